Background: an optimization exercise with open tools, aiming at small area. Do not read the settings as production practice. At most, simulation tests tie the RTL to the original design; equivalence was not proved. Order is by start time. A run may have started before the one above it ended, and the first run may already hold edits. The series may have gaps, and a smaller design here may also do less where the tests do not look. The RTL of runs 2 to 4 was laid out without a check of its function. Power is estimated from default activity; no workload was simulated.

--- design/flow/design.v ---
`timescale 1ns/1ns
package jhp_pkg;
    typedef logic [8-1:0]               byte_t;
    typedef logic [15:0]                          seg_len_t;   
    typedef logic [15:0]                          dim_t;       
    typedef logic [3:0]                           ncomp_t;
    typedef logic [3:0]                           samp_t;      
    typedef logic [$clog2(2)-1:0]       qt_id_t;
    typedef logic [$clog2(64)-1:0]   qt_idx_t;
    typedef logic [1:0]                           comp_idx_t;
    typedef enum logic [2:0] {
        HUNT, MARKER_ID, LEN_HI, LEN_LO, BODY
    } scan_state_t;
    typedef enum logic [3:0] {
        SOF_PREC, SOF_H_HI, SOF_H_LO, SOF_W_HI, SOF_W_LO, SOF_NCOMP,
        SOF_C_ID, SOF_C_SAMP, SOF_C_QT, SOF_TAIL,
        DQT_INFO, DQT_READ, SOS_BODY, IGNORE
    } seg_state_t;
endpackage
`timescale 1ns/1ns
module jpeg_header_parser (
    input  logic                       clk,
    input  logic                       rst_n,
    input  logic                       byte_valid,
    input  logic [7:0]                 byte_in,
    output logic                       byte_credit,
    output logic [15:0]                img_height,
    output logic [15:0]                img_width,
    output logic [3:0]                 num_components,
    output logic [3*4-1:0] comp_h_samp,      
    output logic [3*4-1:0] comp_v_samp,      
    output logic [3-1:0]   comp_quant_id,    
    output logic                       start_scan,
    input  logic                       qt_rd_table,
    input  logic [5:0]                 qt_rd_index,
    output logic [7:0]                 qt_rd_data
);
    localparam int NPOS = 128;           
    localparam int WS   = 8;             
    localparam int NWP  = NPOS / WS;
    localparam int WSB  = $clog2(WS);
    logic [7:0] fmem [4];
    logic [1:0] wr_ptr, rd_ptr;
    logic [2:0] fcount;
    logic       avail, pop;
    logic [7:0] b;
    assign avail       = (fcount != 3'd0);
    assign b           = fmem[rd_ptr];
    assign byte_credit = pop;
    always_ff @(posedge clk) begin
        if (byte_valid)
            fmem[wr_ptr] <= byte_in;
    end
    always_ff @(posedge clk or negedge rst_n) begin
        if (!rst_n) begin
            wr_ptr <= '0;
            rd_ptr <= '0;
            fcount <= '0;
        end else begin
            if (byte_valid)
                wr_ptr <= wr_ptr + 2'd1;
            if (pop)
                rd_ptr <= rd_ptr + 2'd1;
            fcount <= fcount + {2'b00, byte_valid} - {2'b00, pop};
        end
    end
    localparam logic [2:0] HUNT = 3'd0, MID = 3'd1, LHI = 3'd2, LLO = 3'd3, BODY = 3'd4;
    localparam logic [1:0] SG_OTH = 2'd0, SG_SOF = 2'd1, SG_DQT = 2'd2, SG_SOS = 2'd3;
    logic [2:0]  fst;
    logic [15:0] rem;            
    logic [1:0]  seg;
    logic [5:0]  cnt;            
    logic        info;           
    logic        keep;           
    logic        tbl;            
    logic        clr;            
    logic [6:0]  ph;             
    logic        in_body, last, standalone;
    logic        is_sof, is_dqt;
    logic        do_write, aligned;
    logic [6:0]  wpos;
    assign in_body    = (fst == BODY);
    assign last       = (rem == 16'd3);
    assign standalone = (b == 8'h00) || (b == 8'h01) || (b[7:4] == 4'hD && b[3:0] <= 4'd9);
    assign is_sof     = in_body && (seg == SG_SOF);
    assign is_dqt     = in_body && (seg == SG_DQT);
    assign do_write   = is_dqt && !info && keep;
    assign wpos       = {tbl, cnt} - ph - 7'd1;
    assign aligned    = (wpos[WSB-1:0] == '0);
    assign pop        = avail && !start_scan && (!do_write || aligned);
    always_ff @(posedge clk or negedge rst_n) begin
        if (!rst_n) begin
            fst        <= HUNT;
            start_scan <= 1'b0;
            clr        <= 1'b1;
            ph         <= '0;
        end else begin
            clr <= 1'b0;
            ph  <= ph + 7'd1;
            if (pop) begin
                case (fst)
                    HUNT: if (b == 8'hFF) fst <= MID;
                    MID: begin
                        if (standalone)       fst <= HUNT;
                        else if (b != 8'hFF)  fst <= LHI;
                    end
                    LHI: fst <= LLO;
                    LLO: fst <= (rem[15:8] != 8'd0 || b > 8'd2) ? BODY : HUNT;
                    default: begin
                        if (last) begin
                            fst <= HUNT;
                            if (seg == SG_SOS)
                                start_scan <= 1'b1;      
                        end
                    end
                endcase
            end
        end
    end
    always_ff @(posedge clk) begin
        if (pop) begin
            case (fst)
                MID: begin
                    case (b)
                        8'hC0: seg <= SG_SOF;
                        8'hDB:  seg <= SG_DQT;
                        8'hDA:  seg <= SG_SOS;
                        default:      seg <= SG_OTH;
                    endcase
                end
                LHI: rem[15:8] <= b;
                LLO: begin
                    rem[7:0] <= b;
                    cnt      <= '0;
                    info     <= 1'b1;
                end
                BODY: begin
                    rem <= rem - 16'd1;
                    if (seg == SG_SOF) begin
                        if (cnt[3:0] != 4'd15)
                            cnt <= cnt + 6'd1;
                    end else if (seg == SG_DQT) begin
                        if (info) begin
                            info <= 1'b0;
                            keep <= (b[3:1] == 3'd0);
                            tbl  <= b[0];
                        end else begin
                            cnt <= cnt + 6'd1;
                            if (cnt == 6'd63)
                                info <= 1'b1;
                        end
                    end
                end
                default: ;
            endcase
        end
    end
    logic [7:0] fb;
    logic       sof_pop;
    assign fb      = clr ? 8'h00 : b;
    assign sof_pop = pop && is_sof;
    always_ff @(posedge clk) begin
        if (clr || (sof_pop && cnt[3:0] == 4'd1)) img_height[15:8] <= fb;
        if (clr || (sof_pop && cnt[3:0] == 4'd2)) img_height[7:0]  <= fb;
        if (clr || (sof_pop && cnt[3:0] == 4'd3)) img_width[15:8]  <= fb;
        if (clr || (sof_pop && cnt[3:0] == 4'd4)) img_width[7:0]   <= fb;
        if (clr || (sof_pop && cnt[3:0] == 4'd5)) num_components   <= fb[3:0];
        for (int c = 0; c < 3; c++) begin
            if (clr || (sof_pop && cnt[3:0] == 4'(7 + 3*c) && num_components > 4'(c))) begin
                comp_h_samp[4*c +: 4] <= fb[7:4];
                comp_v_samp[4*c +: 4] <= fb[3:0];
            end
            if (clr || (sof_pop && cnt[3:0] == 4'(8 + 3*c) && num_components > 4'(c)))
                comp_quant_id[c] <= fb[0];
        end
    end
    logic [8*NPOS-1:0] ring;
    logic              wr_en;
    logic [6:0]        rpos;
    assign wr_en = pop && do_write;
    logic [8*NPOS-1:0] ring_nxt;
    always_comb begin
        ring_nxt = {ring[7:0], ring[8*NPOS-1:8]};      
        for (int k = 0; k < NWP; k++)
            if (wr_en && wpos[6:WSB] == (7-WSB)'(k))
                ring_nxt[8*WS*k +: 8] = b;
    end
    always_ff @(posedge clk) ring <= ring_nxt;
    always_ff @(posedge clk) begin
        rpos <= {qt_rd_table, qt_rd_index} - ph - 7'd1;
    end
    logic [NPOS-1:0] rsel;
    always_comb begin
        rsel = '0;
        rsel[rpos] = 1'b1;
    end
    always_comb begin
        qt_rd_data = '0;
        for (int p = 0; p < NPOS; p++)
            qt_rd_data = qt_rd_data | (ring[8*p +: 8] & {8{rsel[p]}});
    end
endmodule
--- design/flow/run.sh ---
#!/bin/bash
# synth_recipe.tcl (not shown) runs the flow's synth.tcl, then flattens the netlist and writes it again
# the make line also repeats each setting of config.mk as NAME=value (left out here)
make -C /OpenROAD-flow-scripts/flow DESIGN_CONFIG=/design/flow/config.mk WORK_HOME=/design/flow/orfs CLKGATE_MAP_FILE= SYNTH_SCRIPT=/design/flow/synth_recipe.tcl finish
--- design/flow/config.mk ---
export PLATFORM = sky130hd
export DESIGN_NAME = jpeg_header_parser
export DESIGN_NICKNAME = jpeg_header_parser
export VERILOG_FILES = /design/flow/design.v
export SDC_FILE = /design/flow/constraint.sdc
export NUM_CORES = 4
export LEC_CHECK = 0
export CAP_MARGIN = 20
export CORE_MARGIN = 2
export CORE_UTILIZATION = 40
export PLACE_DENSITY = 0.6
export SLEW_MARGIN = 20
--- design/flow/constraint.sdc ---
create_clock -name core_clock -period 5.0 [get_ports {clk}]
set_input_delay 1.0000 -clock core_clock [delete_from_list [all_inputs] [get_ports {clk}]]
set_output_delay 1.0000 -clock core_clock [all_outputs]
set_load 0.01 [all_outputs]
==> results.sh, run 1 <==
export IMPL_synth_cell_type_count=91
export IMPL_synth_seq_cells=1172
export IMPL_postSynthAreaPerCell_um2=11.9
export IMPL_hold_worst_slack_ns=0.332
export IMPL_synth_cell_area_um2=36600
export IMPL_cpMaxStageDelayCell="nor4_1"
export IMPL_drt_first_iter_violations=5221
export IMPL_status="complete, but fails checks"
export IMPL_post_route_min_period_ns=5.12
export IMPL_p_leak_nw=18.0
export IMPL_gp_congestion=1.11
export IMPL_arrival_ns=4.12
export IMPL_post_drt_via_cell_ratio=6.39
export IMPL_placedInstanceArea_um2=42100
export IMPL_wl_met3_um=24300
export IMPL_ys_flop_type="dfxtp_1"
export IMPL_wl_per_cell_um=37.7
export IMPL_async_flop_share=0.0162
export IMPL_io_buffers=90
export IMPL_cap_violations=0
export IMPL_finish_instance_area_um2=47700
export IMPL_die_area_um2=94000
export IMPL_drive_above_1_share=0.243
export IMPL_grt_pass1_vias=29500
export IMPL_startpoint_type="flop"
export IMPL_routed_wl_um=184000
export IMPL_cts_made_buffers=113
export IMPL_hold_class="flop to flop"
export IMPL_core_um2=90400
export IMPL_crit_family="simple AND/OR/NAND/NOR gates"
export IMPL_setup_ws_ns=-0.118
export IMPL_maxSlewHeadroom=0.338
export IMPL_dp_slack_ns=-0.414
export IMPL_failed_checks="setup timing"
export IMPL_drc_errors=0
export IMPL_clock_fmax_ghz=0.195
export IMPL_rows=110
export IMPL_grt_overflow=0
export IMPL_cp_required_ns=4.00
export IMPL_h_tree_depth=3
export IMPL_drtAntennaViolNets=0
export IMPL_nets=3649
export IMPL_crit_type="flop to primary output"
export IMPL_grt_pass1_wl_um=246000
export IMPL_crit_path_end_kind="primary output"
export IMPL_cts_buffer_depth=3
export IMPL_synth_top_area_frac=0.563
export IMPL_yosysWarnings=1
export IMPL_gr_usage_all_layers=0.383
export IMPL_drt_pass1_iterations=7
export IMPL_grt_start_max_net_pins=29
export IMPL_die_x_um=307
export IMPL_slew_violations=0
export IMPL_antenna_found_initial=9
export IMPL_synthCells=3080
export IMPL_worst_path_max_fanout=7
export IMPL_synth_area_leader_cell="dfxtp_1"
export IMPL_yosysSeqAreaShare=0.676
export IMPL_routed_top_layer="met5"
export IMPL_m1WireLength_um=68300
export IMPL_hpwlAfterDp_um=136000
export IMPL_cpPeakStageDelay_ns=0.50
export IMPL_fin_skew_ns=0.0263
export IMPL_clkTransAtPathRegs_ns=0.07
export IMPL_root_buffer="clkbuf_16"
export IMPL_synth_area_top_cells="dfxtp_1, edfxtp_1, a22oi_1"
export IMPL_via_count=31100
export IMPL_io_pins=91
export IMPL_clock_sinks=1172
export IMPL_period_share=1.02
export IMPL_finalHoldViolations=0
export IMPL_powerDensity_nw_per_um2=471
export IMPL_cp_cell_sequence="buf_6 -> or2_4 -> buf_6 -> and4_4 -> or3_4 -> buf_12 -> buf_12 -> buf_4 -> and3_1 -> a31oi_1 -> nand4_1 -> nor4_1 -> nand4_1 -> buf_2"
export IMPL_cp_num_buf_inv=6
export IMPL_worstSkewPairLatency_ns=0.73
export IMPL_rsz0062_at_grt="true"
export IMPL_ir_worst_vdd_mv=0.374
export IMPL_syn2layout_area_growth_pct=30.3
export IMPL_worst_slew_pin_slew_ns=0.989
export IMPL_tritoncts="done"
export IMPL_hold_buffers=0
export IMPL_syn_nets=3129
export IMPL_initial_core_util=0.405
export IMPL_synth_edf_count=122
export IMPL_fp_dieH_um=307
export IMPL_setup_violations=8
export IMPL_worst_r2r_setup_slack_ns=0.99
export IMPL_utilization=0.528
export IMPL_met2_length_um=73900
==> logic make-up (layout without fill, tap and decap cells) <==
family / after synthesis / after routing / synth area share
flip-flops: 1172 / 1172 / 0.676
XOR/XNOR: 50 / 50 / 0.0120
adder cells (fa/ha/maj): 31 / 31 / 0.0112
multiplexers: 60 / 60 / 0.0168
AO/OA/AOI/OAI: 846 / 846 / 0.166
buffers and inverters: 206 / 820 / 0.0229
AND/OR/NAND/NOR: 714 / 714 / 0.0948
other: 1 / 9 / 0.000102
==> layout by cell type, fill, tap and decap left out, types with 17 or more instances in the layout <==
cell | netlist | final
a22oi_2 | 2 | 24
clkinv_2 | 0 | 20
nor3_1 | 64 | 53
a31oi_1 | 26 | 25
a221oi_1 | 46 | 28
xnor2_1 | 35 | 33
nand3_1 | 100 | 96
nand2_1 | 235 | 229
o21ai_0 | 167 | 161
inv_1 | 29 | 27
and3_1 | 29 | 25
ha_1 | 28 | 26
a221oi_2 | 1 | 18
o22ai_1 | 36 | 29
buf_4 | 1 | 406
nand4_1 | 48 | 48
a21o_1 | 18 | 18
nor4_1 | 31 | 21
clkdlybuf4s50_1 | 0 | 82
a222oi_1 | 27 | 27
nor2_1 | 120 | 96
a21oi_1 | 76 | 69
dfrtp_1 | 18 | 18
a22oi_1 | 216 | 194
mux2i_1 | 47 | 47
edfxtp_1 | 122 | 122
buf_12 | 0 | 44
clkbuf_16 | 0 | 120
clkbuf_1 | 132 | 17
a22o_1 | 58 | 58
buf_6 | 4 | 28
dfxtp_1 | 1031 | 1026
clkbuf_8 | 0 | 28
a32oi_1 | 52 | 49
==> through the flow <==
step	setup TNS (ns)	power (mW)	instances
after floorplan	0	11.7	3080
after global placement	-1.58	13.4	4600
after detailed placement	-2.51	13.4	4600
after CTS	-0.352	22.3	4831
after global routing	-1.05	23.0	4870
final	-0.619	22.5	4878
==> registers in the layout, indices dropped and copies added (netlist names), 2 cells and up <==
signal          cells
rpos                7
fst                 3
rem                16
comp_h_samp        12
rd_ptr              2
ph                  7
cnt                 6
fmem               32
fcount              3
num_components      4
seg                 2
wr_ptr              2
ring             1024
img_width          16
img_height         16
comp_v_samp        12
comp_quant_id       3
==> timing repair <==
action | 4_1_cts | 5_1_grt
pin swaps | 49 | 69
setup buffers | 21 | 38
gates resized for setup | 200 | 79
cloned | 1 | 2
setup endpoints to repair | 8 | 8
==> cell usage after synthesis, types with 26 or more instances <==
| master | number |
|---|---|
| dfxtp_1 | 1031 |
| nand2_1 | 235 |
| a22oi_1 | 216 |
| o21ai_0 | 167 |
| clkbuf_1 | 132 |
| edfxtp_1 | 122 |
| nor2_1 | 120 |
| nand3_1 | 100 |
| a21oi_1 | 76 |
| nor3_1 | 64 |
| a22o_1 | 58 |
| a32oi_1 | 52 |
| nand4_1 | 48 |
| mux2i_1 | 47 |
| a221oi_1 | 46 |
| o22ai_1 | 36 |
| xnor2_1 | 35 |
| nor4_1 | 31 |
| and3_1 | 29 |
| inv_1 | 29 |
| ha_1 | 28 |
| a222oi_1 | 27 |
| a31oi_1 | 26 |
| buf_2 | 26 |
==> layout make-up <==
cell class / instances / area, um2
timing repair buffer: 580 / 5330
tap: 1176 / 1470
clock buffer: 164 / 3410
clock inverter: 45 / 514
antenna: 8 / 20.0
fill: 7815 / 42700
sequential: 1172 / 24800
multi-input combinational: 1702 / 12100
inverter: 31 / 116
==> worst paths after layout <==
check / startpoint / end / cells past startpoint
max: rpos[1] / qt_rd_data[7] / 14
min: ring[742] / ring[734] / 0
max reg2reg: cnt[0] / ring[583] / 12
min reg2reg: ring[742] / ring[734] / 0
max in group asynchronous: rst_n / wr_ptr[1] / 1
min in group asynchronous: rst_n / fcount[2] / 1
==> routing by layer <==
metal | up-vias | global-route usage
met4 | 4 | 0.288
met1 | 15200 | 0.479
met2 | 2603 | 0.543
met5 | - | 0.00672
met3 | 811 | 0.132
li1 | 12600 | -
==> where the power goes <==
part           total, mW  leakage, nW  internal, mW  switching, mW
registers           10.2         9.71          9.94          0.270
clock network       8.95         1.94          5.15           3.79
logic               3.33         6.40          1.14           2.19
==> run 2: changes to the inputs <==
--- a/design/flow/design.v
+++ b/design/flow/design.v
@@ -17,6 +17,73 @@
         DQT_INFO, DQT_READ, SOS_BODY, IGNORE
     } seg_state_t;
 endpackage
+`timescale 1ns/1ns
+module qt_rd_mux (
+    input  logic [1023:0] ring,
+    input  logic [127:0]  rsel,
+    output logic [7:0]    qt_rd_data
+);
+    for (genvar i = 0; i < 8; i++) begin : g_bit
+        logic [42:0] l1;     
+        logic [10:0] l2;     
+        logic [2:0]  l3;     
+        for (genvar g = 0; g < 42; g++) begin : g_l1
+            jhp_aoi222 u (
+                .a0(ring[8*(3*g)   + i]), .s0(rsel[3*g]),
+                .a1(ring[8*(3*g+1) + i]), .s1(rsel[3*g+1]),
+                .a2(ring[8*(3*g+2) + i]), .s2(rsel[3*g+2]),
+                .y (l1[g]));
+        end
+        jhp_aoi22 u_l1_last (
+            .a0(ring[8*126 + i]), .s0(rsel[126]),
+            .a1(ring[8*127 + i]), .s1(rsel[127]),
+            .y (l1[42]));
+        for (genvar g = 0; g < 10; g++) begin : g_l2
+            jhp_nand4 u (.a(l1[4*g]), .b(l1[4*g+1]), .c(l1[4*g+2]), .d(l1[4*g+3]), .y(l2[g]));
+        end
+        jhp_nand3 u_l2_last (.a(l1[40]), .b(l1[41]), .c(l1[42]), .y(l2[10]));
+        jhp_nor4 u_l3_0 (.a(l2[0]), .b(l2[1]), .c(l2[2]), .d(l2[3]), .y(l3[0]));
+        jhp_nor4 u_l3_1 (.a(l2[4]), .b(l2[5]), .c(l2[6]), .d(l2[7]), .y(l3[1]));
+        jhp_nor3 u_l3_2 (.a(l2[8]), .b(l2[9]), .c(l2[10]), .y(l3[2]));
+        jhp_nand3 u_l4 (.a(l3[0]), .b(l3[1]), .c(l3[2]), .y(qt_rd_data[i]));
+    end
+endmodule
+module jhp_aoi222 (
+    input  logic a0, s0, a1, s1, a2, s2,
+    output logic y
+);
+    assign y = ~((a0 & s0) | (a1 & s1) | (a2 & s2));
+endmodule
+module jhp_aoi22 (
+    input  logic a0, s0, a1, s1,
+    output logic y
+);
+    assign y = ~((a0 & s0) | (a1 & s1));
+endmodule
+module jhp_nand4 (
+    input  logic a, b, c, d,
+    output logic y
+);
+    assign y = ~(a & b & c & d);
+endmodule
+module jhp_nand3 (
+    input  logic a, b, c,
+    output logic y
+);
+    assign y = ~(a & b & c);
+endmodule
+module jhp_nor4 (
+    input  logic a, b, c, d,
+    output logic y
+);
+    assign y = ~(a | b | c | d);
+endmodule
+module jhp_nor3 (
+    input  logic a, b, c,
+    output logic y
+);
+    assign y = ~(a | b | c);
+endmodule
 `timescale 1ns/1ns
 module jpeg_header_parser (
     input  logic                       clk,
@@ -194,9 +261,5 @@
         rsel = '0;
         rsel[rpos] = 1'b1;
     end
-    always_comb begin
-        qt_rd_data = '0;
-        for (int p = 0; p < NPOS; p++)
-            qt_rd_data = qt_rd_data | (ring[8*p +: 8] & {8{rsel[p]}});
-    end
-endmodule
+    qt_rd_mux qt_rd_mux_inst (.ring, .rsel, .qt_rd_data);
+endmodule
--- a/design/flow/config.mk
+++ b/design/flow/config.mk
@@ -7,6 +7,7 @@
 export LEC_CHECK = 0
 export CAP_MARGIN = 20
 export CORE_MARGIN = 2
-export CORE_UTILIZATION = 40
-export PLACE_DENSITY = 0.6
+export CORE_UTILIZATION = 60
+export PLACE_DENSITY = 0.75
 export SLEW_MARGIN = 20
+export SYNTH_HIERARCHICAL = 1
==> results.sh, run 2 <==
export IMPL_die_x_um=242
export IMPL_finalHoldViolations=0
export IMPL_placedInstanceArea_um2=36100
export IMPL_setup_ws_ns=-0.148
export IMPL_rows=87
export IMPL_fin_skew_ns=0.0247
export IMPL_cts_buffer_depth=3
export IMPL_cap_violations=0
export IMPL_drt_pass1_iterations=14
export IMPL_crit_type="flop to primary output"
export IMPL_hold_class="flop to flop"
export IMPL_grt_pass1_wl_um=140000
export IMPL_syn_nets=2374
export IMPL_io_pins=91
export IMPL_root_buffer="clkbuf_16"
export IMPL_startpoint_type="flop"
export IMPL_clkTransAtPathRegs_ns=0.07
export IMPL_path_common_cell="buf_6"
export IMPL_n_antenna_cell=0
export IMPL_gr_usage_all_layers=0.313
export IMPL_synth_top_area_frac=0.607
export IMPL_cp_required_ns=4.00
export IMPL_largest_register_ffs=1024
export IMPL_yosysWarnings=7
export IMPL_wl_per_cell_um=27.8
export IMPL_utilization=0.729
export IMPL_syn2layout_area_growth_pct=20.5
export IMPL_post_drt_via_cell_ratio=6.68
export IMPL_core_um2=56200
export IMPL_regArea_um2=24800
export IMPL_drtAntennaViolNets=0
export IMPL_setup_violations=8
export IMPL_io_buffers=90
export IMPL_cp_num_buf_inv=4
export IMPL_crit_family="simple AND/OR/NAND/NOR gates"
export IMPL_powerDensity_nw_per_um2=514
export IMPL_final_cell_mix="dfxtp_1, a222oi_1, mux2_2"
export IMPL_clock_fmax_ghz=0.194
export IMPL_clock_sinks=1172
export IMPL_finish_instance_area_um2=41000
export IMPL_tritoncts="done"
export IMPL_nets=2606
export IMPL_status="complete, but fails checks"
export IMPL_p_leak_nw=15.5
export IMPL_fp_dieH_um=242
export IMPL_regMostFlops="ring"
export IMPL_initial_core_util=0.605
export IMPL_h_tree_depth=3
export IMPL_maxSlewHeadroom=0.263
export IMPL_rsz0062_at_grt="true"
export IMPL_worstSkewPairLatency_ns=0.67
export IMPL_synth_area_top_cells="dfxtp_1, edfxtp_1, a222oi_1"
export IMPL_drive_above_1_share=0.226
export IMPL_cp_cell_sequence="inv_2 -> ha_4 -> nand2b_4 -> or4_4 -> xor2_4 -> nand2_4 -> buf_6 -> buf_4 -> nor3_2 -> a222oi_1 -> nand4_1 -> nor4_4 -> nand3_2 -> buf_6"
export IMPL_post_route_min_period_ns=5.15
export IMPL_crit_path_end_kind="primary output"
export IMPL_worst_slew_pin_slew_ns=1.11
export IMPL_synth_area_leader_cell="dfxtp_1"
export IMPL_postSynthAreaPerCell_um2=14.6
export IMPL_via_count=22700
export IMPL_antenna_found_initial=1
export IMPL_synth_seq_cells=1172
export IMPL_fillers=3507
export IMPL_ys_flop_type="dfxtp_1"
export IMPL_async_flop_share=0.0162
export IMPL_place_inst=3172
export IMPL_cpPeakStageDelay_ns=0.55
export IMPL_drt_first_iter_violations=3711
export IMPL_synth_cell_area_um2=34000
export IMPL_grt_pass1_vias=22800
export IMPL_hold_buffers=0
export IMPL_yosysSeqAreaShare=0.729
export IMPL_layout_commonest_cell="dfxtp_1"
export IMPL_arrival_ns=4.15
export IMPL_ir_worst_vdd_mv=0.476
export IMPL_hpwlAfterDp_um=60900
export IMPL_failed_checks="setup timing"
export IMPL_cpMaxStageDelayCell="nor4_4"
export IMPL_final_cells=3402
export IMPL_dp_slack_ns=-0.313
export IMPL_synth_most_common_cell="dfxtp_1"
export IMPL_routed_wl_um=94700
export IMPL_drc_errors=0
export IMPL_gp_congestion=0.935
export IMPL_period_share=1.03
export IMPL_die_area_um2=58600
export IMPL_cts_made_buffers=104
export IMPL_synth_edf_count=122
export IMPL_yosys_top_cells_count="dfxtp_1, a222oi_1, mux2_2, edfxtp_1, nor2_1"
export IMPL_grt_start_max_net_pins=32
export IMPL_multi_input_area_um2=9690
export IMPL_synth_cell_type_count=65
export IMPL_grt_overflow=0
export IMPL_power_mw=21.1
export IMPL_slew_violations=0
export IMPL_worst_path_max_fanout=8
export IMPL_synthCells=2325
## run 2: cells by family after synthesis
family          Yosys count  synth area share
flops                  1172             0.729
fa+ha+maj                31            0.0121
simple gates            439            0.0739
buf+inv                  85           0.00994
compound gates          416             0.115
other cells               1          0.000110
xor+xnor                 45            0.0116
mux                     136            0.0477
## run 2: what timing repair did
action                     4_1_cts  5_1_grt
setup buffers                   21       12
gates cloned                     3        1
setup endpoints to repair        8        8
pin swaps                       73       67
resized for setup              157       73
## run 2: metal layers
metal | vias up | wire length, um | global-route usage | share of wire
met3 | 346 | 9140 | 0.0705 | 0.097
met4 | 0 | 4960 | 0.155 | 0.052
met2 | 1392 | 43800 | 0.497 | 0.46
met5 | - | 0 | 0 | 0
li1 | 9691 | - | - | -
met1 | 11300 | 36700 | 0.408 | 0.39
## run 2: report_power, final
group          internal [mW]  total, mW  switching, mW
clock                   4.97       8.48           3.51
sequential              9.92       10.2          0.245
combinational          0.765       2.43           1.66
total                   15.7       21.1           5.42
## run 2: modules after synthesis (local to each module, per instance), excerpt
module | cells inside | copies in the design | flip-flops and latches
jhp_aoi222 | 1 | 336 | 0
jhp_aoi22 | 1 | 8 | 0
jhp_nand4 | 1 | 80 | 0
jhp_nor3 | 1 | 8 | 0
jhp_nand3 | 1 | 16 | 0
jpeg_header_parser | 1861 | 1 | 1172
jhp_nor4 | 1 | 16 | 0
## run 2: through the flow
stage | hold WS (ns) | TNS [ns]
2_1_floorplan | 0.330 | 0
3_3_place_gp | 0.332 | -1.40
3_5_place_dp | 0.336 | -2.14
4_1_cts | 0.344 | -0.140
5_1_grt | 0.349 | -1.17
6_report | 0.339 | -0.752
## run 2: area by class of cell
class | instances | area share
clock inverter | 49 | 0.0172
tap | 756 | 0.0231
sequential | 1172 | 0.605
inverter | 25 | 0.00229
multi-input combinational | 1068 | 0.237
timing repair buffer | 186 | 0.0429
clock buffer | 146 | 0.0729
## run 2: final timing paths
path | slack, ns | startpoint | depth (start not counted) | end
setup / recovery | -0.15 | rpos[1] | 14 | qt_rd_data[4]
hold / removal | 0.34 | ring[130] | 0 | ring[122]
setup reg to reg | 1.27 | ph[0] | 10 | ring[512]
hold reg to reg | 0.34 | ring[130] | 0 | ring[122]
max in group asynchronous | 3.64 | rst_n | 1 | fst[2]
min in group asynchronous | 0.82 | rst_n | 1 | wr_ptr[0]
## run 2: worst register-to-register path: cells and delay by family (launching register included)
family / cells / cell delay (ns)
simple gates: 3 / 1.51
flops: 1 / 0.41
mux: 1 / 0.44
compound gates: 1 / 0.16
fa+ha+maj: 2 / 0.58
buf+inv: 2 / 0.18
xor+xnor: 1 / 0.31
==> run 3: changes to the inputs <==
--- a/design/flow/design.v
+++ b/design/flow/design.v
@@ -141,18 +141,17 @@
     logic        keep;           
     logic        tbl;            
     logic        clr;            
-    logic [6:0]  ph;             
+    logic [6:0]  m;              
+    logic [6:0]  wpos;           
     logic        in_body, last, standalone;
     logic        is_sof, is_dqt;
-    logic        do_write, aligned;
-    logic [6:0]  wpos;
+    logic        do_write, aligned, wr_en;
     assign in_body    = (fst == BODY);
     assign last       = (rem == 16'd3);
     assign standalone = (b == 8'h00) || (b == 8'h01) || (b[7:4] == 4'hD && b[3:0] <= 4'd9);
     assign is_sof     = in_body && (seg == SG_SOF);
     assign is_dqt     = in_body && (seg == SG_DQT);
     assign do_write   = is_dqt && !info && keep;
-    assign wpos       = {tbl, cnt} - ph - 7'd1;
     assign aligned    = (wpos[WSB-1:0] == '0);
     assign pop        = avail && !start_scan && (!do_write || aligned);
     always_ff @(posedge clk or negedge rst_n) begin
@@ -160,10 +159,10 @@
             fst        <= HUNT;
             start_scan <= 1'b0;
             clr        <= 1'b1;
-            ph         <= '0;
+            m          <= '0;
         end else begin
             clr <= 1'b0;
-            ph  <= ph + 7'd1;
+            m   <= m - 7'd1;
             if (pop) begin
                 case (fst)
                     HUNT: if (b == 8'hFF) fst <= MID;
@@ -183,6 +182,12 @@
                 endcase
             end
         end
+    end
+    always_ff @(posedge clk) begin
+        if (pop && is_dqt && info)
+            wpos <= (m - 7'd2) ^ {b[0], 6'd0};
+        else if (!wr_en)
+            wpos <= wpos - 7'd1;
     end
     always_ff @(posedge clk) begin
         if (pop) begin
@@ -242,8 +247,6 @@
         end
     end
     logic [8*NPOS-1:0] ring;
-    logic              wr_en;
-    logic [6:0]        rpos;
     assign wr_en = pop && do_write;
     logic [8*NPOS-1:0] ring_nxt;
     always_comb begin
@@ -253,13 +256,14 @@
                 ring_nxt[8*WS*k +: 8] = b;
     end
     always_ff @(posedge clk) ring <= ring_nxt;
-    always_ff @(posedge clk) begin
-        rpos <= {qt_rd_table, qt_rd_index} - ph - 7'd1;
-    end
+    logic [6:0] rpos;
+    logic [7:0] rdata;
+    assign rpos = {qt_rd_table, qt_rd_index} + m;
     logic [NPOS-1:0] rsel;
     always_comb begin
         rsel = '0;
         rsel[rpos] = 1'b1;
     end
-    qt_rd_mux qt_rd_mux_inst (.ring, .rsel, .qt_rd_data);
-endmodule
+    always_ff @(posedge clk) qt_rd_data <= rdata;
+    qt_rd_mux qt_rd_mux_inst (.ring, .rsel, .qt_rd_data(rdata));
+endmodule
--- a/design/flow/config.mk
+++ b/design/flow/config.mk
@@ -8,6 +8,7 @@
 export CAP_MARGIN = 20
 export CORE_MARGIN = 2
 export CORE_UTILIZATION = 60
+export GPL_TIMING_DRIVEN = 0
 export PLACE_DENSITY = 0.75
 export SLEW_MARGIN = 20
 export SYNTH_HIERARCHICAL = 1
==> results.sh, run 3 <==
export IMPL_rr_worst_depth=13
export IMPL_synthCells=2543
export IMPL_routed_wl_um=95200
export IMPL_io_buffers=90
export IMPL_final_cell_mix="dfxtp_1, a222oi_1, nand2_1"
export IMPL_via_count=23900
export IMPL_timing_rr_start="m[0]"
export IMPL_root_buffer="clkbuf_16"
export IMPL_io_pins=91
export IMPL_hold_class="input pin to async pin"
export IMPL_worstSetupStartpoint="qt_rd_index[0]"
export IMPL_wl_per_cell_um=26.4
export IMPL_gp_congestion=0.974
export IMPL_fp_dieH_um=244
export IMPL_synth_cell_area_um2=34400
export IMPL_post_route_min_period_ns=5.00
export IMPL_grt_overflow=0
export IMPL_rows=87
export IMPL_worst_slew_pin_slew_ns=1.36
export IMPL_post_drt_via_cell_ratio=6.63
export IMPL_cp_endpoint="qt_rd_data[5]"
export IMPL_powerDensity_nw_per_um2=515
export IMPL_synth_most_common_cell="dfxtp_1"
export IMPL_crit_path_end_kind="flop"
export IMPL_r2r_end="qt_rd_data[5]"
export IMPL_regMostFlops="ring"
export IMPL_power_mw=21.1
export IMPL_async_flop_share=0.0161
export IMPL_antenna_found_initial=1
export IMPL_utilization=0.722
export IMPL_drt_pass1_iterations=13
export IMPL_drc_errors=0
export IMPL_worst_r2r_setup_slack_ns=0.39
export IMPL_maxSlewHeadroom=0.0951
export IMPL_crit_type="input pin to flop"
export IMPL_syn2layout_area_growth_pct=18.8
export IMPL_setup_violations=1
export IMPL_postSynthAreaPerCell_um2=13.5
export IMPL_fillers=3708
export IMPL_p_leak_nw=14.8
export IMPL_grt_start_max_net_pins=20
export IMPL_grt_pass1_wl_um=141000
export IMPL_worst_path_max_fanout=10
export IMPL_cts_buffer_depth=3
export IMPL_startpoint_type="input pin"
export IMPL_synth_seq_cells=1179
export IMPL_largest_register_ffs=1024
export IMPL_period_share=1.00
export IMPL_yosysSeqAreaShare=0.726
export IMPL_core_um2=56600
export IMPL_cap_violations=0
export IMPL_h_tree_depth=3
export IMPL_synth_edf_count=128
export IMPL_die_area_um2=59300
export IMPL_synth_cell_type_count=79
export IMPL_gr_usage_all_layers=0.312
export IMPL_tritoncts="done"
export IMPL_layout_commonest_cell="dfxtp_1"
export IMPL_worstSkewPairLatency_ns=0.67
export IMPL_syn_nets=2587
export IMPL_clock_fmax_ghz=0.200
export IMPL_arrival_ns=5.52
export IMPL_yosysWarnings=7
export IMPL_initial_core_util=0.608
export IMPL_cts_made_buffers=107
export IMPL_fin_skew_ns=0.0268
export IMPL_drt_first_iter_violations=4107
export IMPL_hpwlAfterDp_um=63500
export IMPL_clock_sinks=1179
export IMPL_hold_buffers=0
export IMPL_yosys_top_cells_count="dfxtp_1, a222oi_1, nand2_1, edfxtp_1, o21ai_0"
export IMPL_ir_worst_vdd_mv=0.450
export IMPL_drive_above_1_share=0.144
export IMPL_finalHoldViolations=0
export IMPL_die_x_um=244
export IMPL_grt_pass1_vias=23500
export IMPL_setup_ws_ns=-0.00205
export IMPL_synth_area_leader_cell="dfxtp_1"
export IMPL_clkTransAtPathRegs_ns=0.06
export IMPL_slew_violations=0
export IMPL_synth_top_area_frac=0.600
export IMPL_status="complete, but fails checks"
export IMPL_failed_checks="setup timing"
export IMPL_cp_required_ns=5.52
export IMPL_nets=2805
export IMPL_synth_area_top_cells="dfxtp_1, edfxtp_1, a222oi_1"
export IMPL_drtAntennaViolNets=0
export IMPL_ys_flop_type="dfxtp_1"
-- run 3: changes by cell type after synthesis, moves of 7 or more --
cell | before | now
nand2_2 | 8 | 0
or2_2 | 10 | 1
nand2_1 | 31 | 174
o21ai_0 | 8 | 127
buf_2 | 9 | 29
or4_1 | 8 | 1
a21oi_1 | 26 | 116
nand3_1 | 36 | 52
mux2i_1 | 0 | 14
nor3_1 | 58 | 17
mux2_2 | 125 | 8
o21ai_1 | 1 | 25
nor2_1 | 112 | 74
-- run 3: worst min path at each step --
| stage | from | end | slack (ns) |
|---|---|---|---|
| final | rst_n | fst[1] | 0.30 |
| after global routing | rst_n | m[3] | 0.33 |
| after CTS | ring[252] | ring[244] | 0.34 |
| after detailed placement | ring[511] | ring[503] | 0.33 |
| after global placement | ring[144] | ring[136] | 0.33 |
| after floorplan | ring[0] | ring[1016] | 0.33 |
-- run 3: metal layers --
layer,GRT usage,part of all wire,vias to the layer above
li1,-,-,10400
met1,0.416,0.39,11700
met3,0.0639,0.10,311
met4,0.185,0.058,0
met2,0.475,0.45,1507
met5,0,0,-
-- run 3: through the flow --
stage	hold WS (ns)	setup TNS, ns	cells	setup slack (ns)	instance area, um2
floorplan	0.330	0	2543	0.804	34400
global placement	0.331	-9.18	3389	-1.22	36300
detailed placement	0.334	-10.03	3390	-1.34	36300
CTS	0.336	-0.00358	3591	-0.00358	40400
global route	0.331	-0.477	3603	-0.0910	40900
finish	0.300	-0.00205	3604	-0.00205	40900
-- run 3: final cells by class --
class / instances / area [um2] / share of cell area
well taps: 756 / 946 / 0.0231
repair buffers: 109 / 1070 / 0.0262
diodes: 1 / 2.50 / 0.0000612
multi-input cells: 1258 / 9690 / 0.237
plain buffers: 77 / 418 / 0.0102
inverters: 29 / 109 / 0.00266
flip-flops and latches: 1179 / 25000 / 0.611
clock inverters: 36 / 419 / 0.0103
clock buffers: 159 / 3250 / 0.0795
-- run 3: cell families (layout without fill, tap and decap cells) --
logic type | count (synthesis) | count (layout) | share of synthesized area
flops | 1179 | 1179 | 0.726
mux | 25 | 25 | 0.00865
simple gates | 496 | 496 | 0.0758
compound gates | 668 | 668 | 0.155
buf+inv | 106 | 410 | 0.0133
other cells | 1 | 2 | 0.000109
xor+xnor | 42 | 42 | 0.0115
fa+ha+maj | 26 | 26 | 0.00988
-- run 3: repair_timing --
| action | 4_1_cts | 5_1_grt |
|---|---|---|
| setup buffers | 6 | 12 |
| gates resized for setup | 65 | 97 |
| pin swaps | 27 | 34 |
| endpoints found under the setup margin | 8 | 8 |
-- run 3: Yosys stat by module, one instance, submodules excluded, a selection --
module	cells inside	flip-flops and latches	times used
jpeg_header_parser	2079	1179	1
jhp_aoi22	1	0	8
jhp_nor4	1	0	16
jhp_aoi222	1	0	336
jhp_nor3	1	0	8
jhp_nand4	1	0	80
jhp_nand3	1	0	16
-- run 3: worst max-delay path: stages --
cell and delay [ns]:
clkdlybuf4s50_1 0.44, ha_2 0.23, fa_2 0.42, a211o_1 0.38, and3_4 0.22, buf_4 0.19
o21ai_1 0.27, and3b_1 0.31, nand2_1 0.41, a21oi_2 0.20, a222oi_1 0.35, nand4_1 0.34
nor4_4 0.58, nand3_2 0.17
-- run 3: where the power goes --
part           switching [mW]  internal (mW)
Sequential              0.191           10.0
Clock                    3.48           4.86
Combinational            1.74          0.759
Total                    5.41           15.6
==> run 4: changes to the inputs <==
--- a/design/flow/design.v
+++ b/design/flow/design.v
@@ -102,10 +102,7 @@
     input  logic [5:0]                 qt_rd_index,
     output logic [7:0]                 qt_rd_data
 );
-    localparam int NPOS = 128;           
-    localparam int WS   = 8;             
-    localparam int NWP  = NPOS / WS;
-    localparam int WSB  = $clog2(WS);
+    localparam int NRING = 16;           
     logic [7:0] fmem [4];
     logic [1:0] wr_ptr, rd_ptr;
     logic [2:0] fcount;
@@ -141,8 +138,7 @@
     logic        keep;           
     logic        tbl;            
     logic        clr;            
-    logic [6:0]  m;              
-    logic [6:0]  wpos;           
+    logic [2:0]  m;              
     logic        in_body, last, standalone;
     logic        is_sof, is_dqt;
     logic        do_write, aligned, wr_en;
@@ -152,7 +148,7 @@
     assign is_sof     = in_body && (seg == SG_SOF);
     assign is_dqt     = in_body && (seg == SG_DQT);
     assign do_write   = is_dqt && !info && keep;
-    assign aligned    = (wpos[WSB-1:0] == '0);
+    assign aligned    = (cnt[2:0] + m == 3'd0);       
     assign pop        = avail && !start_scan && (!do_write || aligned);
     always_ff @(posedge clk or negedge rst_n) begin
         if (!rst_n) begin
@@ -162,7 +158,7 @@
             m          <= '0;
         end else begin
             clr <= 1'b0;
-            m   <= m - 7'd1;
+            m   <= m - 3'd1;
             if (pop) begin
                 case (fst)
                     HUNT: if (b == 8'hFF) fst <= MID;
@@ -182,12 +178,6 @@
                 endcase
             end
         end
-    end
-    always_ff @(posedge clk) begin
-        if (pop && is_dqt && info)
-            wpos <= (m - 7'd2) ^ {b[0], 6'd0};
-        else if (!wr_en)
-            wpos <= wpos - 7'd1;
     end
     always_ff @(posedge clk) begin
         if (pop) begin
@@ -246,24 +236,35 @@
                 comp_quant_id[c] <= fb[0];
         end
     end
-    logic [8*NPOS-1:0] ring;
+    logic [7:0] ring [NRING][8];
+    logic [3:0] wring;
     assign wr_en = pop && do_write;
-    logic [8*NPOS-1:0] ring_nxt;
+    assign wring = {tbl, cnt[5:3]};
+    always_ff @(posedge clk) begin
+        for (int j = 0; j < NRING; j++) begin
+            for (int p = 1; p < 8; p++)
+                ring[j][p-1] <= ring[j][p];
+            ring[j][7] <= (wr_en && wring == 4'(j)) ? b : ring[j][0];
+        end
+    end
+    logic [2:0]      rlo;
+    logic [7:0]      lsel;
+    logic [15:0]     hsel;
+    logic [127:0]    rsel;
+    logic [1023:0]   rflat;
+    logic [7:0]      rdata;
+    assign rlo = qt_rd_index[2:0] + m;
     always_comb begin
-        ring_nxt = {ring[7:0], ring[8*NPOS-1:8]};      
-        for (int k = 0; k < NWP; k++)
-            if (wr_en && wpos[6:WSB] == (7-WSB)'(k))
-                ring_nxt[8*WS*k +: 8] = b;
-    end
-    always_ff @(posedge clk) ring <= ring_nxt;
-    logic [6:0] rpos;
-    logic [7:0] rdata;
-    assign rpos = {qt_rd_table, qt_rd_index} + m;
-    logic [NPOS-1:0] rsel;
-    always_comb begin
-        rsel = '0;
-        rsel[rpos] = 1'b1;
-    end
+        lsel = '0;
+        lsel[rlo] = 1'b1;
+        hsel = '0;
+        hsel[{qt_rd_table, qt_rd_index[5:3]}] = 1'b1;
+        for (int j = 0; j < NRING; j++)
+            for (int p = 0; p < 8; p++) begin
+                rsel[8*j+p]          = hsel[j] & lsel[p];
+                rflat[8*(8*j+p) +: 8] = ring[j][p];
+            end
+    end
+    qt_rd_mux qt_rd_mux_inst (.ring(rflat), .rsel, .qt_rd_data(rdata));
     always_ff @(posedge clk) qt_rd_data <= rdata;
-    qt_rd_mux qt_rd_mux_inst (.ring, .rsel, .qt_rd_data(rdata));
-endmodule
+endmodule
==> design/flow/flow/run.sh (new file) <==
#!/bin/bash
# Standard layout with three changes: port buffers use the smallest buffer,
# and the clock tree uses clkbuf_8 in clusters of 16 sinks without dummy loads.
set -euo pipefail
export BUFFER_PORTS_ARGS="-buffer_cell sky130_fd_sc_hd__buf_1"
export CTS_ARGS="-sink_clustering_enable -repair_clock_nets -buf_list sky130_fd_sc_hd__clkbuf_8 -sink_clustering_size 16 -sink_clustering_max_diameter 50 -dont_use_dummy_load"
bash standard.sh > standard.log 2>&1
==> design/flow/standard.sh (new file) <==
#!/bin/bash
# synth_recipe.tcl (not shown) runs the flow's synth.tcl, then flattens the netlist and writes it again
# the make line also repeats each setting of config.mk as NAME=value (left out here)
make -C /OpenROAD-flow-scripts/flow DESIGN_CONFIG=/design/flow/config.mk WORK_HOME=/design/flow/orfs CLKGATE_MAP_FILE= SYNTH_SCRIPT=/design/flow/synth_recipe.tcl "${@:-finish}"
--- a/design/flow/config.mk
+++ b/design/flow/config.mk
@@ -7,8 +7,8 @@
 export LEC_CHECK = 0
 export CAP_MARGIN = 20
 export CORE_MARGIN = 2
-export CORE_UTILIZATION = 60
+export CORE_UTILIZATION = 55
 export GPL_TIMING_DRIVEN = 0
-export PLACE_DENSITY = 0.75
+export PLACE_DENSITY = 0.7
 export SLEW_MARGIN = 20
 export SYNTH_HIERARCHICAL = 1
removed: design/flow/run.sh
==> results.sh, run 4 <==
export IMPL_drt_pass1_iterations=11
export IMPL_synth_cell_area_um2=33400
export IMPL_cap_violations=0
export IMPL_root_buffer="clkbuf_8"
export IMPL_power_mw=16.3
export IMPL_clock_sinks=1169
export IMPL_powerDensity_nw_per_um2=454
export IMPL_grt_pass1_wl_um=123000
export IMPL_fin_skew_ns=0.101
export IMPL_rows=90
export IMPL_hold_worst_slack_ns=0.291
export IMPL_async_flop_share=0.0128
export IMPL_synth_xor_area_frac=0.00749
export IMPL_post_cts_buffers=0
export IMPL_synthSimpleGateAreaFrac=0.0704
export IMPL_final_cells=3204
export IMPL_antenna_found_initial=3
export IMPL_clock_fmax_ghz=0.199
export IMPL_setup_ws_ns=-0.0238
export IMPL_timing_rr_start="m[0]"
export IMPL_crit_type="input pin to flop"
export IMPL_fillers=4658
export IMPL_worstSetupStartpoint="qt_rd_index[0]"
export IMPL_slew_violations=0
export IMPL_synth_edf_count=122
export IMPL_rsz0062_at_grt="true"
export IMPL_synth_comb_area_leader="compound AO/OA/AOI/OAI gates"
export IMPL_via_count=20500
export IMPL_grt_overflow=0
export IMPL_postSynthAreaPerCell_um2=14.9
export IMPL_status="complete, but fails checks"
export IMPL_routed_wl_um=81700
export IMPL_io_pins=91
export IMPL_synth_compound_area_frac=0.115
export IMPL_syn_nets=2285
export IMPL_arrival_ns=5.55
export IMPL_yosys_top_cells_count="dfxtp_1, a222oi_1, nor2_1, mux2_2, edfxtp_1"
export IMPL_finalHoldViolations=0
export IMPL_gr_usage_all_layers=0.257
export IMPL_synth_most_common_cell="dfxtp_1"
export IMPL_startpoint_type="input pin"
export IMPL_synth_seq_cells=1169
export IMPL_clkTransAtPathRegs_ns=0.09
export IMPL_syn2layout_area_growth_pct=7.68
export IMPL_drive_above_1_share=0.125
export IMPL_muxShareOfSynthArea=0.0501
export IMPL_io_buffers=90
export IMPL_synth_area_top_cells="dfxtp_1, edfxtp_1, a222oi_1"
export IMPL_fp_dieH_um=250
export IMPL_wl_per_cell_um=25.5
export IMPL_nets=2466
export IMPL_hpwlAfterDp_um=55400
export IMPL_period_share=1.00
export IMPL_h_tree_depth=3
export IMPL_synthAdderAreaFrac=0.0100
export IMPL_setup_violations=1
export IMPL_initial_core_util=0.555
export IMPL_synthCells=2242
export IMPL_grt_start_max_net_pins=17
export IMPL_synth_cell_type_count=61
export IMPL_drc_errors=0
export IMPL_drtAntennaViolNets=0
export IMPL_yosysSeqAreaShare=0.739
export IMPL_dp_slack_ns=-1.10
export IMPL_regMostFlops="ring"
export IMPL_p_leak_nw=13.1
export IMPL_ys_flop_type="dfxtp_1"
export IMPL_final_cell_mix="dfxtp_1, a222oi_1, nor2_1"
export IMPL_largest_register_ffs=1024
export IMPL_worstSkewPairLatency_ns=0.73
export IMPL_yosysWarnings=8
export IMPL_tritoncts="done"
export IMPL_place_inst=3114
export IMPL_cp_required_ns=5.52
export IMPL_gp_congestion=0.865
export IMPL_worst_slew_pin_slew_ns=1.18
export IMPL_core_um2=60200
export IMPL_synth_area_leader_cell="dfxtp_1"
export IMPL_crit_path_end_kind="flop"
export IMPL_synth_top_area_frac=0.618
export IMPL_layout_commonest_cell="dfxtp_1"
export IMPL_post_route_min_period_ns=5.02
export IMPL_maxSlewHeadroom=0.211
export IMPL_grt_pass1_vias=20600
export IMPL_worst_path_max_fanout=10
export IMPL_hold_class="flop to flop"
export IMPL_cts_made_buffers=90
export IMPL_ir_worst_vdd_mv=0.295
export IMPL_die_x_um=250
export IMPL_cts_buffer_depth=3
export IMPL_die_area_um2=62700
export IMPL_post_drt_via_cell_ratio=6.39
export IMPL_hp_start="ring[69][1]"
export IMPL_drt_first_iter_violations=3374
export IMPL_failed_checks="setup timing"
run 4: stage by stage:
step                TNS [ns]  utilization  area [um2]
floorplan                  0            -       33400
global placement       -6.55        0.577       34700
detailed placement     -7.26        0.577       34700
CTS                        0        0.597       36000
global route         -0.0372        0.597       36000
finish               -0.0238        0.597       36000
run 4: area by class of cell:
class | instances | area [um2] | area share
Antenna cell | 1 | 2.50 | 0.0000695
Clock buffer | 90 | 1240 | 0.0344
Sequential cell | 1169 | 24700 | 0.686
Timing Repair Buffer | 90 | 338 | 0.00939
Multi-Input combinational cell | 1003 | 8450 | 0.235
Buffer | 45 | 188 | 0.00522
Inverter | 24 | 90.1 | 0.00250
Tap cell | 782 | 978 | 0.0272
run 4: power by group:
group / switching, mW / internal (mW)
Clock: 2.72 / 1.61
Combinational: 1.45 / 0.482
Sequential: 0.172 / 9.89
Total: 4.34 / 12.0
run 4: per-layer routing:
layer  vias to the layer above  share of wire  GRT usage
li1                       9132              -          -
met2                       942           0.46      0.404
met3                       160          0.080     0.0427
met5                         -              0          0
met1                     10300           0.43      0.363
met4                         0          0.032     0.0881
run 4: logic make-up after synthesis:
| kind of cell | Yosys count |
|---|---|
| XOR/XNOR | 27 |
| AND/OR/NAND/NOR | 409 |
| other | 1 |
| flip-flops | 1169 |
| multiplexers | 141 |
| AO/OA/AOI/OAI | 400 |
| buffers and inverters | 70 |
| adder cells (fa/ha/maj) | 25 |
run 4: repair_timing:
action	in CTS	in global routing
gates resized for setup	3	9
hold buffers	0	0
endpoints found under the setup margin	8	7
run 4: worst paths after layout:
kind / to / slack, ns / depth (start not counted)
setup / recovery: qt_rd_data[3] / -0.02 / 14
hold / removal: ring[68][1] / 0.29 / 0
setup reg to reg: qt_rd_data[3] / 0.02 / 13
hold reg to reg: ring[68][1] / 0.29 / 0
max in group asynchronous: start_scan / 3.96 / 1
min in group asynchronous: m[2] / 0.43 / 1
run 4: modules after synthesis, one instance, submodules excluded, excerpt:
module              cells inside  flip-flops and latches  area (um2)
jhp_nand3                      1                       0        5.00
jhp_aoi22                      1                       0        12.5
jhp_nand4                      1                       0        6.26
jpeg_header_parser          1778                    1169       29100
jhp_nor4                       1                       0        12.5
jhp_aoi222                     1                       0        10.0
jhp_nor3                       1                       0        10.0
run 4: worst max-delay path: stages:
cell      delay (ns)
buf_1           0.12
ha_1            0.16
inv_1           0.04
fa_1            0.36
xor2_1          0.17
xnor2_1         0.51
mux2i_1         0.28
nand2b_1        0.65
clkbuf_2        0.45
nor2_1          0.27
a222oi_1        0.41
nand4_1         0.26
nor4_2          0.56
nand3_1         0.28
==> run 5: changes to the inputs <==
--- a/design/flow/design.v
+++ b/design/flow/design.v
@@ -247,16 +247,14 @@
             ring[j][7] <= (wr_en && wring == 4'(j)) ? b : ring[j][0];
         end
     end
-    logic [2:0]      rlo;
     logic [7:0]      lsel;
     logic [15:0]     hsel;
     logic [127:0]    rsel;
     logic [1023:0]   rflat;
     logic [7:0]      rdata;
-    assign rlo = qt_rd_index[2:0] + m;
     always_comb begin
-        lsel = '0;
-        lsel[rlo] = 1'b1;
+        for (int p = 0; p < 8; p++)
+            lsel[p] = (qt_rd_index[2:0] == 3'(p) - m);
         hsel = '0;
         hsel[{qt_rd_table, qt_rd_index[5:3]}] = 1'b1;
         for (int j = 0; j < NRING; j++)
==> results.sh, run 5 <==
export IMPL_hold_buffers=0
export IMPL_syn_nets=2272
export IMPL_synthCells=2233
export IMPL_antenna_found_initial=4
export IMPL_grt_start_max_net_pins=17
export IMPL_rows=90
export IMPL_grt_pass1_vias=20600
export IMPL_drt_first_iter_violations=2983
export IMPL_dp_slack_ns=-0.395
export IMPL_period_share=0.974
export IMPL_io_pins=91
export IMPL_core_um2=60000
export IMPL_gr_usage_all_layers=0.257
export IMPL_hp_start="ring[57][4]"
export IMPL_initial_core_util=0.554
export IMPL_post_cts_buffers=0
export IMPL_nets=2459
export IMPL_die_area_um2=62400
export IMPL_gp_congestion=0.852
export IMPL_synth_seq_cells=1169
export IMPL_cpPeakStageDelay_ns=0.96
export IMPL_hpwlAfterDp_um=55600
export IMPL_grt_use_met1=0.353
export IMPL_worstSkewPairLatency_ns=0.71
export IMPL_cp_cell_sequence="xnor2_1 -> nor2_1 -> o21ai_1 -> clkbuf_1 -> nor2_1 -> a222oi_1 -> nand4_1 -> nor4_2 -> nand3_1"
export IMPL_finalHoldViolations=0
export IMPL_path_common_cell="nor2_1"
export IMPL_ir_worst_vdd_mv=0.320
export IMPL_status="complete, no violations"
export IMPL_layout_commonest_cell="dfxtp_1"
export IMPL_post_route_min_period_ns=4.87
export IMPL_cap_violations=0
export IMPL_grt_overflow=0
export IMPL_timing_rr_start="m[2]"
export IMPL_worstSetupStartpoint="m[2]"
export IMPL_cts_made_buffers=95
export IMPL_startpoint_type="flop"
export IMPL_wl_per_cell_um=25.5
export IMPL_root_buffer="clkbuf_8"
export IMPL_synth_area_top_cells="dfxtp_1, edfxtp_1, a222oi_1"
export IMPL_p_leak_nw=12.9
export IMPL_post_drt_via_cell_ratio=6.36
export IMPL_arrival_ns=5.44
export IMPL_grt_use_met3=0.0513
export IMPL_finish_instance_area_um2=35900
export IMPL_crit_family="simple AND/OR/NAND/NOR gates"
export IMPL_synth_cell_area_um2=33200
export IMPL_yosysWarnings=8
export IMPL_fin_skew_ns=0.0995
export IMPL_placedInstanceArea_um2=34500
export IMPL_drtAntennaViolNets=0
export IMPL_postSynthAreaPerCell_um2=14.9
export IMPL_grt_use_met2=0.395
export IMPL_synth_cell_type_count=58
export IMPL_worst_slew_pin_slew_ns=1.23
export IMPL_power_mw=16.3
export IMPL_powerDensity_nw_per_um2=455
export IMPL_h_tree_depth=3
export IMPL_synth_area_leader_cell="dfxtp_1"
export IMPL_setup_violations=0
export IMPL_place_inst=3105
export IMPL_cp_num_buf_inv=1
export IMPL_cts_buffer_depth=3
export IMPL_clock_fmax_ghz=0.205
export IMPL_syn2layout_area_growth_pct=7.97
export IMPL_slew_violations=0
export IMPL_rsz0062_at_grt="false"
export IMPL_yosysSeqAreaShare=0.743
export IMPL_drc_errors=0
export IMPL_routed_wl_um=81600
export IMPL_yosys_top_cells_count="dfxtp_1, a222oi_1, nor2_1, mux2_2, edfxtp_1"
export IMPL_io_buffers=90
export IMPL_cpMaxStageDelayCell="o21ai_1"
export IMPL_ys_flop_type="dfxtp_1"
export IMPL_grt_pass1_wl_um=122000
export IMPL_regMostFlops="ring"
export IMPL_hold_worst_slack_ns=0.302
export IMPL_crit_path_end_kind="flop"
export IMPL_synth_edf_count=122
export IMPL_final_cell_mix="dfxtp_1, a222oi_1, nor2_1"
export IMPL_synth_most_common_cell="dfxtp_1"
export IMPL_clkTransAtPathRegs_ns=0.10
export IMPL_synth_top_area_frac=0.622
export IMPL_async_flop_share=0.0128
export IMPL_cp_required_ns=5.57
export IMPL_via_count=20400
export IMPL_setup_ws_ns=0.130
export IMPL_maxSlewHeadroom=0.171
export IMPL_crit_type="flop to flop"
export IMPL_fillers=4553
export IMPL_clock_sinks=1169
export IMPL_drt_pass1_iterations=14
export IMPL_tritoncts="done"
export IMPL_fp_dieH_um=250
export IMPL_final_cells=3203
export IMPL_top_usage_layer="met2"
export IMPL_die_x_um=250
export IMPL_hold_class="flop to flop"
export IMPL_largest_register_ffs=1024
export IMPL_drive_above_1_share=0.122
export IMPL_worst_path_max_fanout=10
run 5: changes by cell type after synthesis, sizes merged, moves of 5 or more:
cell,delta
buf,-5
nand3,-7
nor2,+6
nand2,-5
nand2b,+5
run 5: power by group:
part | switching [mW] | internal (mW) | leakage [nW]
clock network | 2.74 | 1.70 | 0.683
logic | 1.40 | 0.459 | 2.60
registers | 0.153 | 9.88 | 9.66
run 5: final timing paths:
check,to,slack (ns),depth (start not counted)
max in group asynchronous,m[0],3.94,1
min,ring[56][4],0.30,0
min reg2reg,ring[56][4],0.30,0
min in group asynchronous,start_scan,0.43,1
max,qt_rd_data[7],0.13,9
max reg2reg,qt_rd_data[7],0.13,9
run 5: per-module statistics from Yosys, one instance, submodules excluded, a selection:
module              cells inside  times used
jhp_aoi22                      1           8
jhp_aoi222                     1         336
jhp_nand3                      1          16
jhp_nand4                      1          80
jhp_nor3                       1           8
jhp_nor4                       1          16
jpeg_header_parser          1769           1
run 5: cell families (layout without fill, tap and decap cells):
| logic type | Yosys count | after routing | share of synthesized area |
|---|---|---|---|
| AOI/OAI and AO/OA | 403 | 403 | 0.116 |
| DFF | 1169 | 1169 | 0.743 |
| buffers and inverters | 63 | 248 | 0.00727 |
| adders and majority gates | 21 | 21 | 0.00836 |
| and+or+nand+nor | 409 | 409 | 0.0677 |
| other | 1 | 4 | 0.000113 |
| muxes | 137 | 137 | 0.0491 |
| xor gates and xnor gates | 30 | 30 | 0.00836 |
run 5: final cells by class:
| cell class | count | area, um2 | share of cell area |
|---|---|---|---|
| Antenna cell | 3 | 7.51 | 0.000209 |
| Sequential cell | 1169 | 24700 | 0.689 |
| Inverter | 20 | 75.1 | 0.00209 |
| Tap cell | 782 | 978 | 0.0273 |
| Multi-Input combinational cell | 1001 | 8290 | 0.231 |
| Timing Repair Buffer | 90 | 338 | 0.00942 |
| Buffer | 43 | 173 | 0.00481 |
| Clock buffer | 95 | 1310 | 0.0365 |
run 5: what timing repair did:
| item | 4_1_cts | 5_1_grt |
|---|---|---|
| endpoints found under the hold margin | 0 | 0 |
| setup endpoints to repair | 0 | 1 |
| resized for setup | 0 | 3 |
run 5: metrics by stage:
stage	utilization	TNS, ns
after floorplan	-	0
after global placement	0.575	-1.74
after detailed placement	0.576	-1.95
after CTS	0.597	0
after global routing	0.598	0
final	0.598	0
run 5: layer usage:
| metal | vias to the layer above | part of all wire | wire length [um] |
|---|---|---|---|
| met5 | - | 0 | 0 |
| met4 | 0 | 0.042 | 3460 |
| met3 | 187 | 0.082 | 6680 |
| met2 | 848 | 0.45 | 36600 |
| met1 | 10200 | 0.43 | 34800 |
| li1 | 9117 | - | - |
==> run 6: changes to the inputs <==
==> design/flow/flow/run.sh (replaced) <==
#!/bin/bash
# Standard layout with three changes: port buffers use the smallest buffer,
# and the clock tree uses clkbuf_8 in clusters of 20 sinks without dummy loads.
set -euo pipefail
export BUFFER_PORTS_ARGS="-buffer_cell sky130_fd_sc_hd__buf_1"
export CTS_ARGS="-sink_clustering_enable -repair_clock_nets -buf_list sky130_fd_sc_hd__clkbuf_8 -sink_clustering_size 20 -sink_clustering_max_diameter 50 -dont_use_dummy_load"
bash standard.sh > standard.log 2>&1
--- a/design/flow/config.mk
+++ b/design/flow/config.mk
@@ -7,8 +7,8 @@
 export LEC_CHECK = 0
 export CAP_MARGIN = 20
 export CORE_MARGIN = 2
-export CORE_UTILIZATION = 55
+export CORE_UTILIZATION = 65
 export GPL_TIMING_DRIVEN = 0
-export PLACE_DENSITY = 0.7
+export PLACE_DENSITY = 0.78
 export SLEW_MARGIN = 20
 export SYNTH_HIERARCHICAL = 1
==> results.sh, run 6 <==
export IMPL_synth_area_leader_cell="dfxtp_1"
export IMPL_io_pins=91
export IMPL_synth_area_top_cells="dfxtp_1, edfxtp_1, a222oi_1"
export IMPL_drtAntennaViolNets=0
export IMPL_swShare=0.263
export IMPL_fillers=3397
export IMPL_synth_most_common_cell="dfxtp_1"
export IMPL_ir_worst_vdd_mv=0.447
export IMPL_path_common_cell="nor2_1"
export IMPL_clkTransAtPathRegs_ns=0.11
export IMPL_gp_congestion=0.893
export IMPL_drc_errors=0
export IMPL_hp_start="ring[97][0]"
export IMPL_io_buffers=90
export IMPL_cp_required_ns=5.49
export IMPL_multi_input_area_um2=8290
export IMPL_pwr_share_clk=0.253
export IMPL_async_flop_share=0.0128
export IMPL_rsz0062_at_grt="false"
export IMPL_largest_register_ffs=1024
export IMPL_finalHoldViolations=0
export IMPL_setup_violations=0
export IMPL_hold_buffers=0
export IMPL_h_tree_depth=3
export IMPL_syn_nets=2272
export IMPL_synth_seq_cells=1169
export IMPL_worst_path_max_fanout=10
export IMPL_grt_start_max_net_pins=21
export IMPL_status="complete, no violations"
export IMPL_power_switching_mw=4.19
export IMPL_powerDensity_nw_per_um2=448
export IMPL_hold_class="flop to flop"
export IMPL_post_cts_buffers=0
export IMPL_ys_flop_type="dfxtp_1"
export IMPL_via_count=20600
export IMPL_maxSlewHeadroom=0.168
export IMPL_cellInternalPower_mw=11.7
export IMPL_worst_slew_pin_slew_ns=1.25
export IMPL_clock_fmax_ghz=0.211
export IMPL_syn2layout_area_growth_pct=6.75
export IMPL_clock_sinks=1169
export IMPL_final_cells=3075
export IMPL_startpoint_type="flop"
export IMPL_grt_pass1_vias=20700
export IMPL_comb_power_share=0.116
export IMPL_tritoncts="done"
export IMPL_cpMaxStageDelayCell="o21ai_1"
export IMPL_place_inst=2995
export IMPL_regMostFlops="ring"
export IMPL_routed_wl_um=79300
export IMPL_fin_skew_ns=0.0779
export IMPL_dp_slack_ns=-0.103
export IMPL_worstSetupStartpoint="m[2]"
export IMPL_crit_family="simple AND/OR/NAND/NOR gates"
export IMPL_final_cell_mix="dfxtp_1, a222oi_1, nor2_1"
export IMPL_crit_type="flop to flop"
export IMPL_cpPeakStageDelay_ns=0.93
export IMPL_post_drt_via_cell_ratio=6.69
export IMPL_gr_usage_all_layers=0.297
export IMPL_layout_commonest_cell="dfxtp_1"
export IMPL_cts_buffer_depth=3
export IMPL_regArea_um2=24700
export IMPL_synth_cell_type_count=58
export IMPL_cp_num_buf_inv=1
export IMPL_yosysWarnings=8
export IMPL_period_share=0.947
export IMPL_rows=82
export IMPL_synthCells=2233
export IMPL_cp_cell_sequence="xnor2_1 -> nor2_1 -> o21ai_1 -> clkbuf_1 -> nor2_1 -> a222oi_1 -> nand4_1 -> nor4_2 -> nand3_1"
export IMPL_timing_rr_start="m[2]"
export IMPL_nets=2440
export IMPL_wl_per_cell_um=25.8
export IMPL_worstSkewPairLatency_ns=0.71
export IMPL_root_buffer="clkbuf_8"
export IMPL_setup_ws_ns=0.264
export IMPL_cts_resized_gates=0
export IMPL_cap_violations=0
export IMPL_synth_edf_count=122
export IMPL_die_x_um=230
export IMPL_post_route_min_period_ns=4.74
export IMPL_p_leak_nw=12.8
export IMPL_power_mw=15.9
export IMPL_cts_made_buffers=76
export IMPL_drt_first_iter_violations=3332
export IMPL_drt_pass1_iterations=12
export IMPL_synth_cell_area_um2=33200
export IMPL_hpwlAfterDp_um=54200
export IMPL_p_seq_frac=0.631
export IMPL_initial_core_util=0.661
export IMPL_grt_overflow=0
export IMPL_postSynthAreaPerCell_um2=14.9
export IMPL_yosysSeqAreaShare=0.743
export IMPL_drive_above_1_share=0.113
export IMPL_fp_dieH_um=230
export IMPL_die_area_um2=52900
export IMPL_hold_worst_slack_ns=0.287
export IMPL_slew_violations=0
export IMPL_synth_top_area_frac=0.622
export IMPL_crit_path_end_kind="flop"
export IMPL_antenna_found_initial=8
export IMPL_grt_pass1_wl_um=120000
export IMPL_yosys_top_cells_count="dfxtp_1, a222oi_1, nor2_1, mux2_2, edfxtp_1"
export IMPL_utilization=0.705
export IMPL_core_um2=50300
export IMPL_arrival_ns=5.23
==> run 6: cell counts after synthesis <==
No cell type changed its count.
==> run 6: logic make-up (layout without fill, tap and decap cells) <==
| kind of cell | after synthesis | count (layout) | share of synthesized area |
|---|---|---|---|
| muxes | 137 | 137 | 0.0491 |
| DFF | 1169 | 1169 | 0.743 |
| and+or+nand+nor | 409 | 409 | 0.0677 |
| xor gates and xnor gates | 30 | 30 | 0.00836 |
| other | 1 | 5 | 0.000113 |
| AOI/OAI and AO/OA | 403 | 403 | 0.116 |
| buffers and inverters | 63 | 229 | 0.00727 |
| adders and majority gates | 21 | 21 | 0.00836 |
==> run 6: per-layer routing <==
metal,routed length (um),part of all wire,GRT usage,vias to the layer above
met4,3310,0.042,0.122,6
met1,32400,0.41,0.398,10300
met3,6510,0.082,0.0570,213
met2,37000,0.47,0.477,985
li1,-,-,-,9092
met5,39,0.00049,0,-
==> run 6: per-stage QoR <==
step           TNS, ns  instance area [um2]
2_1_floorplan        0                33200
3_3_place_gp         0                34400
3_5_place_dp    -0.344                34400
4_1_cts              0                35400
5_1_grt              0                35500
6_report             0                35500
==> run 6: layout make-up <==
cell class / instances / share of cell area
diodes: 4 / 0.000282
plain buffers: 43 / 0.00480
clock buffers: 76 / 0.0295
inverters: 20 / 0.00212
multi-input cells: 1001 / 0.234
flip-flops and latches: 1169 / 0.696
well taps: 672 / 0.0237
repair buffers: 90 / 0.00953
==> run 6: power groups by stage <==
stage	sequential (mW)	clock, mW	combinational, mW
finish	10.0	4.02	1.85
CTS	10.0	4.07	1.81
floorplan	10.3	0	0.923
detailed placement	10.2	0	1.80
global route	10.1	4.40	1.95
global placement	10.2	0	1.74
==> run 6: worst paths after layout <==
kind                       slack (ns)  cells past startpoint             to
max                              0.26                      9  qt_rd_data[3]
min                              0.29                      0    ring[96][0]
max reg2reg                      0.26                      9  qt_rd_data[3]
min reg2reg                      0.29                      0    ring[96][0]
max in group asynchronous        3.92                      1      fcount[2]
min in group asynchronous        0.43                      1      wr_ptr[1]
==> run 6: Yosys stat by module, one instance, submodules excluded, a selection <==
| module | cells inside | cell area (um2) | flops+latches |
|---|---|---|---|
| jpeg_header_parser | 1769 | 28900 | 1169 |
| jhp_nor4 | 1 | 12.5 | 0 |
| jhp_aoi222 | 1 | 10.0 | 0 |
| jhp_nand3 | 1 | 5.00 | 0 |
| jhp_nor3 | 1 | 10.0 | 0 |
| jhp_nand4 | 1 | 6.26 | 0 |
| jhp_aoi22 | 1 | 12.5 | 0 |
==> run 6: worst reg2reg max path, stage by stage (launching register included) <==
cell and delay [ns]:
dfrtp_1 0.47, xnor2_1 0.40, nor2_1 0.10, o21ai_1 0.93, clkbuf_1 0.77, nor2_1 0.38
a222oi_1 0.46, nand4_1 0.22, nor4_2 0.54, nand3_1 0.28
==> run 7: changes to the inputs <==
--- a/design/flow/design.v
+++ b/design/flow/design.v
@@ -26,7 +26,7 @@
     for (genvar i = 0; i < 8; i++) begin : g_bit
         logic [42:0] l1;     
         logic [10:0] l2;     
-        logic [2:0]  l3;     
+        logic [3:0]  l3;     
         for (genvar g = 0; g < 42; g++) begin : g_l1
             jhp_aoi222 u (
                 .a0(ring[8*(3*g)   + i]), .s0(rsel[3*g]),
@@ -42,10 +42,11 @@
             jhp_nand4 u (.a(l1[4*g]), .b(l1[4*g+1]), .c(l1[4*g+2]), .d(l1[4*g+3]), .y(l2[g]));
         end
         jhp_nand3 u_l2_last (.a(l1[40]), .b(l1[41]), .c(l1[42]), .y(l2[10]));
-        jhp_nor4 u_l3_0 (.a(l2[0]), .b(l2[1]), .c(l2[2]), .d(l2[3]), .y(l3[0]));
-        jhp_nor4 u_l3_1 (.a(l2[4]), .b(l2[5]), .c(l2[6]), .d(l2[7]), .y(l3[1]));
-        jhp_nor3 u_l3_2 (.a(l2[8]), .b(l2[9]), .c(l2[10]), .y(l3[2]));
-        jhp_nand3 u_l4 (.a(l3[0]), .b(l3[1]), .c(l3[2]), .y(qt_rd_data[i]));
+        jhp_nor3 u_l3_0 (.a(l2[0]), .b(l2[1]), .c(l2[2]),  .y(l3[0]));
+        jhp_nor3 u_l3_1 (.a(l2[3]), .b(l2[4]), .c(l2[5]),  .y(l3[1]));
+        jhp_nor3 u_l3_2 (.a(l2[6]), .b(l2[7]), .c(l2[8]),  .y(l3[2]));
+        jhp_nor2 u_l3_3 (.a(l2[9]), .b(l2[10]),            .y(l3[3]));
+        jhp_nand4 u_l4 (.a(l3[0]), .b(l3[1]), .c(l3[2]), .d(l3[3]), .y(qt_rd_data[i]));
     end
 endmodule
 module jhp_aoi222 (
@@ -72,11 +73,11 @@
 );
     assign y = ~(a & b & c);
 endmodule
-module jhp_nor4 (
-    input  logic a, b, c, d,
-    output logic y
-);
-    assign y = ~(a | b | c | d);
+module jhp_nor2 (
+    input  logic a, b,
+    output logic y
+);
+    assign y = ~(a | b);
 endmodule
 module jhp_nor3 (
     input  logic a, b, c,
==> design/flow/flow/run.sh (replaced) <==
#!/bin/bash
# Standard layout with three changes: port buffers use the smallest buffer,
# and the clock tree uses clkbuf_8 in clusters of 18 sinks without dummy loads.
set -euo pipefail
export BUFFER_PORTS_ARGS="-buffer_cell sky130_fd_sc_hd__buf_1"
export CTS_ARGS="-sink_clustering_enable -repair_clock_nets -buf_list sky130_fd_sc_hd__clkbuf_8 -sink_clustering_size 18 -sink_clustering_max_diameter 50 -dont_use_dummy_load"
bash standard.sh > standard.log 2>&1
==> results.sh, run 7 <==
export IMPL_muxShareOfSynthArea=0.0491
export IMPL_worst_path_max_fanout=10
export IMPL_h_tree_depth=3
export IMPL_post_cts_buffers=0
export IMPL_largest_register_ffs=1024
export IMPL_regArea_um2=24700
export IMPL_die_x_um=230
export IMPL_fillers=3469
export IMPL_grt_start_max_net_pins=19
export IMPL_post_drt_via_cell_ratio=6.69
export IMPL_clock_fmax_ghz=0.212
export IMPL_drc_errors=0
export IMPL_wl_per_cell_um=25.8
export IMPL_synth_compound_area_frac=0.116
export IMPL_synth_edf_count=122
export IMPL_pwr_share_clk=0.256
export IMPL_syn_nets=2280
export IMPL_yosysSeqAreaShare=0.743
export IMPL_cp_required_ns=5.48
export IMPL_dp_slack_ns=-0.0745
export IMPL_layout_commonest_cell="dfxtp_1"
export IMPL_synth_cell_type_count=57
export IMPL_slew_violations=0
export IMPL_synthCells=2241
export IMPL_die_area_um2=52900
export IMPL_period_share=0.945
export IMPL_regMostFlops="ring"
export IMPL_hold_class="flop to flop"
export IMPL_synthSimpleGateAreaFrac=0.0677
export IMPL_io_pins=91
export IMPL_gp_congestion=0.885
export IMPL_synth_area_top_cells="dfxtp_1, edfxtp_1, a222oi_1"
export IMPL_via_count=20700
export IMPL_cap_violations=0
export IMPL_io_buffers=90
export IMPL_hold_buffers=0
export IMPL_comb_power_share=0.116
export IMPL_synth_most_common_cell="dfxtp_1"
export IMPL_synth_seq_cells=1169
export IMPL_finish_instance_area_um2=35500
export IMPL_clock_sinks=1169
export IMPL_p_seq_frac=0.628
export IMPL_worst_slew_pin_slew_ns=1.23
export IMPL_final_cells=3086
export IMPL_yosysWarnings=8
export IMPL_fin_skew_ns=0.0839
export IMPL_swShare=0.261
export IMPL_fp_dieH_um=230
export IMPL_post_route_min_period_ns=4.72
export IMPL_routed_wl_um=79500
export IMPL_syn2layout_area_growth_pct=6.97
export IMPL_cts_buffer_depth=3
export IMPL_crit_type="flop to flop"
export IMPL_gr_usage_all_layers=0.300
export IMPL_setup_violations=0
export IMPL_multi_input_area_um2=8290
export IMPL_ir_worst_vdd_mv=0.275
export IMPL_crit_path_end_kind="flop"
export IMPL_grt_overflow=0
export IMPL_grt_pass1_wl_um=121000
export IMPL_rows=82
export IMPL_rsz0062_at_grt="false"
export IMPL_drt_pass1_iterations=13
export IMPL_tritoncts="done"
export IMPL_powerDensity_nw_per_um2=449
export IMPL_status="complete, no violations"
export IMPL_cellInternalPower_mw=11.8
export IMPL_finalHoldViolations=0
export IMPL_arrival_ns=5.21
export IMPL_drt_first_iter_violations=3298
export IMPL_antenna_found_initial=7
export IMPL_async_flop_share=0.0128
export IMPL_place_inst=3004
export IMPL_nets=2454
export IMPL_synth_xor_area_frac=0.00836
export IMPL_hpwlAfterDp_um=54000
export IMPL_final_cell_mix="dfxtp_1, a222oi_1, nor2_1"
export IMPL_clkTransAtPathRegs_ns=0.10
export IMPL_initial_core_util=0.661
export IMPL_cts_made_buffers=81
export IMPL_synthAdderAreaFrac=0.00836
export IMPL_worstSkewPairLatency_ns=0.71
export IMPL_maxSlewHeadroom=0.178
export IMPL_p_leak_nw=12.8
export IMPL_grt_pass1_vias=20600
export IMPL_utilization=0.707
export IMPL_synth_cell_area_um2=33200
export IMPL_startpoint_type="flop"
export IMPL_postSynthAreaPerCell_um2=14.8
export IMPL_yosys_top_cells_count="dfxtp_1, a222oi_1, nor2_1, mux2_2, edfxtp_1"
export IMPL_power_switching_mw=4.17
export IMPL_drive_above_1_share=0.115
export IMPL_synth_comb_area_leader="compound AO/OA/AOI/OAI gates"
export IMPL_core_um2=50300
export IMPL_synth_top_area_frac=0.622
export IMPL_root_buffer="clkbuf_8"
export IMPL_cts_resized_gates=0
export IMPL_drtAntennaViolNets=0
export IMPL_ys_flop_type="dfxtp_1"
export IMPL_setup_ws_ns=0.275
export IMPL_placedInstanceArea_um2=34400
export IMPL_synth_area_leader_cell="dfxtp_1"
## run 7: cell count changes after synthesis
| cell | previous run | this run |
|---|---|---|
| nor4_2 | 16 | 0 |
| nand4_1 | 82 | 90 |
| nand3_1 | 23 | 15 |
| nor3_2 | 8 | 24 |
| nor2_1 | 155 | 163 |
## run 7: modules after synthesis (local to each module, per instance), excerpt
module,cells,cell area [um2]
jhp_nand3,1,5.00
jhp_nand4,1,6.26
jpeg_header_parser,1769,28900
jhp_aoi222,1,10.0
jhp_nor2,1,3.75
jhp_aoi22,1,12.5
jhp_nor3,1,10.0
## run 7: path summary, 6_finish.rpt
kind | from | to | slack [ns] | cells after the start
worst max-delay path | m[2] | qt_rd_data[6] | 0.28 | 9
worst min-delay path | ring[78][0] | ring[77][0] | 0.31 | 0
worst max register to register | m[2] | qt_rd_data[6] | 0.28 | 9
worst min register to register | ring[78][0] | ring[77][0] | 0.31 | 0
max in group asynchronous | rst_n | fst[1] | 4.00 | 1
min in group asynchronous | rst_n | wr_ptr[1] | 0.42 | 1
## run 7: layout make-up
| type | count | area share |
|---|---|---|
| well taps | 672 | 0.0237 |
| multi-input cells | 1009 | 0.233 |
| clock buffers | 81 | 0.0314 |
| repair buffers | 91 | 0.00982 |
| flip-flops and latches | 1169 | 0.695 |
| inverters | 20 | 0.00211 |
| diodes | 1 | 0.0000704 |
| plain buffers | 43 | 0.00479 |
## run 7: worst max-delay path, stage by stage, from the launching register on
cell      delay, ns
dfrtp_1        0.45
xor2_1         0.35
nor2_1         0.12
o21ai_1        0.82
clkbuf_1       0.81
nor2_1         0.39
a222oi_1       0.46
nand4_1        0.36
nor3_2         0.47
nand4_1        0.29
## run 7: metal layers
metal	up-vias	track usage	wire length (um)
met3	194	0.0582	7190
met5	-	0	35
met1	10300	0.424	33300
li1	9112	-	-
met4	6	0.121	3030
met2	1063	0.457	36000
## run 7: power groups by stage
stage | Combinational [mW] | Sequential (mW) | Clock (mW)
3_3_place_gp | 1.76 | 10.2 | 0
4_1_cts | 1.83 | 10.0 | 4.16
5_1_grt | 1.96 | 10.1 | 4.50
6_report | 1.85 | 10.0 | 4.09
3_5_place_dp | 1.83 | 10.2 | 0
2_1_floorplan | 0.923 | 10.3 | 0
## run 7: stage by stage
stage               TNS [ns]  total power, mW  hold WS, ns
floorplan                  0             11.2        0.330
global placement           0             12.0        0.332
detailed placement   -0.0745             12.1        0.336
CTS                        0             16.0        0.311
global route               0             16.5        0.317
finish                     0             16.0        0.308
## run 7: kinds of logic after synthesis
logic type / after synthesis
other: 1
flip-flops: 1169
AND/OR/NAND/NOR: 417
XOR/XNOR: 30
AO/OA/AOI/OAI: 403
buffers and inverters: 63
multiplexers: 137
adder cells (fa/ha/maj): 21
==> run 8: changes to the inputs <==
--- a/design/flow/config.mk
+++ b/design/flow/config.mk
@@ -7,8 +7,8 @@
 export LEC_CHECK = 0
 export CAP_MARGIN = 20
 export CORE_MARGIN = 2
-export CORE_UTILIZATION = 65
+export CORE_UTILIZATION = 70
 export GPL_TIMING_DRIVEN = 0
-export PLACE_DENSITY = 0.78
+export PLACE_DENSITY = 0.82
 export SLEW_MARGIN = 20
 export SYNTH_HIERARCHICAL = 1
==> results.sh, run 8 <==
export IMPL_clkTransAtPathRegs_ns=0.10
export IMPL_synth_top_area_frac=0.622
export IMPL_yosysWarnings=8
export IMPL_fin_skew_ns=0.0617
export IMPL_maxSlewHeadroom=0.227
export IMPL_drtAntennaViolNets=0
export IMPL_crit_path_end_kind="primary output"
export IMPL_crit_type="flop to primary output"
export IMPL_wl_per_cell_um=26.8
export IMPL_io_buffers=90
export IMPL_nets=2450
export IMPL_cts_buffer_depth=3
export IMPL_synth_xor_area_frac=0.00836
export IMPL_synth_cell_area_um2=33200
export IMPL_core_um2=46700
export IMPL_die_x_um=222
export IMPL_drc_errors=0
export IMPL_drt_pass1_iterations=15
export IMPL_yosys_top_cells_count="dfxtp_1, a222oi_1, nor2_1, mux2_2, edfxtp_1"
export IMPL_drive_above_1_share=0.113
export IMPL_gr_usage_all_layers=0.326
export IMPL_cts_made_buffers=78
export IMPL_fillers=2846
export IMPL_regArea_um2=24700
export IMPL_yosysSeqAreaShare=0.743
export IMPL_cp_num_buf_inv=2
export IMPL_ir_worst_vdd_mv=0.372
export IMPL_synth_area_leader_cell="dfxtp_1"
export IMPL_slew_violations=0
export IMPL_p_leak_nw=12.8
export IMPL_postSynthAreaPerCell_um2=14.8
export IMPL_post_route_min_period_ns=4.62
export IMPL_synthCells=2241
export IMPL_worstSkewPairLatency_ns=0.68
export IMPL_rsz0062_at_grt="false"
export IMPL_grt_pass1_wl_um=123000
export IMPL_initial_core_util=0.712
export IMPL_hold_buffers=0
export IMPL_post_cts_buffers=0
export IMPL_synth_comb_area_leader="compound AO/OA/AOI/OAI gates"
export IMPL_arrival_ns=3.62
export IMPL_async_flop_share=0.0128
export IMPL_cp_required_ns=4.00
export IMPL_rows=79
export IMPL_gp_congestion=0.901
export IMPL_worst_slew_pin_slew_ns=1.16
export IMPL_cts_resized_gates=0
export IMPL_post_drt_via_cell_ratio=6.93
export IMPL_synth_most_common_cell="dfxtp_1"
export IMPL_synth_compound_area_frac=0.116
export IMPL_grt_start_max_net_pins=19
export IMPL_drt_first_iter_violations=3602
export IMPL_antenna_found_initial=7
export IMPL_fp_dieH_um=222
export IMPL_worst_r2r_setup_slack_ns=0.42
export IMPL_tritoncts="done"
export IMPL_cpMaxStageDelayCell="o31ai_1"
export IMPL_syn_nets=2280
export IMPL_clock_sinks=1169
export IMPL_syn2layout_area_growth_pct=6.56
export IMPL_hpwlAfterDp_um=55100
export IMPL_die_area_um2=49200
export IMPL_startpoint_type="flop"
export IMPL_setup_violations=0
export IMPL_synth_cell_type_count=57
export IMPL_clock_fmax_ghz=0.216
export IMPL_cap_violations=0
export IMPL_finalHoldViolations=0
export IMPL_largest_register_ffs=1024
export IMPL_ys_flop_type="dfxtp_1"
export IMPL_status="complete, no violations"
export IMPL_grt_overflow=0
export IMPL_routed_wl_um=80800
export IMPL_via_count=20900
export IMPL_hold_worst_slack_ns=0.309
export IMPL_period_share=0.924
export IMPL_power_mw=15.9
export IMPL_synthAdderAreaFrac=0.00836
export IMPL_synth_edf_count=122
export IMPL_h_tree_depth=3
export IMPL_worst_path_max_fanout=7
export IMPL_root_buffer="clkbuf_8"
export IMPL_cp_cell_sequence="ha_1 -> fa_1 -> xor3_1 -> nor3_1 -> o31ai_1 -> inv_1 -> buf_1"
export IMPL_powerDensity_nw_per_um2=449
export IMPL_final_cell_mix="dfxtp_1, a222oi_1, nor2_1"
export IMPL_cpPeakStageDelay_ns=0.89
export IMPL_layout_commonest_cell="dfxtp_1"
export IMPL_synth_seq_cells=1169
export IMPL_crit_family="compound AO/OA/AOI/OAI gates"
export IMPL_regMostFlops="ring"
export IMPL_muxShareOfSynthArea=0.0491
export IMPL_synthSimpleGateAreaFrac=0.0677
export IMPL_grt_pass1_vias=20900
export IMPL_n_antenna_cell=0
export IMPL_multi_input_area_um2=8290
export IMPL_hold_class="flop to flop"
export IMPL_io_pins=91
export IMPL_synth_area_top_cells="dfxtp_1, edfxtp_1, a222oi_1"
## run 8: cell counts after synthesis
Identical to the previous run, type by type.
## run 8: path summary, 6_finish.rpt
path	start	to	cells past startpoint
min	ring[79][0]	ring[78][0]	0
max reg2reg	m[1]	qt_rd_data[2]	12
min reg2reg	ring[79][0]	ring[78][0]	0
max in group asynchronous	rst_n	start_scan	1
max	cnt[0]	byte_credit	7
min in group asynchronous	rst_n	rd_ptr[1]	1
## run 8: worst register-to-register path, delay by kind of cell (launching register included)
family / cells / cell delay, ns
adders and majority gates: 1 / 0.31
DFF: 1 / 0.53
AOI/OAI and AO/OA: 1 / 0.41
xor gates and xnor gates: 1 / 0.18
and+or+nand+nor: 6 / 1.74
buffers and inverters: 3 / 1.27
## run 8: logic make-up after synthesis
| kind of cell | Yosys count |
|---|---|
| xor gates and xnor gates | 30 |
| DFF | 1169 |
| adders and majority gates | 21 |
| and+or+nand+nor | 417 |
| AOI/OAI and AO/OA | 403 |
| muxes | 137 |
| other | 1 |
| buffers and inverters | 63 |
## run 8: per-layer routing
layer | wire (um) | share of wire | vias up | track usage
met2 | 36800 | 0.46 | 1206 | 0.511
met5 | 51 | 0.00063 | - | 0
met1 | 32800 | 0.41 | 10400 | 0.450
met3 | 8050 | 0.10 | 208 | 0.0673
li1 | - | - | 9120 | -
met4 | 3090 | 0.038 | 8 | 0.131
## run 8: modules after synthesis (local to each module, per instance), excerpt
module / flip-flops and latches / times used
jhp_nor3: 0 / 24
jhp_aoi222: 0 / 336
jpeg_header_parser: 1169 / 1
jhp_nand3: 0 / 8
jhp_nand4: 0 / 88
jhp_nor2: 0 / 8
jhp_aoi22: 0 / 8
## run 8: through the flow
| stage | setup slack, ns | instance area (um2) | TNS [ns] | std cells | utilization |
|---|---|---|---|---|---|
| after floorplan | 1.45 | 33200 | 0 | 2241 | - |
| after detailed placement | -0.0190 | 34300 | -0.0190 | 2938 | 0.736 |
| after CTS | 0.453 | 35400 | 0 | 3016 | 0.759 |
| after global routing | 0.246 | 35400 | 0 | 3016 | 0.759 |
| final | 0.378 | 35400 | 0 | 3016 | 0.759 |
| after global placement | 0.0606 | 34300 | 0 | 2938 | 0.736 |
## run 8: power breakdown
group | switching, mW | internal, mW | leakage (nW) | total (mW)
clock network | 2.63 | 1.41 | 0.561 | 4.04
registers | 0.157 | 9.88 | 9.66 | 10.0
logic | 1.37 | 0.455 | 2.57 | 1.82
total | 4.15 | 11.7 | 12.8 | 15.9
## run 8: layout make-up
cell class / count / share of cell area
Buffer: 43 / 0.00477
Clock buffer: 78 / 0.0303
Inverter: 20 / 0.00212
Multi-Input combinational cell: 1009 / 0.234
Sequential cell: 1169 / 0.698
Tap cell: 607 / 0.0215
Timing Repair Buffer: 90 / 0.00954
==> run 9: changes to the inputs <==
--- a/design/flow/design.v
+++ b/design/flow/design.v
@@ -24,9 +24,7 @@
     output logic [7:0]    qt_rd_data
 );
     for (genvar i = 0; i < 8; i++) begin : g_bit
-        logic [42:0] l1;     
-        logic [10:0] l2;     
-        logic [3:0]  l3;     
+        logic [41:0] l1;     
         for (genvar g = 0; g < 42; g++) begin : g_l1
             jhp_aoi222 u (
                 .a0(ring[8*(3*g)   + i]), .s0(rsel[3*g]),
@@ -34,19 +32,11 @@
                 .a2(ring[8*(3*g+2) + i]), .s2(rsel[3*g+2]),
                 .y (l1[g]));
         end
-        jhp_aoi22 u_l1_last (
+        jhp_or_tail u_or (
+            .l1(l1[41:0]),
             .a0(ring[8*126 + i]), .s0(rsel[126]),
             .a1(ring[8*127 + i]), .s1(rsel[127]),
-            .y (l1[42]));
-        for (genvar g = 0; g < 10; g++) begin : g_l2
-            jhp_nand4 u (.a(l1[4*g]), .b(l1[4*g+1]), .c(l1[4*g+2]), .d(l1[4*g+3]), .y(l2[g]));
-        end
-        jhp_nand3 u_l2_last (.a(l1[40]), .b(l1[41]), .c(l1[42]), .y(l2[10]));
-        jhp_nor3 u_l3_0 (.a(l2[0]), .b(l2[1]), .c(l2[2]),  .y(l3[0]));
-        jhp_nor3 u_l3_1 (.a(l2[3]), .b(l2[4]), .c(l2[5]),  .y(l3[1]));
-        jhp_nor3 u_l3_2 (.a(l2[6]), .b(l2[7]), .c(l2[8]),  .y(l3[2]));
-        jhp_nor2 u_l3_3 (.a(l2[9]), .b(l2[10]),            .y(l3[3]));
-        jhp_nand4 u_l4 (.a(l3[0]), .b(l3[1]), .c(l3[2]), .d(l3[3]), .y(qt_rd_data[i]));
+            .y (qt_rd_data[i]));
     end
 endmodule
 module jhp_aoi222 (
@@ -55,35 +45,12 @@
 );
     assign y = ~((a0 & s0) | (a1 & s1) | (a2 & s2));
 endmodule
-module jhp_aoi22 (
-    input  logic a0, s0, a1, s1,
-    output logic y
-);
-    assign y = ~((a0 & s0) | (a1 & s1));
-endmodule
-module jhp_nand4 (
-    input  logic a, b, c, d,
-    output logic y
-);
-    assign y = ~(a & b & c & d);
-endmodule
-module jhp_nand3 (
-    input  logic a, b, c,
-    output logic y
-);
-    assign y = ~(a & b & c);
-endmodule
-module jhp_nor2 (
-    input  logic a, b,
-    output logic y
-);
-    assign y = ~(a | b);
-endmodule
-module jhp_nor3 (
-    input  logic a, b, c,
-    output logic y
-);
-    assign y = ~(a | b | c);
+module jhp_or_tail (
+    input  logic [41:0] l1,
+    input  logic        a0, s0, a1, s1,
+    output logic        y
+);
+    assign y = ~&l1 | (a0 & s0) | (a1 & s1);
 endmodule
 `timescale 1ns/1ns
 module jpeg_header_parser (
--- a/design/flow/config.mk
+++ b/design/flow/config.mk
@@ -7,8 +7,8 @@
 export LEC_CHECK = 0
 export CAP_MARGIN = 20
 export CORE_MARGIN = 2
-export CORE_UTILIZATION = 70
+export CORE_UTILIZATION = 65
 export GPL_TIMING_DRIVEN = 0
-export PLACE_DENSITY = 0.82
+export PLACE_DENSITY = 0.78
 export SLEW_MARGIN = 20
 export SYNTH_HIERARCHICAL = 1
==> results.sh, run 9 <==
export IMPL_async_flop_share=0.0128
export IMPL_powerDensity_nw_per_um2=452
export IMPL_grt_overflow=0
export IMPL_yosysSeqAreaShare=0.748
export IMPL_largest_register_ffs=1024
export IMPL_setup_ws_ns=-0.168
export IMPL_setup_tns_ns=-0.168
export IMPL_r2r_end="qt_rd_data[6]"
export IMPL_synth_top_area_frac=0.625
export IMPL_drive_above_1_share=0.105
export IMPL_synth_area_top_cells="dfxtp_1, edfxtp_1, a222oi_1"
export IMPL_cp_required_ns=5.52
export IMPL_top_usage_layer="met2"
export IMPL_ir_worst_vdd_mv=0.312
export IMPL_syn2layout_area_growth_pct=7.09
export IMPL_synth_edf_count=122
export IMPL_p_leak_nw=12.8
export IMPL_clkTransAtPathRegs_ns=0.10
export IMPL_post_drt_via_cell_ratio=6.74
export IMPL_synthCells=2233
export IMPL_hpwlAfterDp_um=60000
export IMPL_gr_usage_all_layers=0.318
export IMPL_cellInternalPower_mw=11.8
export IMPL_utilization=0.705
export IMPL_maxSlewHeadroom=0.150
export IMPL_yosysWarnings=8
export IMPL_die_area_um2=52700
export IMPL_hold_class="flop to flop"
export IMPL_synth_seq_cells=1169
export IMPL_gp_congestion=0.967
export IMPL_wl_per_cell_um=27.5
export IMPL_post_route_min_period_ns=5.17
export IMPL_root_buffer="clkbuf_8"
export IMPL_worstSkewPairLatency_ns=0.71
export IMPL_antenna_found_initial=3
export IMPL_synth_cell_type_count=56
export IMPL_grt_start_max_net_pins=19
export IMPL_synth_most_common_cell="dfxtp_1"
export IMPL_grt_pass1_vias=20400
export IMPL_timing_rr_start="m[2]"
export IMPL_post_cts_buffers=0
export IMPL_comb_power_share=0.115
export IMPL_worst_r2r_setup_slack_ns=-0.16
export IMPL_tritoncts="done"
export IMPL_drc_errors=0
export IMPL_ys_flop_type="dfxtp_1"
export IMPL_fin_skew_ns=0.0704
export IMPL_postSynthAreaPerCell_um2=14.8
export IMPL_routed_wl_um=84700
export IMPL_nets=2444
export IMPL_swShare=0.264
export IMPL_p_seq_frac=0.627
export IMPL_min_path_cells=0
export IMPL_core_um2=50200
export IMPL_syn_nets=2272
export IMPL_finalHoldViolations=0
export IMPL_power_switching_mw=4.21
export IMPL_drtAntennaViolNets=0
export IMPL_clock_sinks=1169
export IMPL_period_share=1.03
export IMPL_fillers=3311
export IMPL_crit_path_end_kind="flop"
export IMPL_initial_core_util=0.659
export IMPL_clock_fmax_ghz=0.194
export IMPL_synth_area_leader_cell="dfxtp_1"
export IMPL_status="complete, but fails checks"
export IMPL_grt_pass1_wl_um=126000
export IMPL_cap_violations=0
export IMPL_regMostFlops="ring"
export IMPL_grt_use_met1=0.437
export IMPL_placedInstanceArea_um2=34200
export IMPL_rows=82
export IMPL_crit_type="input pin to flop"
export IMPL_failed_checks="setup timing"
export IMPL_io_pins=91
export IMPL_io_buffers=90
export IMPL_cts_buffer_depth=3
export IMPL_final_cell_mix="dfxtp_1, a222oi_1, nor2_1"
export IMPL_drt_pass1_iterations=14
export IMPL_slew_violations=0
export IMPL_yosys_top_cells_count="dfxtp_1, a222oi_1, nor2_1, mux2_2, edfxtp_1"
export IMPL_rr_worst_depth=9
export IMPL_pwr_share_clk=0.258
export IMPL_hp_start="ring[85][0]"
export IMPL_layout_commonest_cell="dfxtp_1"
export IMPL_drt_first_iter_violations=3889
export IMPL_die_x_um=229
export IMPL_arrival_ns=5.69
export IMPL_via_count=20700
export IMPL_h_tree_depth=3
export IMPL_worstHoldEndpoint="ring[84][0]"
export IMPL_cts_made_buffers=80
export IMPL_grt_use_met2=0.502
export IMPL_worst_path_max_fanout=10
export IMPL_dp_slack_ns=-1.06
export IMPL_synth_cell_area_um2=33000
export IMPL_finish_instance_area_um2=35400
export IMPL_grt_use_met3=0.0713
export IMPL_startpoint_type="input pin"
export IMPL_worst_slew_pin_slew_ns=1.27
export IMPL_fp_dieH_um=229
export IMPL_setup_violations=2
## run 9: cell types whose count changed after synthesis
| cell | delta |
|---|---|
| a22oi_2 | -8 |
| nor3_2 | -24 |
| nand2_1 | +8 |
| nand3_1 | -8 |
| nor4_1 | +16 |
| a221oi_1 | +8 |
## run 9: Yosys stat by module (local to each module, per instance), a selection
module | cell area, um2 | copies in the design
jpeg_header_parser | 28900 | 1
jhp_or_tail | 97.6 | 8
jhp_aoi222 | 10.0 | 336
## run 9: worst max-delay path: stages
cell and delay [ns]:
buf_1 0.25, xor2_1 0.35, nor3_1 0.10, o21ai_2 0.58
clkbuf_1 0.85, nor2_1 0.41, a222oi_1 0.55, nand4_1 0.26
nor4_1 1.08, nand4_1 0.24
## run 9: routing by layer
metal / part of all wire / routed length [um]
met4: 0.036 / 3030
met3: 0.097 / 8230
met1: 0.41 / 34500
met2: 0.46 / 39000
met5: 0.00032 / 27
## run 9: layout make-up
class	count	area, um2	area share
diodes	1	2.50	0.0000707
plain buffers	43	179	0.00506
clock buffers	80	1100	0.0311
inverters	20	75.1	0.00212
multi-input cells	1001	8150	0.230
flip-flops and latches	1169	24700	0.698
well taps	672	841	0.0238
repair buffers	90	338	0.00955
## run 9: cell families (layout without fill, tap and decap cells)
kind of cell,Yosys count,count (layout),share of synthesized area
AND/OR/NAND/NOR,409,409,0.0635
other,1,2,0.000113
multiplexers,137,137,0.0494
adder cells (fa/ha/maj),21,21,0.00841
flip-flops,1169,1169,0.748
buffers and inverters,63,233,0.00731
XOR/XNOR,30,30,0.00841
AO/OA/AOI/OAI,403,403,0.115
## run 9: worst max-delay path by stage
stage | cells past startpoint | start | endpoint
finish | 10 | qt_rd_index[2] | qt_rd_data[6]
global route | 11 | m[1] | qt_rd_data[3]
CTS | 12 | m[1] | qt_rd_data[6]
detailed placement | 10 | qt_rd_index[2] | qt_rd_data[3]
global placement | 10 | qt_rd_index[2] | qt_rd_data[3]
floorplan | 12 | cnt[0] | fcount[2]
## run 9: stage by stage
step	hold slack, ns	instances	total power, mW
after floorplan	0.330	2233	11.2
after global placement	0.332	2995	12.0
after detailed placement	0.335	2995	12.0
after CTS	0.318	3075	16.0
after global routing	0.316	3075	16.5
final	0.323	3076	16.0
## run 9: timing repair
item                                    4_1_cts  5_1_grt
cloned                                        0        0
hold buffers                                  0        0
endpoints found under the setup margin        6        7
gates resized for setup                       7        8
pin swaps                                     0        0
## run 9: power groups by stage
stage               logic [mW]  registers, mW  clock network, mW
finish                    1.84           10.0               4.12
global route              1.94           10.1               4.49
CTS                       1.81           10.0               4.13
detailed placement        1.81           10.2                  0
global placement          1.75           10.2                  0
floorplan                0.923           10.3                  0
==> run 10: changes to the inputs <==
--- a/design/flow/design.v
+++ b/design/flow/design.v
@@ -24,7 +24,9 @@
     output logic [7:0]    qt_rd_data
 );
     for (genvar i = 0; i < 8; i++) begin : g_bit
-        logic [41:0] l1;     
+        logic [42:0] l1;     
+        logic [10:0] l2;     
+        logic [3:0]  l3;     
         for (genvar g = 0; g < 42; g++) begin : g_l1
             jhp_aoi222 u (
                 .a0(ring[8*(3*g)   + i]), .s0(rsel[3*g]),
@@ -32,11 +34,19 @@
                 .a2(ring[8*(3*g+2) + i]), .s2(rsel[3*g+2]),
                 .y (l1[g]));
         end
-        jhp_or_tail u_or (
-            .l1(l1[41:0]),
+        jhp_aoi22 u_l1_last (
             .a0(ring[8*126 + i]), .s0(rsel[126]),
             .a1(ring[8*127 + i]), .s1(rsel[127]),
-            .y (qt_rd_data[i]));
+            .y (l1[42]));
+        for (genvar g = 0; g < 10; g++) begin : g_l2
+            jhp_nand4 u (.a(l1[4*g]), .b(l1[4*g+1]), .c(l1[4*g+2]), .d(l1[4*g+3]), .y(l2[g]));
+        end
+        jhp_nand3 u_l2_last (.a(l1[40]), .b(l1[41]), .c(l1[42]), .y(l2[10]));
+        jhp_nor3 u_l3_0 (.a(l2[0]), .b(l2[1]), .c(l2[2]),  .y(l3[0]));
+        jhp_nor3 u_l3_1 (.a(l2[3]), .b(l2[4]), .c(l2[5]),  .y(l3[1]));
+        jhp_nor3 u_l3_2 (.a(l2[6]), .b(l2[7]), .c(l2[8]),  .y(l3[2]));
+        jhp_nor2 u_l3_3 (.a(l2[9]), .b(l2[10]),            .y(l3[3]));
+        jhp_nand4 u_l4 (.a(l3[0]), .b(l3[1]), .c(l3[2]), .d(l3[3]), .y(qt_rd_data[i]));
     end
 endmodule
 module jhp_aoi222 (
@@ -45,12 +55,35 @@
 );
     assign y = ~((a0 & s0) | (a1 & s1) | (a2 & s2));
 endmodule
-module jhp_or_tail (
-    input  logic [41:0] l1,
-    input  logic        a0, s0, a1, s1,
-    output logic        y
-);
-    assign y = ~&l1 | (a0 & s0) | (a1 & s1);
+module jhp_aoi22 (
+    input  logic a0, s0, a1, s1,
+    output logic y
+);
+    assign y = ~((a0 & s0) | (a1 & s1));
+endmodule
+module jhp_nand4 (
+    input  logic a, b, c, d,
+    output logic y
+);
+    assign y = ~(a & b & c & d);
+endmodule
+module jhp_nand3 (
+    input  logic a, b, c,
+    output logic y
+);
+    assign y = ~(a & b & c);
+endmodule
+module jhp_nor2 (
+    input  logic a, b,
+    output logic y
+);
+    assign y = ~(a | b);
+endmodule
+module jhp_nor3 (
+    input  logic a, b, c,
+    output logic y
+);
+    assign y = ~(a | b | c);
 endmodule
 `timescale 1ns/1ns
 module jpeg_header_parser (
@@ -72,28 +105,25 @@
 );
     localparam int NRING = 16;           
     logic [7:0] fmem [4];
-    logic [1:0] wr_ptr, rd_ptr;
-    logic [2:0] fcount;
+    logic [2:0] wr_ptr, rd_ptr;      
     logic       avail, pop;
     logic [7:0] b;
-    assign avail       = (fcount != 3'd0);
-    assign b           = fmem[rd_ptr];
+    assign avail       = (wr_ptr != rd_ptr);
+    assign b           = fmem[rd_ptr[1:0]];
     assign byte_credit = pop;
     always_ff @(posedge clk) begin
         if (byte_valid)
-            fmem[wr_ptr] <= byte_in;
+            fmem[wr_ptr[1:0]] <= byte_in;
     end
     always_ff @(posedge clk or negedge rst_n) begin
         if (!rst_n) begin
             wr_ptr <= '0;
             rd_ptr <= '0;
-            fcount <= '0;
         end else begin
             if (byte_valid)
-                wr_ptr <= wr_ptr + 2'd1;
+                wr_ptr <= wr_ptr + 3'd1;
             if (pop)
-                rd_ptr <= rd_ptr + 2'd1;
-            fcount <= fcount + {2'b00, byte_valid} - {2'b00, pop};
+                rd_ptr <= rd_ptr + 3'd1;
         end
     end
     localparam logic [2:0] HUNT = 3'd0, MID = 3'd1, LHI = 3'd2, LLO = 3'd3, BODY = 3'd4;
==> results.sh, run 10 <==
export IMPL_maxSlewHeadroom=0.172
export IMPL_initial_core_util=0.660
export IMPL_clock_sinks=1168
export IMPL_hold_class="flop to flop"
export IMPL_grt_pass1_vias=21900
export IMPL_post_route_min_period_ns=4.64
export IMPL_gr_usage_all_layers=0.319
export IMPL_routed_wl_um=84700
export IMPL_synth_area_leader_cell="dfxtp_1"
export IMPL_io_pins=91
export IMPL_synthSimpleGateAreaFrac=0.0859
export IMPL_antenna_found_initial=6
export IMPL_final_cells=3276
export IMPL_worst_path_max_fanout=10
export IMPL_synthAdderAreaFrac=0.00739
export IMPL_clkTransAtPathRegs_ns=0.11
export IMPL_regMostFlops="ring"
export IMPL_synth_comb_area_leader="compound AO/OA/AOI/OAI gates"
export IMPL_slew_violations=0
export IMPL_synth_cell_type_count=56
export IMPL_powerDensity_nw_per_um2=468
export IMPL_io_buffers=90
export IMPL_fillers=3447
export IMPL_post_cts_buffers=0
export IMPL_drt_pass1_iterations=14
export IMPL_syn_nets=2467
export IMPL_yosys_top_cells_count="dfxtp_1, a222oi_1, nand2_1, nor2_1, o21ai_0"
export IMPL_muxShareOfSynthArea=0.0105
export IMPL_drc_errors=0
export IMPL_layout_commonest_cell="dfxtp_1"
export IMPL_nets=2641
export IMPL_clock_fmax_ghz=0.216
export IMPL_finalHoldViolations=0
export IMPL_startpoint_type="flop"
export IMPL_core_um2=50300
export IMPL_crit_path_end_kind="flop"
export IMPL_yosysSeqAreaShare=0.744
export IMPL_die_area_um2=52900
export IMPL_ir_worst_vdd_mv=0.394
export IMPL_dp_slack_ns=-0.0318
export IMPL_grt_start_max_net_pins=19
export IMPL_syn2layout_area_growth_pct=6.99
export IMPL_setup_violations=0
export IMPL_tritoncts="done"
export IMPL_final_cell_mix="dfxtp_1, a222oi_1, nand2_1"
export IMPL_fin_skew_ns=0.0685
export IMPL_grt_overflow=0
export IMPL_synth_most_common_cell="dfxtp_1"
export IMPL_hold_worst_slack_ns=0.288
export IMPL_postSynthAreaPerCell_um2=13.6
export IMPL_wl_per_cell_um=25.9
export IMPL_via_count=22200
export IMPL_synth_seq_cells=1168
export IMPL_synth_xor_area_frac=0.00890
export IMPL_yosysWarnings=8
export IMPL_cp_required_ns=5.54
export IMPL_hold_buffers=0
export IMPL_root_buffer="clkbuf_8"
export IMPL_cts_resized_gates=0
export IMPL_cts_made_buffers=80
export IMPL_die_x_um=230
export IMPL_period_share=0.927
export IMPL_synth_cell_area_um2=33200
export IMPL_placedInstanceArea_um2=34400
export IMPL_synthCells=2430
export IMPL_hpwlAfterDp_um=58800
export IMPL_rows=82
export IMPL_setup_tns_ns=0
export IMPL_setup_ws_ns=0.363
export IMPL_place_inst=3194
export IMPL_grt_pass1_wl_um=129000
export IMPL_status="complete, no violations"
export IMPL_wl_met3_um=8780
export IMPL_rsz0062_at_grt="false"
export IMPL_worstSkewPairLatency_ns=0.69
export IMPL_h_tree_depth=3
export IMPL_synth_edf_count=122
export IMPL_gp_congestion=0.911
export IMPL_cap_violations=0
export IMPL_finish_instance_area_um2=35500
export IMPL_synth_compound_area_frac=0.135
export IMPL_largest_register_ffs=1024
export IMPL_met2_length_um=38400
export IMPL_drtAntennaViolNets=0
export IMPL_arrival_ns=5.17
export IMPL_cts_buffer_depth=3
export IMPL_utilization=0.706
export IMPL_post_drt_via_cell_ratio=6.78
export IMPL_drive_above_1_share=0.0550
export IMPL_synth_area_top_cells="dfxtp_1, edfxtp_1, a222oi_1"
export IMPL_drt_first_iter_violations=3928
export IMPL_async_flop_share=0.0120
export IMPL_p_leak_nw=12.5
export IMPL_synth_top_area_frac=0.623
export IMPL_m1WireLength_um=34000
export IMPL_power_mw=16.6
export IMPL_routed_top_layer="met5"
export IMPL_fp_dieH_um=230
export IMPL_crit_type="flop to flop"
export IMPL_worst_slew_pin_slew_ns=1.23
export IMPL_ys_flop_type="dfxtp_1"
-- run 10: changes by cell type after synthesis, sizes merged, moves of 5 or more --
cell and delta:
a221oi -8, a22oi +8, mux2 -121, mux2i +19
mux4 -5, nand2 +137, nand3 +14, nand4 +16
nor2 +6, nor2b -5, nor3 +23, nor4 -15
o21ai +128
-- run 10: modules after synthesis, one instance, submodules excluded, a selection --
module | area [um2] | cells inside
jhp_nand3 | 5.00 | 1
jhp_aoi22 | 12.5 | 1
jhp_aoi222 | 10.0 | 1
jhp_nand4 | 6.26 | 1
jpeg_header_parser | 28800 | 1958
jhp_nor2 | 3.75 | 1
jhp_nor3 | 10.0 | 1
-- run 10: metal layers --
| layer | vias to the layer above | global-route usage |
|---|---|---|
| li1 | 9730 | - |
| met1 | 11000 | 0.431 |
| met2 | 1264 | 0.495 |
| met3 | 239 | 0.0775 |
| met4 | 8 | 0.133 |
| met5 | - | 0 |
-- run 10: kinds of logic (layout without fill, tap and decap cells) --
logic type | after synthesis | after routing
adders and majority gates | 19 | 19
other | 1 | 3
xor gates and xnor gates | 32 | 32
buffers and inverters | 66 | 238
muxes | 30 | 30
DFF | 1168 | 1168
AOI/OAI and AO/OA | 531 | 531
and+or+nand+nor | 583 | 583
-- run 10: worst paths after layout --
path                              from             to  slack (ns)  cells after the start
max reg2reg                       m[1]  qt_rd_data[4]        0.36                     12
min                        ring[58][4]    ring[57][4]        0.29                      0
max in group asynchronous        rst_n         fst[0]        3.99                      1
min reg2reg                ring[58][4]    ring[57][4]        0.29                      0
max                               m[1]  qt_rd_data[4]        0.36                     12
min in group asynchronous        rst_n         fst[1]        0.41                      1
-- run 10: worst max-delay path, cell delays in order (launching register included) --
cell      delay [ns]
dfrtp_1         0.50
inv_1           0.08
ha_1            0.30
xor2_1          0.26
nor2_1          0.09
nand2b_1        0.08
clkbuf_1        0.62
clkbuf_1        0.74
nor2_1          0.41
a222oi_1        0.48
nand4_1         0.29
nor3_2          0.44
nand4_1         0.21
-- run 10: layout make-up --
cell class	instances	area, um2	area share
antenna	2	5.00	0.000141
tap	672	841	0.0237
multi-input combinational	1196	8240	0.232
inverter	19	71.3	0.00201
buffer	47	199	0.00561
sequential	1168	24700	0.695
timing repair buffer	92	360	0.0102
clock buffer	80	1100	0.0310
-- run 10: where the power goes --
part	switching, mW	leakage (nW)	internal, mW	total, mW
Sequential	0.206	9.65	9.95	10.2
Clock	2.67	0.575	1.44	4.11
Combinational	1.74	2.30	0.613	2.35
Total	4.61	12.5	12.0	16.6
==> run 11: changes to the inputs <==
--- a/design/flow/design.v
+++ b/design/flow/design.v
@@ -24,9 +24,7 @@
     output logic [7:0]    qt_rd_data
 );
     for (genvar i = 0; i < 8; i++) begin : g_bit
-        logic [42:0] l1;     
-        logic [10:0] l2;     
-        logic [3:0]  l3;     
+        logic [41:0] l1;     
         for (genvar g = 0; g < 42; g++) begin : g_l1
             jhp_aoi222 u (
                 .a0(ring[8*(3*g)   + i]), .s0(rsel[3*g]),
@@ -34,19 +32,11 @@
                 .a2(ring[8*(3*g+2) + i]), .s2(rsel[3*g+2]),
                 .y (l1[g]));
         end
-        jhp_aoi22 u_l1_last (
+        jhp_or_tail u_or (
+            .l1(l1[41:0]),
             .a0(ring[8*126 + i]), .s0(rsel[126]),
             .a1(ring[8*127 + i]), .s1(rsel[127]),
-            .y (l1[42]));
-        for (genvar g = 0; g < 10; g++) begin : g_l2
-            jhp_nand4 u (.a(l1[4*g]), .b(l1[4*g+1]), .c(l1[4*g+2]), .d(l1[4*g+3]), .y(l2[g]));
-        end
-        jhp_nand3 u_l2_last (.a(l1[40]), .b(l1[41]), .c(l1[42]), .y(l2[10]));
-        jhp_nor3 u_l3_0 (.a(l2[0]), .b(l2[1]), .c(l2[2]),  .y(l3[0]));
-        jhp_nor3 u_l3_1 (.a(l2[3]), .b(l2[4]), .c(l2[5]),  .y(l3[1]));
-        jhp_nor3 u_l3_2 (.a(l2[6]), .b(l2[7]), .c(l2[8]),  .y(l3[2]));
-        jhp_nor2 u_l3_3 (.a(l2[9]), .b(l2[10]),            .y(l3[3]));
-        jhp_nand4 u_l4 (.a(l3[0]), .b(l3[1]), .c(l3[2]), .d(l3[3]), .y(qt_rd_data[i]));
+            .y (qt_rd_data[i]));
     end
 endmodule
 module jhp_aoi222 (
@@ -55,35 +45,12 @@
 );
     assign y = ~((a0 & s0) | (a1 & s1) | (a2 & s2));
 endmodule
-module jhp_aoi22 (
-    input  logic a0, s0, a1, s1,
-    output logic y
-);
-    assign y = ~((a0 & s0) | (a1 & s1));
-endmodule
-module jhp_nand4 (
-    input  logic a, b, c, d,
-    output logic y
-);
-    assign y = ~(a & b & c & d);
-endmodule
-module jhp_nand3 (
-    input  logic a, b, c,
-    output logic y
-);
-    assign y = ~(a & b & c);
-endmodule
-module jhp_nor2 (
-    input  logic a, b,
-    output logic y
-);
-    assign y = ~(a | b);
-endmodule
-module jhp_nor3 (
-    input  logic a, b, c,
-    output logic y
-);
-    assign y = ~(a | b | c);
+module jhp_or_tail (
+    input  logic [41:0] l1,
+    input  logic        a0, s0, a1, s1,
+    output logic        y
+);
+    assign y = ~&l1 | (a0 & s0) | (a1 & s1);
 endmodule
 `timescale 1ns/1ns
 module jpeg_header_parser (
--- a/design/flow/config.mk
+++ b/design/flow/config.mk
@@ -10,5 +10,6 @@
 export CORE_UTILIZATION = 65
 export GPL_TIMING_DRIVEN = 0
 export PLACE_DENSITY = 0.78
+export SETUP_SLACK_MARGIN = 0.3
 export SLEW_MARGIN = 20
 export SYNTH_HIERARCHICAL = 1
==> results.sh, run 11 <==
export IMPL_utilization=0.705
export IMPL_gr_usage_all_layers=0.330
export IMPL_syn2layout_area_growth_pct=7.27
export IMPL_largest_register_ffs=1024
export IMPL_core_um2=50200
export IMPL_arrival_ns=5.21
export IMPL_initial_core_util=0.658
export IMPL_dp_slack_ns=-0.701
export IMPL_synth_edf_count=122
export IMPL_drive_above_1_share=0.0474
export IMPL_async_flop_share=0.0120
export IMPL_synth_area_leader_cell="dfxtp_1"
export IMPL_layout_commonest_cell="dfxtp_1"
export IMPL_hold_buffers=0
export IMPL_regMostFlops="ring"
export IMPL_hold_worst_slack_ns=0.284
export IMPL_grt_pass1_vias=21800
export IMPL_post_drt_via_cell_ratio=6.72
export IMPL_tritoncts="done"
export IMPL_r2r_end="qt_rd_data[2]"
export IMPL_die_x_um=229
export IMPL_fin_skew_ns=0.0752
export IMPL_worst_path_max_fanout=10
export IMPL_worstHoldEndpoint="ring[115][7]"
export IMPL_cp_required_ns=5.48
export IMPL_cp_num_buf_inv=2
export IMPL_hp_start="ring[116][7]"
export IMPL_rr_worst_depth=11
export IMPL_min_path_cells=0
export IMPL_setup_violations=0
export IMPL_io_buffers=90
export IMPL_synth_comb_area_leader="compound AO/OA/AOI/OAI gates"
export IMPL_routed_wl_um=87600
export IMPL_power_mw=16.6
export IMPL_drtAntennaViolNets=0
export IMPL_slew_violations=0
export IMPL_synth_cell_type_count=56
export IMPL_p_leak_nw=12.6
export IMPL_wl_per_cell_um=26.8
export IMPL_antenna_found_initial=1
export IMPL_yosys_top_cells_count="dfxtp_1, a222oi_1, nand2_1, nor2_1, o21ai_0"
export IMPL_drt_pass1_iterations=11
export IMPL_drt_first_iter_violations=3788
export IMPL_final_cell_mix="dfxtp_1, a222oi_1, nand2_1"
export IMPL_startpoint_type="flop"
export IMPL_nets=2632
export IMPL_timing_rr_start="m[1]"
export IMPL_post_cts_buffers=0
export IMPL_rows=82
export IMPL_root_buffer="clkbuf_8"
export IMPL_die_area_um2=52600
export IMPL_worstSkewPairLatency_ns=0.72
export IMPL_crit_path_end_kind="flop"
export IMPL_synth_cell_area_um2=33000
export IMPL_worst_slew_pin_slew_ns=1.23
export IMPL_synth_top_area_frac=0.626
export IMPL_postSynthAreaPerCell_um2=13.6
export IMPL_worst_r2r_setup_slack_ns=0.27
export IMPL_rsz0062_at_grt="false"
export IMPL_io_pins=91
export IMPL_synth_compound_area_frac=0.135
export IMPL_syn_nets=2459
export IMPL_setup_ws_ns=0.270
export IMPL_grt_overflow=0
export IMPL_hold_class="flop to flop"
export IMPL_synthCells=2422
export IMPL_maxSlewHeadroom=0.182
export IMPL_cap_violations=0
export IMPL_yosysWarnings=8
export IMPL_clkTransAtPathRegs_ns=0.10
export IMPL_synth_area_top_cells="dfxtp_1, edfxtp_1, a222oi_1"
export IMPL_synthSimpleGateAreaFrac=0.0818
export IMPL_synth_most_common_cell="dfxtp_1"
export IMPL_hpwlAfterDp_um=62700
export IMPL_status="complete, no violations"
export IMPL_finalHoldViolations=0
export IMPL_powerDensity_nw_per_um2=470
export IMPL_synth_xor_area_frac=0.00895
export IMPL_gp_congestion=0.974
export IMPL_cts_made_buffers=80
export IMPL_yosysSeqAreaShare=0.748
export IMPL_period_share=0.946
export IMPL_cpMaxStageDelayCell="clkdlybuf4s15_1"
export IMPL_cp_cell_sequence="inv_1 -> ha_1 -> xor2_1 -> nor2_1 -> nand2_1 -> clkdlybuf4s15_1 -> nor2_1 -> a222oi_1 -> nand4_1 -> nor4_1 -> nand4_1"
export IMPL_drc_errors=0
export IMPL_muxShareOfSynthArea=0.0105
export IMPL_crit_type="flop to flop"
export IMPL_post_route_min_period_ns=4.73
export IMPL_fp_dieH_um=229
export IMPL_ir_worst_vdd_mv=0.469
export IMPL_cts_buffer_depth=3
export IMPL_grt_start_max_net_pins=19
export IMPL_h_tree_depth=3
export IMPL_cpPeakStageDelay_ns=0.77
export IMPL_worstSetupStartpoint="m[1]"
export IMPL_via_count=22000
export IMPL_crit_family="simple AND/OR/NAND/NOR gates"
export IMPL_grt_pass1_wl_um=131000
export IMPL_synthAdderAreaFrac=0.00743
export IMPL_clock_sinks=1168
export IMPL_path_depth=11
export IMPL_clock_fmax_ghz=0.211
export IMPL_ys_flop_type="dfxtp_1"
export IMPL_synth_seq_cells=1168
[run 11: changes by cell type after synthesis, sizes merged]
cell | previous run | this run
a221oi | 0 | 8
a22oi | 8 | 0
nand2 | 180 | 188
nand3 | 21 | 13
nor3 | 44 | 20
nor4 | 7 | 23
[run 11: Yosys stat by module, one instance, submodules excluded, excerpt]
| module | flip-flops and latches | cells | area, um2 | copies in the design |
|---|---|---|---|---|
| jhp_aoi222 | 0 | 1 | 10.0 | 336 |
| jhp_or_tail | 0 | 16 | 97.6 | 8 |
| jpeg_header_parser | 1168 | 1958 | 28800 | 1 |
[run 11: repair_timing]
action                     CTS  global route
setup endpoints to repair    8             3
gates resized for setup     11             5
cloned                       0             0
[run 11: worst max path at each step]
stage	end	slack, ns
floorplan	rem[10]	1.88
detailed placement	qt_rd_data[6]	-0.70
CTS	qt_rd_data[2]	0.40
global route	qt_rd_data[2]	0.31
global placement	qt_rd_data[5]	-0.98
finish	qt_rd_data[2]	0.27
[run 11: where the power goes]
part | switching (mW) | internal, mW | leakage, nW
Combinational | 1.77 | 0.607 | 2.32
Sequential | 0.206 | 9.95 | 9.65
Clock | 2.67 | 1.44 | 0.575
[run 11: layer usage]
metal / track usage / part of all wire / vias up
met5: 0 / 0 / -
met4: 0.182 / 0.061 / 0
met3: 0.0687 / 0.089 / 279
met2: 0.523 / 0.46 / 1162
met1: 0.427 / 0.39 / 10800
li1: - / - / 9711
[run 11: metrics by stage]
| step | TNS [ns] | cells | area [um2] |
|---|---|---|---|
| 2_1_floorplan | 0 | 2422 | 33000 |
| 3_3_place_gp | -5.21 | 3184 | 34200 |
| 3_5_place_dp | -3.97 | 3185 | 34200 |
| 4_1_cts | 0 | 3265 | 35300 |
| 5_1_grt | 0 | 3265 | 35400 |
| 6_report | 0 | 3268 | 35400 |
[run 11: kinds of logic after synthesis]
family	after synthesis
AOI/OAI and AO/OA	531
xor gates and xnor gates	32
adders and majority gates	19
buffers and inverters	66
DFF	1168
muxes	30
other	1
and+or+nand+nor	575
[run 11: cell type report]
type	instances	area, um2
antenna	3	7.51
clock buffer	80	1100
fill	3433	14800
multi-input combinational	1188	8130
buffer	47	211
sequential	1168	24700
tap	672	841
timing repair buffer	91	353
inverter	19	71.3
==> run 12: changes to the inputs <==
--- a/design/flow/config.mk
+++ b/design/flow/config.mk
@@ -7,9 +7,9 @@
 export LEC_CHECK = 0
 export CAP_MARGIN = 20
 export CORE_MARGIN = 2
-export CORE_UTILIZATION = 65
+export CORE_UTILIZATION = 70
 export GPL_TIMING_DRIVEN = 0
-export PLACE_DENSITY = 0.78
+export PLACE_DENSITY = 0.82
 export SETUP_SLACK_MARGIN = 0.3
 export SLEW_MARGIN = 20
 export SYNTH_HIERARCHICAL = 1
==> results.sh, run 12 <==
export IMPL_status="complete, no violations"
export IMPL_drt_pass1_iterations=14
export IMPL_maxSlewHeadroom=0.202
export IMPL_postSynthAreaPerCell_um2=13.6
export IMPL_synth_cell_area_um2=33000
export IMPL_fillers=2856
export IMPL_largest_register_ffs=1024
export IMPL_fp_dieH_um=221
export IMPL_grt_start_max_net_pins=19
export IMPL_synth_area_leader_cell="dfxtp_1"
export IMPL_crit_type="input pin to flop"
export IMPL_startpoint_type="input pin"
export IMPL_drive_above_1_share=0.0475
export IMPL_crit_path_end_kind="flop"
export IMPL_fin_skew_ns=0.0580
export IMPL_yosys_top_cells_count="dfxtp_1, a222oi_1, nand2_1, nor2_1, o21ai_0"
export IMPL_initial_core_util=0.709
export IMPL_placedInstanceArea_um2=34100
export IMPL_wl_per_cell_um=27.5
export IMPL_regArea_um2=24700
export IMPL_p_leak_nw=12.5
export IMPL_arrival_ns=5.32
export IMPL_worstHoldEndpoint="ring[97][2]"
export IMPL_rsz0062_at_grt="true"
export IMPL_routed_wl_um=88000
export IMPL_antenna_found_initial=3
export IMPL_worst_slew_pin_slew_ns=1.20
export IMPL_synth_seq_cells=1168
export IMPL_cts_resized_gates=10
export IMPL_hold_worst_slack_ns=0.318
export IMPL_cpPeakStageDelay_ns=0.99
export IMPL_h_tree_depth=3
export IMPL_die_x_um=221
export IMPL_setup_violations=0
export IMPL_drtAntennaViolNets=0
export IMPL_cap_violations=0
export IMPL_hpwlAfterDp_um=62300
export IMPL_hold_buffers=0
export IMPL_synth_most_common_cell="dfxtp_1"
export IMPL_io_pins=91
export IMPL_root_buffer="clkbuf_8"
export IMPL_post_drt_via_cell_ratio=7.00
export IMPL_gr_usage_all_layers=0.355
export IMPL_hold_class="flop to flop"
export IMPL_synth_area_top_cells="dfxtp_1, edfxtp_1, a222oi_1"
export IMPL_drt_first_iter_violations=4425
export IMPL_layout_commonest_cell="dfxtp_1"
export IMPL_worstSetupStartpoint="qt_rd_index[2]"
export IMPL_finalHoldViolations=0
export IMPL_setup_tns_ns=0
export IMPL_synth_edf_count=122
export IMPL_r2r_end="qt_rd_data[1]"
export IMPL_power_mw=16.6
export IMPL_cp_required_ns=5.51
export IMPL_ir_worst_vdd_mv=0.411
export IMPL_grt_overflow=0
export IMPL_timing_rr_start="m[2]"
export IMPL_clock_fmax_ghz=0.208
export IMPL_die_area_um2=48900
export IMPL_final_cell_mix="dfxtp_1, a222oi_1, nand2_1"
export IMPL_cts_made_buffers=77
export IMPL_period_share=0.961
export IMPL_io_buffers=90
export IMPL_synth_cell_type_count=56
export IMPL_cp_cell_sequence="buf_1 -> xor2_1 -> nor3_1 -> o21ai_1 -> clkbuf_2 -> nor2_1 -> a222oi_1 -> nand4_1 -> nor4_1 -> nand4_1"
export IMPL_synthCells=2422
export IMPL_cpMaxStageDelayCell="nor4_1"
export IMPL_worst_r2r_setup_slack_ns=0.23
export IMPL_yosysWarnings=8
export IMPL_rows=79
export IMPL_slew_violations=0
export IMPL_post_route_min_period_ns=4.81
export IMPL_nets=2629
export IMPL_crit_family="simple AND/OR/NAND/NOR gates"
export IMPL_via_count=22400
export IMPL_post_cts_buffers=0
export IMPL_synth_top_area_frac=0.626
export IMPL_core_um2=46600
export IMPL_multi_input_area_um2=8110
export IMPL_ys_flop_type="dfxtp_1"
export IMPL_rr_worst_depth=9
export IMPL_path_common_cell="nand4_1"
export IMPL_cp_num_buf_inv=2
export IMPL_path_depth=10
export IMPL_worstSkewPairLatency_ns=0.71
export IMPL_syn2layout_area_growth_pct=6.83
export IMPL_gp_congestion=0.945
export IMPL_worst_path_max_fanout=10
export IMPL_finish_instance_area_um2=35200
export IMPL_clock_sinks=1168
export IMPL_hp_start="ring[98][2]"
export IMPL_regMostFlops="ring"
export IMPL_powerDensity_nw_per_um2=470
export IMPL_syn_nets=2459
export IMPL_yosysSeqAreaShare=0.748
export IMPL_grt_pass1_wl_um=132000
export IMPL_min_path_cells=0
export IMPL_grt_pass1_vias=21800
export IMPL_drc_errors=0
export IMPL_cts_buffer_depth=3
export IMPL_clkTransAtPathRegs_ns=0.10
export IMPL_tritoncts="done"
export IMPL_async_flop_share=0.0120
==> run 12: cell counts after synthesis <==
Identical to the previous run, type by type.
==> run 12: area by class of cell <==
type                       count  share of cell area
timing repair buffer          91             0.00991
inverter                      19             0.00202
clock buffer                  77              0.0301
buffer                        47             0.00589
sequential                  1168               0.700
antenna                        3            0.000213
tap                          607              0.0215
multi-input combinational   1188               0.230
==> run 12: modules after synthesis, one instance, submodules excluded, a selection <==
module	area [um2]	flip-flops and latches	times used
jhp_or_tail	97.6	0	8
jpeg_header_parser	28800	1168	1
jhp_aoi222	10.0	0	336
==> run 12: report_power, final <==
part	switching [mW]	leakage (nW)	internal, mW
sequential	0.214	9.65	9.95
combinational	1.76	2.31	0.607
clock	2.64	0.554	1.39
==> run 12: layer usage <==
layer  wire (um)  share of wire  up-vias  track usage
met5           0              0        -            0
met2       39700           0.45     1479        0.547
met4        5140          0.058        0        0.184
met3        9740           0.11      308       0.0769
met1       33400           0.38    10900        0.477
li1            -              -     9698            -
==> run 12: cells by family after synthesis <==
logic type | after synthesis | synth area share
XOR/XNOR | 32 | 0.00895
other | 1 | 0.000114
AND/OR/NAND/NOR | 575 | 0.0818
flip-flops | 1168 | 0.748
multiplexers | 30 | 0.0105
AO/OA/AOI/OAI | 531 | 0.135
buffers and inverters | 66 | 0.00819
adder cells (fa/ha/maj) | 19 | 0.00743
==> run 12: stage by stage <==
| stage | utilization | instances | setup WS (ns) |
|---|---|---|---|
| after global placement | 0.732 | 3119 | -0.951 |
| after CTS | 0.756 | 3197 | 0.339 |
| after floorplan | - | 2422 | 1.88 |
| after global routing | 0.757 | 3197 | 0.268 |
| final | 0.757 | 3200 | 0.194 |
| after detailed placement | 0.733 | 3120 | -0.991 |
==> run 12: worst max path at each step <==
stage | endpoint | slack [ns]
global route | qt_rd_data[1] | 0.27
global placement | qt_rd_data[6] | -0.95
detailed placement | qt_rd_data[4] | -0.99
finish | qt_rd_data[1] | 0.19
floorplan | rem[10] | 1.88
CTS | qt_rd_data[4] | 0.34
==> run 13: changes to the inputs <==
==> design/flow/flow/run.sh (replaced) <==
#!/bin/bash
# Standard layout with three changes: port buffers use the smallest buffer,
# and the clock tree uses clkbuf_16 leaf buffers for clusters of 30 sinks and
# clkbuf_8 above them, without dummy loads.
set -euo pipefail
export BUFFER_PORTS_ARGS="-buffer_cell sky130_fd_sc_hd__buf_1"
export CTS_ARGS="-sink_clustering_enable -repair_clock_nets -buf_list sky130_fd_sc_hd__clkbuf_8 -sink_clustering_buffer sky130_fd_sc_hd__clkbuf_16 -sink_clustering_size 30 -sink_clustering_max_diameter 60 -dont_use_dummy_load"
bash standard.sh > standard.log 2>&1
--- a/design/flow/config.mk
+++ b/design/flow/config.mk
@@ -7,9 +7,9 @@
 export LEC_CHECK = 0
 export CAP_MARGIN = 20
 export CORE_MARGIN = 2
-export CORE_UTILIZATION = 70
+export CORE_UTILIZATION = 65
 export GPL_TIMING_DRIVEN = 0
-export PLACE_DENSITY = 0.82
+export PLACE_DENSITY = 0.78
 export SETUP_SLACK_MARGIN = 0.3
 export SLEW_MARGIN = 20
 export SYNTH_HIERARCHICAL = 1
==> results.sh, run 13 <==
export IMPL_status="complete, no violations"
export IMPL_initial_core_util=0.658
export IMPL_grt_overflow=0
export IMPL_clock_fmax_ghz=0.217
export IMPL_layout_commonest_cell="dfxtp_1"
export IMPL_tritoncts="done"
export IMPL_slew_violations=0
export IMPL_grt_pass1_wl_um=131000
export IMPL_dp_slack_ns=-0.701
export IMPL_antenna_found_initial=2
export IMPL_finalHoldViolations=0
export IMPL_grt_pass1_vias=21700
export IMPL_drive_above_1_share=0.0363
export IMPL_synth_area_top_cells="dfxtp_1, edfxtp_1, a222oi_1"
export IMPL_rsz0062_at_grt="false"
export IMPL_cp_required_ns=5.62
export IMPL_io_pins=91
export IMPL_power_mw=16.8
export IMPL_period_share=0.922
export IMPL_syn_nets=2459
export IMPL_cts_made_buffers=50
export IMPL_cts_buffer_depth=3
export IMPL_worst_path_max_fanout=10
export IMPL_clock_sinks=1168
export IMPL_arrival_ns=5.23
export IMPL_fin_skew_ns=0.0616
export IMPL_powerDensity_nw_per_um2=475
export IMPL_grt_start_max_net_pins=31
export IMPL_post_cts_buffers=0
export IMPL_ys_flop_type="dfxtp_1"
export IMPL_synthCells=2422
export IMPL_synth_most_common_cell="dfxtp_1"
export IMPL_final_cells=3239
export IMPL_drc_errors=0
export IMPL_hold_class="input pin to async pin"
export IMPL_async_flop_share=0.0120
export IMPL_nets=2602
export IMPL_io_buffers=90
export IMPL_drt_pass1_iterations=12
export IMPL_die_x_um=229
export IMPL_worstSkewPairLatency_ns=0.78
export IMPL_largest_register_ffs=1024
export IMPL_place_inst=3185
export IMPL_via_count=22100
export IMPL_regMostFlops="ring"
export IMPL_synth_cell_type_count=56
export IMPL_crit_path_end_kind="flop"
export IMPL_yosys_top_cells_count="dfxtp_1, a222oi_1, nand2_1, nor2_1, o21ai_0"
export IMPL_p_leak_nw=12.6
export IMPL_gr_usage_all_layers=0.329
export IMPL_drt_first_iter_violations=3668
export IMPL_h_tree_depth=2
export IMPL_setup_ws_ns=0.390
export IMPL_wl_per_cell_um=27.0
export IMPL_yosysWarnings=8
export IMPL_drtAntennaViolNets=0
export IMPL_synth_cell_area_um2=33000
export IMPL_die_area_um2=52600
export IMPL_synth_edf_count=122
export IMPL_hold_worst_slack_ns=0.318
export IMPL_syn2layout_area_growth_pct=7.53
export IMPL_synth_area_leader_cell="dfxtp_1"
export IMPL_synth_seq_cells=1168
export IMPL_crit_type="flop to flop"
export IMPL_worst_slew_pin_slew_ns=1.21
export IMPL_synth_top_area_frac=0.626
export IMPL_clkTransAtPathRegs_ns=0.11
export IMPL_ir_worst_vdd_mv=0.546
export IMPL_final_cell_mix="dfxtp_1, a222oi_1, nand2_1"
export IMPL_setup_violations=0
export IMPL_post_drt_via_cell_ratio=6.81
export IMPL_fp_dieH_um=229
export IMPL_hold_buffers=0
export IMPL_maxSlewHeadroom=0.192
export IMPL_routed_wl_um=87400
export IMPL_core_um2=50200
export IMPL_postSynthAreaPerCell_um2=13.6
export IMPL_gp_congestion=0.974
export IMPL_post_route_min_period_ns=4.61
export IMPL_hpwlAfterDp_um=62700
export IMPL_cap_violations=0
export IMPL_yosysSeqAreaShare=0.748
export IMPL_rows=82
export IMPL_startpoint_type="flop"
export IMPL_root_buffer="clkbuf_8"
-- run 13: cell counts after synthesis --
Identical to the previous run, type by type.
-- run 13: kinds of logic (layout without fill, tap and decap cells) --
family | Yosys count | after routing | synth area share
compound gates | 531 | 531 | 0.135
xor+xnor | 32 | 32 | 0.00895
fa+ha+maj | 19 | 19 | 0.00743
buf+inv | 66 | 207 | 0.00819
flops | 1168 | 1168 | 0.748
mux | 30 | 30 | 0.0105
other cells | 1 | 5 | 0.000114
simple gates | 575 | 575 | 0.0818
-- run 13: metal layers --
layer | wire length [um] | part of all wire | global-route usage
met1 | 33400 | 0.38 | 0.425
met2 | 40500 | 0.46 | 0.527
met3 | 8490 | 0.097 | 0.0665
met5 | 0 | 0 | 0
met4 | 5040 | 0.058 | 0.177
-- run 13: modules after synthesis, one instance, submodules excluded, a selection --
module	cell area [um2]	flip-flops and latches	times used	cells inside
jpeg_header_parser	28800	1168	1	1958
jhp_or_tail	97.6	0	8	16
jhp_aoi222	10.0	0	336	1
-- run 13: cell type report --
type                       count  area (um2)
sequential                  1168       24700
clock buffer                  50        1190
buffer                        47         211
timing repair buffer          91         353
antenna                        4        10.0
inverter                      19        71.3
fill                        3398       14700
tap                          672         841
multi-input combinational   1188        8120
-- run 13: power breakdown --
group | total, mW | internal [mW] | switching, mW | leakage [nW]
clock network | 4.32 | 1.68 | 2.63 | 0.591
logic | 2.37 | 0.607 | 1.77 | 2.32
registers | 10.2 | 9.95 | 0.208 | 9.65
total | 16.8 | 12.2 | 4.61 | 12.6
-- run 13: worst paths after layout --
path / startpoint / end / slack [ns] / cells after the start
setup / recovery: m[1] / qt_rd_data[5] / 0.39 / 12
hold / removal: rst_n / rd_ptr[0] / 0.32 / 1
setup reg to reg: m[1] / qt_rd_data[5] / 0.39 / 12
hold reg to reg: ring[99][7] / ring[98][7] / 0.32 / 0
max in group asynchronous: rst_n / m[0] / 4.08 / 1
min in group core_clock: ring[99][7] / ring[98][7] / 0.32 / 0
-- run 13: stage by stage --
step	area (um2)	TNS, ns	util
2_1_floorplan	33000	0	-
3_3_place_gp	34200	-5.21	0.681
3_5_place_dp	34200	-3.97	0.682
4_1_cts	35400	0	0.706
5_1_grt	35500	0	0.707
6_report	35500	0	0.707
-- run 13: what timing repair did --
item,CTS,global route
gates resized for setup,11,4
endpoints found under the setup margin,8,2
cloned,0,0
-- run 13: critical path: stages, from the launching register on --
cell,delay (ns)
dfrtp_1,0.49
inv_1,0.08
ha_1,0.32
xor2_1,0.18
nor2b_1,0.16
nand2b_1,0.09
clkbuf_1,0.49
clkbuf_2,0.53
nor2_1,0.26
a222oi_1,0.89
nand4_1,0.27
nor4_4,0.53
nand4_1,0.21

==> port drivers added, routing unchanged <==
The results above use ideal ports. As a check the final layouts listed here were re-extracted and re-timed, cells and wires unchanged.
Step 1, drivers: a clkbuf_16 drives clk and a buf_2 each remaining input, both assumed.
Step 2 times the ports against the registers' clock, not the clock port: input delays grow and output delays shrink by t, the midpoint of the rising clock arrivals with the driver on.
Three values: ideal ports, drivers, drivers and shift; two values: the first two.
| run | t, ns | setup slack, ns | hold slack, ns | worst register clock-pin slew, ns | worst data-port slew with drivers (ns) |
|---|---|---|---|---|---|
| run 1 | 0.787 | -0.118 / -0.194 / 0.593 | 0.332 / 0.332 / 0.332 | 0.07 / 0.07 | 0.05 |
| run 2 | 0.726 | -0.148 / -0.214 / 0.513 | 0.339 / 0.339 / 0.339 | 0.07 / 0.07 | 0.04 |
| run 3 | 0.722 | -0.002 / 0.039 / -0.683 | 0.300 / 0.255 / 0.341 | 0.07 / 0.07 | 0.04 |
| run 4 | 0.731 | -0.024 / -0.001 / -0.732 | 0.291 / 0.291 / 0.291 | 0.10 / 0.10 | 0.09 |
| run 5 | 0.731 | 0.130 / 0.130 / -0.570 | 0.302 / 0.302 / 0.302 | 0.10 / 0.10 | 0.10 |
| run 6 | 0.721 | 0.264 / 0.264 / -0.379 | 0.287 / 0.287 / 0.287 | 0.12 / 0.12 | 0.09 |
| run 7 | 0.719 | 0.275 / 0.275 / -0.428 | 0.308 / 0.308 / 0.308 | 0.11 / 0.11 | 0.10 |
| run 8 | 0.713 | 0.378 / 0.322 / -0.230 | 0.309 / 0.309 / 0.309 | 0.11 / 0.11 | 0.11 |
| run 9 | 0.734 | -0.168 / -0.161 / -0.872 | 0.323 / 0.323 / 0.323 | 0.11 / 0.11 | 0.09 |
| run 10 | 0.731 | 0.363 / 0.363 / -0.266 | 0.288 / 0.288 / 0.288 | 0.11 / 0.11 | 0.12 |
| run 11 | 0.738 | 0.270 / 0.270 / -0.318 | 0.284 / 0.284 / 0.284 | 0.11 / 0.11 | 0.09 |
| run 12 | 0.744 | 0.194 / 0.224 / -0.520 | 0.318 / 0.318 / 0.318 | 0.11 / 0.11 | 0.10 |
| run 13 | 0.806 | 0.390 / 0.390 / -0.342 | 0.318 / 0.303 / 0.318 | 0.11 / 0.11 | 0.11 |
With both steps, setup timing fails in 8 of these runs, where it was met with ideal ports. The setup slack of run 13, which loses most, moves by 0.000 ns with the drivers and by -0.732 ns with both steps.
